Source: an optimization exercise on an open RTL-to-GDS flow (aim: a short achievable clock period and few clock cycles per item). Production flows keep margins and buffers that such runs may drop.
RTL that was checked went through simulation tests only; none was proved equivalent to the original.
Order is by start time. A run may have started before the one above it ended, and the first run may already hold edits.
Some runs may be left out. An edit can pass the tests and still lose a function that they never use.
No functional check of the RTL was part of run 1.
Power figures rest on the tool's default switching activity, not on a simulated workload.

==> design.v <==
`default_nettype none
module armv7_multicycle_core #(
    parameter int ADDR_WIDTH = 10
) (
    input  logic                  Clock,
    input  logic                  Reset,
    input  logic                  Halt,
    output logic                  mem_req,
    output logic                  mem_we,
    output logic [ADDR_WIDTH-1:0] mem_addr,
    output logic [31:0]           mem_wdata,
    input  logic [31:0]           mem_rdata,
    input  logic                  mem_ack,
    output logic [ADDR_WIDTH-1:0] pc,
    output logic [31:0]           instr,
    output logic [2:0]            state,
    output logic [3:0]            flags,
    output logic                  retired
);
    localparam int AW = ADDR_WIDTH;
    function automatic logic [31:0] ror32(input logic [31:0] x, input logic [4:0] n);
        logic [63:0] t;
        t = {x, x} >> n;
        ror32 = t[31:0];
    endfunction
    function automatic logic cond_pass(input logic [3:0] c, input logic [3:0] f);
        logic base;
        case (c[3:1])
            3'd0:    base = f[2];
            3'd1:    base = f[1];
            3'd2:    base = f[3];
            3'd3:    base = f[0];
            3'd4:    base = f[1] & ~f[2];
            3'd5:    base = (f[3] == f[0]);
            3'd6:    base = ~f[2] & (f[3] == f[0]);
            default: base = 1'b1;
        endcase
        cond_pass = base ^ c[0];
    endfunction
    logic [31:0]   r_regs [16];
    logic [3:0]    r_flags;
    logic [AW-1:0] r_pc;           
    logic          r_rq_v;         
    logic          r_rq_q;         
    logic          r_rq_data;
    logic          r_rq_we;
    logic [AW-1:0] r_rq_addr;
    logic [31:0]   r_rq_wdata;
    logic          r_hb;           
    logic          r_xv;
    logic          r_x_done;       
    logic          r_x_isdata;     
    logic [31:0]   r_ir;
    logic [AW-1:0] r_x_pc4, r_x_brt;
    logic          r_wv;
    logic          r_w_alu;
    logic [31:0]   r_w_ir;
    logic [AW-1:0] r_w_npc;
    logic [31:0]   r_w_a, r_w_b;
    logic          r_w_fwd;
    logic [31:0]   r_last_res;
    logic          r_last_wr;
    logic [3:0] w_op, w_rd;
    logic       w_cond_nv, w_wr_pot, w_sets_flags;
    assign w_op         = r_w_ir[24:21];
    assign w_rd         = r_w_ir[15:12];
    assign w_cond_nv    = (r_w_ir[31:28] == 4'hF);
    assign w_wr_pot     = r_wv & r_w_alu & (~w_op[3] | w_op[2]) & ~w_cond_nv;
    assign w_sets_flags = r_wv & r_w_alu & r_w_ir[20] & ~w_cond_nv;
    logic [31:0] op_a, op_b;
    assign op_a = (r_w_fwd & r_last_wr) ? r_last_res : r_w_a;
    assign op_b = r_w_b;
    logic [31:0] w_add_x, w_add_y, w_logic_res, w_alu_res;
    logic        w_add_cin, w_arith, w_alu_v;
    logic [32:0] w_sum;
    logic [3:0]  w_alu_flags;
    logic        w_cond, w_we, w_fe;
    always_comb begin
        w_add_x     = op_a;
        w_add_y     = op_b;
        w_add_cin   = 1'b0;
        w_arith     = 1'b1;
        w_logic_res = 32'd0;
        case (w_op)
            4'b0010, 4'b1010: begin w_add_y = ~op_b; w_add_cin = 1'b1; end
            4'b0011: begin w_add_x = op_b; w_add_y = ~op_a; w_add_cin = 1'b1; end
            4'b0100, 4'b1011: ;
            4'b0101: w_add_cin = r_flags[1];
            4'b0110: begin w_add_y = ~op_b; w_add_cin = r_flags[1]; end
            4'b0111: begin w_add_x = op_b; w_add_y = ~op_a; w_add_cin = r_flags[1]; end
            default: w_arith = 1'b0;
        endcase
        case (w_op)
            4'b0000, 4'b1000: w_logic_res = op_a & op_b;
            4'b0001, 4'b1001: w_logic_res = op_a ^ op_b;
            4'b1100:          w_logic_res = op_a | op_b;
            4'b1101:          w_logic_res = op_b;
            4'b1110:          w_logic_res = op_a & ~op_b;
            4'b1111:          w_logic_res = ~op_b;
            default:          w_logic_res = 32'd0;
        endcase
    end
    assign w_sum       = {1'b0, w_add_x} + {1'b0, w_add_y} + {32'd0, w_add_cin};
    assign w_alu_res   = w_arith ? w_sum[31:0] : w_logic_res;
    assign w_alu_v     = (w_add_x[31] == w_add_y[31]) & (w_sum[31] != w_add_x[31]);
    assign w_alu_flags = {w_alu_res[31], (w_alu_res == 32'd0),
                          w_arith ? w_sum[32] : r_flags[1],
                          w_arith ? w_alu_v   : r_flags[0]};
    assign w_cond      = cond_pass(r_w_ir[31:28], r_flags);
    assign w_we        = w_wr_pot & w_cond;
    assign w_fe        = w_sets_flags & w_cond;
    logic [2:0] x_ty;
    logic [3:0] x_rn, x_rd, x_rm;
    logic       x_is_i, x_is_r, x_is_d, x_is_b, x_alu, x_load;
    logic       x_cond_dep, x_cond, x_ls, x_wr_pot, x_sf_pot;
    logic       x_flag_haz, x_rm_haz, x_ls_haz, x_can, x_fwd;
    logic [AW-1:0] x_npc;
    assign x_ty       = r_ir[27:25];
    assign x_rn       = r_ir[19:16];
    assign x_rd       = r_ir[15:12];
    assign x_rm       = r_ir[3:0];
    assign x_is_i     = (x_ty == 3'b001);
    assign x_is_r     = (x_ty == 3'b000);
    assign x_is_d     = (x_ty == 3'b010);
    assign x_is_b     = (x_ty == 3'b101);
    assign x_alu      = x_is_i | x_is_r;
    assign x_load     = r_ir[20];
    assign x_cond_dep = (r_ir[31:29] != 3'b111);
    assign x_cond     = cond_pass(r_ir[31:28], r_flags);
    assign x_ls       = x_is_d & x_cond;
    assign x_wr_pot   = r_xv & x_alu & (~r_ir[24] | r_ir[23]) & (r_ir[31:28] != 4'hF);
    assign x_sf_pot   = r_xv & x_alu & r_ir[20] & (r_ir[31:28] != 4'hF);
    assign x_npc      = (x_is_b & x_cond) ? r_x_brt : r_x_pc4;
    assign x_fwd      = w_wr_pot & (w_rd == x_rn);
    assign x_flag_haz = (x_is_d | x_is_b) & x_cond_dep & w_sets_flags;
    assign x_rm_haz   = x_is_r & w_wr_pot & (w_rd == x_rm);
    assign x_ls_haz   = x_ls & ((w_wr_pot & (w_rd == x_rn)) |
                                (~x_load & w_wr_pot & (w_rd == x_rd)));
    assign x_can      = r_xv & ~r_x_done & ~x_flag_haz & ~x_rm_haz & ~x_ls_haz;
    logic [31:0] x_rm_v, x_shifted, x_imm_rot, x_op2;
    logic [4:0]  x_shamt;
    assign x_shamt   = r_ir[11:7];
    assign x_imm_rot = ror32({{24{r_ir[7]}}, r_ir[7:0]}, {r_ir[11:8], 1'b0});
    always_comb begin
        x_rm_v = r_regs[x_rm];
        case (r_ir[6:5])
            2'b00:   x_shifted = x_rm_v << x_shamt;
            2'b01:   x_shifted = x_rm_v >> x_shamt;
            2'b10:   x_shifted = $signed(x_rm_v) >>> x_shamt;
            default: x_shifted = ror32(x_rm_v, x_shamt);
        endcase
    end
    assign x_op2 = x_is_i ? x_imm_rot : x_shifted;
    logic [AW-1:0] x_rn_v, x_lsa, x_imm;
    assign x_imm  = AW'(r_ir[9:0]);
    assign x_rn_v = r_regs[x_rn][AW-1:0];
    assign x_lsa  = r_ir[23] ? (x_rn_v + x_imm) : (x_rn_v - x_imm);
    logic x_adv, x_dec_data;
    assign x_adv      = (r_xv & r_x_done & ~r_x_isdata) | (x_can & ~x_ls);
    assign x_dec_data = x_can & x_ls;
    logic          ack, f_ack, d_ack;
    assign ack   = r_rq_v & mem_ack;
    assign f_ack = ack & ~r_rq_data;
    assign d_ack = ack & r_rq_data;
    logic [31:0]   fi;
    logic [2:0]    f_ty;
    logic [3:0]    f_rn, f_rd, f_rm;
    logic          f_is_r, f_is_d, f_is_b, f_cond_dep, f_cond, f_ls;
    logic          f_flag_haz, f_rm_haz, f_rn_haz, f_rd_haz, f_ls_haz, f_haz;
    logic [AW-1:0] f_pc4, f_brt, f_rn_v, f_imm, f_lsa;
    assign fi         = mem_rdata;
    assign f_ty       = fi[27:25];
    assign f_rn       = fi[19:16];
    assign f_rd       = fi[15:12];
    assign f_rm       = fi[3:0];
    assign f_is_r     = (f_ty == 3'b000);
    assign f_is_d     = (f_ty == 3'b010);
    assign f_is_b     = (f_ty == 3'b101);
    assign f_cond_dep = (fi[31:29] != 3'b111);
    assign f_cond     = cond_pass(fi[31:28], r_flags);
    assign f_ls       = f_is_d & f_cond;
    assign f_flag_haz = (f_is_d | f_is_b) & f_cond_dep & (x_sf_pot | w_sets_flags);
    assign f_rm_haz   = f_is_r & x_wr_pot & (x_rd == f_rm);
    assign f_rn_haz   = (x_wr_pot & (x_rd == f_rn)) | (w_wr_pot & (w_rd == f_rn));
    assign f_rd_haz   = (x_wr_pot & (x_rd == f_rd)) | (w_wr_pot & (w_rd == f_rd));
    assign f_ls_haz   = f_ls & (f_rn_haz | (~fi[20] & f_rd_haz));
    assign f_haz      = f_flag_haz | f_rm_haz | f_ls_haz;
    assign f_pc4  = r_rq_addr + AW'(4);
    assign f_brt  = r_rq_addr + AW'({fi[7:0], 2'b00});
    assign f_imm  = AW'(fi[9:0]);
    assign f_rn_v = r_regs[f_rn][AW-1:0];
    assign f_lsa  = fi[23] ? (f_rn_v + f_imm) : (f_rn_v - f_imm);
    logic          hb_next, n_dec;
    logic          n_data, n_we;
    logic [AW-1:0] n_addr;
    logic [31:0]   n_wdata;
    assign hb_next = (r_wv | r_hb) & Halt;
    always_comb begin
        n_dec   = 1'b0;
        n_data  = 1'b0;
        n_we    = 1'b0;
        n_addr  = r_x_pc4;
        n_wdata = r_regs[x_rd];
        if (f_ack) begin
            n_dec   = ~f_haz;
            n_data  = f_ls;
            n_we    = f_ls & ~fi[20];
            n_addr  = f_ls ? f_lsa : ((f_is_b & f_cond) ? f_brt : f_pc4);
            n_wdata = r_regs[f_rd];
        end else if (d_ack) begin
            n_dec   = 1'b1;
        end else if (x_can) begin
            n_dec   = 1'b1;
            n_data  = x_ls;
            n_we    = x_ls & ~x_load;
            n_addr  = x_ls ? x_lsa : x_npc;
        end
    end
    always_ff @(posedge Clock) begin
        if (Reset) begin
            r_rq_v     <= 1'b1;
            r_rq_q     <= 1'b0;
            r_rq_data  <= 1'b0;
            r_rq_we    <= 1'b0;
            r_rq_addr  <= '0;
            r_rq_wdata <= 32'd0;
            r_hb       <= 1'b0;
            r_xv       <= 1'b0;
            r_x_done   <= 1'b0;
            r_x_isdata <= 1'b0;
            r_ir       <= 32'd0;
            r_x_pc4    <= '0;
            r_x_brt    <= '0;
            r_wv       <= 1'b0;
            r_w_alu    <= 1'b0;
            r_w_ir     <= 32'd0;
            r_w_npc    <= '0;
            r_w_a      <= 32'd0;
            r_w_b      <= 32'd0;
            r_w_fwd    <= 1'b0;
            r_last_res <= 32'd0;
            r_last_wr  <= 1'b0;
            r_flags    <= 4'd0;
            r_pc       <= '0;
            for (int i = 0; i < 16; i++) r_regs[i] <= 32'd0;
        end else begin
            r_hb <= hb_next;
            if (n_dec) begin
                r_rq_v     <= ~hb_next;
                r_rq_q     <= hb_next;
                r_rq_data  <= n_data;
                r_rq_we    <= n_we;
                r_rq_addr  <= n_addr;
                r_rq_wdata <= n_wdata;
            end else if (ack) begin
                r_rq_v     <= 1'b0;
            end else if (r_rq_q & ~hb_next) begin
                r_rq_v     <= 1'b1;
                r_rq_q     <= 1'b0;
            end
            if (f_ack) begin
                r_xv       <= 1'b1;
                r_x_done   <= ~f_haz;
                r_x_isdata <= ~f_haz & f_ls;
                r_ir       <= fi;
                r_x_pc4    <= f_pc4;
                r_x_brt    <= f_brt;
            end else if (x_adv | d_ack) begin
                r_xv       <= 1'b0;
                r_x_done   <= 1'b0;
                r_x_isdata <= 1'b0;
            end else if (x_dec_data) begin
                r_x_done   <= 1'b1;
                r_x_isdata <= 1'b1;
            end
            if (x_adv) begin
                r_wv    <= 1'b1;
                r_w_alu <= x_alu;
                r_w_ir  <= r_ir;
                r_w_npc <= x_npc;
                r_w_a   <= r_regs[x_rn];
                r_w_b   <= x_op2;
                r_w_fwd <= x_fwd;
            end else if (d_ack) begin
                r_wv    <= 1'b1;
                r_w_alu <= 1'b0;
                r_w_ir  <= r_ir;
                r_w_npc <= r_x_pc4;
                r_w_fwd <= 1'b0;
            end else begin
                r_wv    <= 1'b0;
                r_w_alu <= 1'b0;
            end
            r_last_res <= w_alu_res;
            r_last_wr  <= w_we;
            if (w_we) r_regs[w_rd] <= w_alu_res;
            if (d_ack & x_load) r_regs[x_rd] <= mem_rdata;
            if (w_fe) r_flags <= w_alu_flags;
            if (r_wv) r_pc <= r_w_npc;
        end
    end
    assign mem_req   = r_rq_v & ~Reset;
    assign mem_we    = r_rq_we & r_rq_v & ~Reset;
    assign mem_addr  = r_rq_addr;
    assign mem_wdata = r_rq_wdata;
    assign state     = r_rq_v ? {1'b0, r_rq_data, r_rq_data} : 3'd1;
    assign pc        = r_pc;
    assign flags     = r_flags;
    assign instr     = r_w_ir;
    assign retired   = r_wv & ~Reset;
endmodule
`default_nettype wire
==> run.sh <==
#!/bin/bash
# synth_recipe.tcl (not shown) runs the flow's synth.tcl, then flattens the netlist and writes it again
# the make line also repeats each setting of config.mk as NAME=value (left out here)
make -C /OpenROAD-flow-scripts/flow DESIGN_CONFIG=/design/flow/config.mk WORK_HOME=/design/flow/orfs CLKGATE_MAP_FILE= SYNTH_SCRIPT=/design/flow/synth_recipe.tcl finish
==> config.mk <==
export PLATFORM = sky130hd
export DESIGN_NAME = armv7_multicycle_core
export DESIGN_NICKNAME = armv7_multicycle_core
export VERILOG_FILES = /design/flow/design.v
export SDC_FILE = /design/flow/constraint.sdc
export NUM_CORES = 4
export LEC_CHECK = 0
export CAP_MARGIN = 20
export CORE_MARGIN = 2
export CORE_UTILIZATION = 40
export SETUP_SLACK_MARGIN = 4.5
export SLEW_MARGIN = 20
==> constraint.sdc <==
create_clock -name core_clock -period 8.0 [get_ports {Clock}]
set_input_delay 1.6000 -clock core_clock [delete_from_list [all_inputs] [get_ports {Clock}]]
set_output_delay 1.6000 -clock core_clock [all_outputs]
set_load 0.01 [all_outputs]
==> results.txt, run 1 <==
----------------------------------------------------
[Hold path]
  Cells on Worst Hold Path ... 2
  Worst hold start ... r_w_a[24]$_SDFFE_PP0N_
  Hold path endpoint ... r_w_a[24]$_SDFFE_PP0N_
  Min-delay worst type ... reg -> reg

[GRT]
  Wire length of the first global-routing pass ... 431 mm
  Number of antenna violations at the first check in global routing ... 23
  Total gr overflow ... 0
  Total GRT Usage ... 39.7%
  Via count of the first global-routing pass ... 55210
  Maximum number of pins on one net before global-route repair ... 80

[Setup path]
  Worst-case register-to-register setup slack ... 3.40 ns
  Maximum net fanout on the critical path ... 12
  Kind of end point of the critical path ... flop
  Crit path buf inv count ... 3
  CP Cell Sequence ... nand2_4 -> buf_8 -> nand3_4 -> nor2_2 -> a221oi_4 -> fa_2 -> inv_2 -> fa_2 -> a21o_1 -> a221oi_4 -> o2bb2ai_4 -> a21bo_4 -> a311oi_4 -> and3b_2 -> o211ai_1 -> buf_4 -> or3b_4 -> a22o_1
  Worst Setup Start Kind ... flop
  Startpoint-to-endpoint class of the critical path ... reg -> reg
  Slowest-stage cell, CP ... sky130_fd_sc_hd__or3b_4
  R2r startpoint ... r_w_ir[23]$_SDFFE_PP0N_
  Stage delay of the slowest cell on the critical path ... 0.46 ns
  CP required ... 8.47 ns
  Worst r2r path cells ... 18
  Crit path max-delay family ... compound AO/OA/AOI/OAI gates
  FF-to-FF End ... r_regs[13][30]$_DFFE_PP_
  Arrival time at the worst endpoint ... 5.07 ns

[Cells and area]
  Area of all placed cells without fillers ... 78000 sq um
  Final std cells w/o fill ... 8114
  Number of fill cells ... 12773
  Number of nets at the end of the flow ... 6126
  Area grow syn2layout ... 29.0%
  Fraction of layout instances using a drive strength above 1 ... 36.8%
  Share of the core filled with cells ... 52.0%

[Logic synthesis]
  Share of the synthesized area in the top cell type ... 25.5%
  Post-synth EDFFs ... 512
  Number of distinct standard cells referenced by the synthesized netlist ... 110
  Area leader, netlist ... sky130_fd_sc_hd__mux4_2
  Synthesized cell area ... 60400 sq um
  Post-synthesis cell count ... 5701
  Net count of the mapped netlist ... 5833
  Main area contributors after synthesis ... sky130_fd_sc_hd__mux4_2 (25%), sky130_fd_sc_hd__edfxtp_1 (25%), sky130_fd_sc_hd__dfxtp_1 (8.9%)
  Top flip-flop cell by instance count after synthesis ... sky130_fd_sc_hd__edfxtp_1
  Post-Synthesis Mean Instance Area ... 10.6 sq um
  Sequential area share after synthesis ... 34.3%
  Async SR Flop Fraction ... 0%
  Flip-flop and latch count after synthesis ... 780
  Ys Warns ... 1

[Detailed routing]
  Total via count in the routed design ... 60396
  Routed Wire Length ... 321 mm
  Routed wire length per instance ... 39.6 um
  Length of the first detailed-routing pass in iterations ... 10
  Count of routing violations after the opening detailed-route iteration ... 11565
  Remaining antenna violation count ... 0
  Vias per cell ... 7.44
  Count of unresolved DRC violations after routing ... 0

[Clock tree]
  Clock tree buffer depth ... 3
  Skew-Pair Late Insertion Delay ... 0.76 ns
  Clock-pin slew of the registers on the worst-case setup and hold paths ... 0.06 ns
  CTS tree ... built
  Sink Count ... 780
  # H-tree levels ... 3
  Clk Tree Root Cell ... sky130_fd_sc_hd__clkbuf_16
  CTS Buf Count ... 94

[Power]
  Worst vdd rail ir drop ... 0.194 mV
  Power density relative to cell area ... 210 nW/um^2
  Reported leakage power ... 26.6 nW
  Total power ... 16.4 mW

[STA]
  RSZ-0062 raised after global routing ... yes
  Max Clock Skew ... 0.0445 ns
  Total setup violations reported at the end of the flow ... 0
  Final worst path period need ... 4.60 ns
  Setup TNS after final layout ... 0 ns
  Final period utilization ... 57.5%
  Max Slew Vio Count ... 0
  Max Clk Rate ... 217 MHz
  Actual slew at the worst max-slew pin ... 1.39 ns
  Fin worst setup slack ... 3.40 ns
  Worst slew margin relative to its limit ... 5.64%
  Worst hold slack ... 0.451 ns
  Endpoints failing hold ... 0

[Die]
  Die Height ... 393 um
  Die Area ... 154000 sq um
  Floorplan core area ... 150000 sq um
  Die width ... 393 um
  Starting Density ... 40.3%
  Number of core rows ... 142
  Boundary Pins ... 130

[Placement]
  Final RePlAce weighted congestion ... 1.05
  Placed inst area ... 64100 sq um
  DP Cell Count ... 7385
  DP Worst Slack ... 1.90 ns
  Detailed Place HPWL ... 183 mm
  Count of buffers from port buffering ... 128

[Outcome]
  Result of the run ... complete, no violations

[Flow run]
  Number of maximum-capacitance violations ... 0

----------------------------------------------------
## sequential cells by signal, indices dropped and copies added (netlist names), 32 cells and up, named ones only
name	count
r_rq_wdata	32
r_w_b	32
r_regs	512
r_last_res	32
r_ir	32
r_w_a	32
r_w_ir	32
## synth_stat cells (19+ instances only)
| cell | instances |
|---|---|
| sky130_fd_sc_hd__buf_1 | 80 |
| sky130_fd_sc_hd__and3_1 | 24 |
| sky130_fd_sc_hd__or2_2 | 19 |
| sky130_fd_sc_hd__clkbuf_1 | 479 |
| sky130_fd_sc_hd__nor2b_1 | 25 |
| sky130_fd_sc_hd__o221ai_1 | 25 |
| sky130_fd_sc_hd__edfxtp_1 | 512 |
| sky130_fd_sc_hd__dfxtp_1 | 268 |
| sky130_fd_sc_hd__nor4_1 | 26 |
| sky130_fd_sc_hd__nor3_1 | 98 |
| sky130_fd_sc_hd__xnor2_1 | 52 |
| sky130_fd_sc_hd__xor2_1 | 48 |
| sky130_fd_sc_hd__o21ai_1 | 26 |
| sky130_fd_sc_hd__a211oi_1 | 71 |
| sky130_fd_sc_hd__o211ai_1 | 36 |
| sky130_fd_sc_hd__nand2b_1 | 19 |
| sky130_fd_sc_hd__nand2_1 | 814 |
| sky130_fd_sc_hd__a22oi_1 | 44 |
| sky130_fd_sc_hd__a21o_1 | 21 |
| sky130_fd_sc_hd__a31oi_1 | 31 |
| sky130_fd_sc_hd__o22ai_1 | 52 |
| sky130_fd_sc_hd__buf_2 | 33 |
| sky130_fd_sc_hd__and2_1 | 29 |
| sky130_fd_sc_hd__a22o_1 | 232 |
| sky130_fd_sc_hd__nor2_1 | 345 |
| sky130_fd_sc_hd__inv_1 | 85 |
| sky130_fd_sc_hd__mux2i_1 | 139 |
| sky130_fd_sc_hd__a21oi_1 | 313 |
| sky130_fd_sc_hd__a311oi_1 | 45 |
| sky130_fd_sc_hd__ha_1 | 91 |
| sky130_fd_sc_hd__o21ai_0 | 465 |
| sky130_fd_sc_hd__or3_1 | 29 |
| sky130_fd_sc_hd__mux4_2 | 684 |
| sky130_fd_sc_hd__mux2_2 | 42 |
| sky130_fd_sc_hd__nand3_1 | 68 |
## cell usage in the layout, fill, tap and decap left out, types with 24 or more instances in the layout
cell type,Yosys,layout
sky130_fd_sc_hd__a211oi_1,71,52
sky130_fd_sc_hd__a21oi_1,313,269
sky130_fd_sc_hd__a21oi_2,0,34
sky130_fd_sc_hd__a22o_1,232,232
sky130_fd_sc_hd__a22oi_1,44,37
sky130_fd_sc_hd__a311oi_1,45,42
sky130_fd_sc_hd__and2_1,29,24
sky130_fd_sc_hd__buf_12,4,125
sky130_fd_sc_hd__buf_16,0,26
sky130_fd_sc_hd__buf_4,11,348
sky130_fd_sc_hd__buf_6,12,119
sky130_fd_sc_hd__buf_8,1,26
sky130_fd_sc_hd__clkbuf_16,0,111
sky130_fd_sc_hd__clkdlybuf4s50_1,0,99
sky130_fd_sc_hd__dfxtp_1,268,228
sky130_fd_sc_hd__diode_2,0,25
sky130_fd_sc_hd__edfxtp_1,512,512
sky130_fd_sc_hd__ha_1,91,70
sky130_fd_sc_hd__inv_1,85,76
sky130_fd_sc_hd__mux2_2,42,27
sky130_fd_sc_hd__mux2i_1,139,84
sky130_fd_sc_hd__mux2i_4,2,38
sky130_fd_sc_hd__mux4_2,684,685
sky130_fd_sc_hd__nand2_1,814,786
sky130_fd_sc_hd__nand3_1,68,54
sky130_fd_sc_hd__nor2_1,345,304
sky130_fd_sc_hd__nor2_4,0,27
sky130_fd_sc_hd__nor3_1,98,61
sky130_fd_sc_hd__nor3_4,0,24
sky130_fd_sc_hd__o211ai_1,36,36
sky130_fd_sc_hd__o21ai_0,465,236
sky130_fd_sc_hd__o21ai_1,26,142
sky130_fd_sc_hd__o21ai_2,1,95
sky130_fd_sc_hd__o22ai_1,52,38
sky130_fd_sc_hd__xnor2_1,52,48
sky130_fd_sc_hd__xor2_1,48,44
## tightest hold or removal path: stages (launching register included)
cell	delay [ns]
sky130_fd_sc_hd__dfxtp_1	0.31
sky130_fd_sc_hd__nand2_1	0.05
sky130_fd_sc_hd__a21oi_1	0.05
## cell type report
class,count,area [sq um],share of cell area (%)
Sequential cell,780,20800,26.7
Antenna cell,25,62.6,0.0802
Timing Repair inverter,2,17.5,0.0225
Multi-Input combinational cell,4230,41200,52.8
Clock buffer,129,2620,3.36
Timing Repair Buffer,796,9780,12.5
Inverter,90,394,0.505
Clock inverter,46,586,0.751
Tap cell,2016,2520,3.23
## how the worst max path moves through the flow
| stage | startpoint | to | slack (ns) | cells after the start |
|---|---|---|---|---|
| 2_1_floorplan | mem_rdata[16] | r_rq_addr[8]$_SDFFE_PP0P_ | 3.38 | 18 |
| 3_3_place_gp | mem_rdata[29] | r_rq_addr[9]$_SDFFE_PP0P_ | 1.89 | 11 |
| 3_5_place_dp | mem_rdata[29] | r_rq_addr[9]$_SDFFE_PP0P_ | 1.90 | 11 |
| 4_1_cts | r_w_ir[23]$_SDFFE_PP0N_ | r_regs[13][30]$_DFFE_PP_ | 3.41 | 17 |
| 5_1_grt | r_w_ir[23]$_SDFFE_PP0N_ | r_regs[4][30]$_DFFE_PP_ | 3.32 | 18 |
| 6_report | r_w_ir[23]$_SDFFE_PP0N_ | r_regs[13][30]$_DFFE_PP_ | 3.40 | 18 |
## power breakdown
part	switching [mW]	internal, mW	total [mW]
Sequential	0.473	4.56	5.03
Clock	1.95	2.68	4.63
Combinational	3.97	2.74	6.71
## per-layer routing
layer  up-vias  share of wire, %  GRT usage, %
met5         -             0.047        0.0957
li1      23072                 -             -
met2      6092                41          55.8
met3      1823                17          18.0
met4        22                10          31.0
met1     29387                32          46.8
## what timing repair did
action	in CTS	in global routing
gates cloned	51	20
setup endpoints to repair	1237	897
hold buffers	0	0
resized for setup	768	391
pin swaps	197	176
setup buffers	321	137
## cell families (layout without fill, tap and decap cells)
kind of cell / after synthesis / after routing / synth area share (%)
multiplexers: 873 / 873 / 28.8
buffers and inverters: 711 / 1063 / 4.83
flip-flops: 780 / 780 / 34.3
other: 1 / 26 / 0.00621
XOR/XNOR: 100 / 100 / 1.45
AND/OR/NAND/NOR: 1558 / 1574 / 11.2
AO/OA/AOI/OAI: 1582 / 1586 / 17.3
adder cells (fa/ha/maj): 96 / 96 / 2.05
==> run 2, diff against run 1 <==
--- a/design.v
+++ b/design.v
@@ -38,7 +38,7 @@
         cond_pass = base ^ c[0];
     endfunction
     logic [31:0]   r_regs [16];
-    logic [3:0]    r_flags;
+    logic          r_n, r_z, r_c, r_v;
     logic [AW-1:0] r_pc;           
     logic          r_rq_v;         
     logic          r_rq_q;         
@@ -56,10 +56,10 @@
     logic          r_w_alu;
     logic [31:0]   r_w_ir;
     logic [AW-1:0] r_w_npc;
-    logic [31:0]   r_w_a, r_w_b;
-    logic          r_w_fwd;
-    logic [31:0]   r_last_res;
-    logic          r_last_wr;
+    logic [31:0]   r_w_a, r_w_b;    
+    logic [31:0]   r_w_x, r_w_y;    
+    logic          r_w_arith;
+    logic          r_w_cin, r_w_cin_c;
     logic [3:0] w_op, w_rd;
     logic       w_cond_nv, w_wr_pot, w_sets_flags;
     assign w_op         = r_w_ir[24:21];
@@ -67,48 +67,39 @@
     assign w_cond_nv    = (r_w_ir[31:28] == 4'hF);
     assign w_wr_pot     = r_wv & r_w_alu & (~w_op[3] | w_op[2]) & ~w_cond_nv;
     assign w_sets_flags = r_wv & r_w_alu & r_w_ir[20] & ~w_cond_nv;
-    logic [31:0] op_a, op_b;
-    assign op_a = (r_w_fwd & r_last_wr) ? r_last_res : r_w_a;
-    assign op_b = r_w_b;
-    logic [31:0] w_add_x, w_add_y, w_logic_res, w_alu_res;
-    logic        w_add_cin, w_arith, w_alu_v;
-    logic [32:0] w_sum;
-    logic [3:0]  w_alu_flags;
+    logic [31:0] w_x, w_y, w_la, w_logic_res, w_alu_res;
+    logic        w_cin, w_alu_v;
+    logic [33:0] w_sum;
     logic        w_cond, w_we, w_fe;
+    logic [3:0]  flags_now;
+    logic [31:0] w_p, w_o;
+    logic        w_z;
+    assign flags_now = {r_n, r_z, r_c, r_v};
+    assign w_x    = r_w_x;
+    assign w_y    = r_w_y;
+    assign w_la   = r_w_a;
+    assign w_cin  = r_w_cin_c ? r_c : r_w_cin;
     always_comb begin
-        w_add_x     = op_a;
-        w_add_y     = op_b;
-        w_add_cin   = 1'b0;
-        w_arith     = 1'b1;
-        w_logic_res = 32'd0;
         case (w_op)
-            4'b0010, 4'b1010: begin w_add_y = ~op_b; w_add_cin = 1'b1; end
-            4'b0011: begin w_add_x = op_b; w_add_y = ~op_a; w_add_cin = 1'b1; end
-            4'b0100, 4'b1011: ;
-            4'b0101: w_add_cin = r_flags[1];
-            4'b0110: begin w_add_y = ~op_b; w_add_cin = r_flags[1]; end
-            4'b0111: begin w_add_x = op_b; w_add_y = ~op_a; w_add_cin = r_flags[1]; end
-            default: w_arith = 1'b0;
-        endcase
-        case (w_op)
-            4'b0000, 4'b1000: w_logic_res = op_a & op_b;
-            4'b0001, 4'b1001: w_logic_res = op_a ^ op_b;
-            4'b1100:          w_logic_res = op_a | op_b;
-            4'b1101:          w_logic_res = op_b;
-            4'b1110:          w_logic_res = op_a & ~op_b;
-            4'b1111:          w_logic_res = ~op_b;
+            4'b0000, 4'b1000: w_logic_res = w_la & r_w_b;
+            4'b0001, 4'b1001: w_logic_res = w_la ^ r_w_b;
+            4'b1100:          w_logic_res = w_la | r_w_b;
+            4'b1101:          w_logic_res = r_w_b;
+            4'b1110:          w_logic_res = w_la & ~r_w_b;
+            4'b1111:          w_logic_res = ~r_w_b;
             default:          w_logic_res = 32'd0;
         endcase
     end
-    assign w_sum       = {1'b0, w_add_x} + {1'b0, w_add_y} + {32'd0, w_add_cin};
-    assign w_alu_res   = w_arith ? w_sum[31:0] : w_logic_res;
-    assign w_alu_v     = (w_add_x[31] == w_add_y[31]) & (w_sum[31] != w_add_x[31]);
-    assign w_alu_flags = {w_alu_res[31], (w_alu_res == 32'd0),
-                          w_arith ? w_sum[32] : r_flags[1],
-                          w_arith ? w_alu_v   : r_flags[0]};
-    assign w_cond      = cond_pass(r_w_ir[31:28], r_flags);
-    assign w_we        = w_wr_pot & w_cond;
-    assign w_fe        = w_sets_flags & w_cond;
+    assign w_sum     = {1'b0, w_x, 1'b1} + {1'b0, w_y, w_cin};
+    assign w_alu_res = r_w_arith ? w_sum[32:1] : w_logic_res;
+    assign w_alu_v   = (w_x[31] == w_y[31]) & (w_sum[32] != w_x[31]);
+    assign w_p       = w_x ^ w_y;
+    assign w_o       = w_x | w_y;
+    assign w_z       = r_w_arith ? ((w_p[0] == w_cin) & (w_p[31:1] == w_o[30:0]))
+                                 : (w_logic_res == 32'd0);
+    assign w_cond    = cond_pass(r_w_ir[31:28], flags_now);
+    assign w_we      = w_wr_pot & w_cond;
+    assign w_fe      = w_sets_flags & w_cond;
     logic [2:0] x_ty;
     logic [3:0] x_rn, x_rd, x_rm;
     logic       x_is_i, x_is_r, x_is_d, x_is_b, x_alu, x_load;
@@ -126,12 +117,14 @@
     assign x_alu      = x_is_i | x_is_r;
     assign x_load     = r_ir[20];
     assign x_cond_dep = (r_ir[31:29] != 3'b111);
-    assign x_cond     = cond_pass(r_ir[31:28], r_flags);
+    assign x_cond     = cond_pass(r_ir[31:28], flags_now);
     assign x_ls       = x_is_d & x_cond;
     assign x_wr_pot   = r_xv & x_alu & (~r_ir[24] | r_ir[23]) & (r_ir[31:28] != 4'hF);
     assign x_sf_pot   = r_xv & x_alu & r_ir[20] & (r_ir[31:28] != 4'hF);
     assign x_npc      = (x_is_b & x_cond) ? r_x_brt : r_x_pc4;
     assign x_fwd      = w_wr_pot & (w_rd == x_rn);
+    logic  x_fwd_now;
+    assign x_fwd_now  = x_fwd & w_cond;
     assign x_flag_haz = (x_is_d | x_is_b) & x_cond_dep & w_sets_flags;
     assign x_rm_haz   = x_is_r & w_wr_pot & (w_rd == x_rm);
     assign x_ls_haz   = x_ls & ((w_wr_pot & (w_rd == x_rn)) |
@@ -151,6 +144,16 @@
         endcase
     end
     assign x_op2 = x_is_i ? x_imm_rot : x_shifted;
+    logic [31:0] x_rn_full;
+    logic [3:0]  x_op;
+    logic        x_rev, x_invb, x_arith, x_cin, x_cin_c;
+    assign x_rn_full = r_regs[x_rn];
+    assign x_op      = r_ir[24:21];
+    assign x_rev     = (x_op == 4'b0011) | (x_op == 4'b0111);
+    assign x_invb    = (x_op == 4'b0010) | (x_op == 4'b0110) | (x_op == 4'b1010);
+    assign x_arith   = (x_op[3:2] == 2'b01) | (x_op[3:1] == 3'b001) | (x_op[3:1] == 3'b101);
+    assign x_cin     = (x_op == 4'b0010) | (x_op == 4'b0011) | (x_op == 4'b1010);
+    assign x_cin_c   = (x_op == 4'b0101) | (x_op == 4'b0110) | (x_op == 4'b0111);
     logic [AW-1:0] x_rn_v, x_lsa, x_imm;
     assign x_imm  = AW'(r_ir[9:0]);
     assign x_rn_v = r_regs[x_rn][AW-1:0];
@@ -167,7 +170,7 @@
     logic [3:0]    f_rn, f_rd, f_rm;
     logic          f_is_r, f_is_d, f_is_b, f_cond_dep, f_cond, f_ls;
     logic          f_flag_haz, f_rm_haz, f_rn_haz, f_rd_haz, f_ls_haz, f_haz;
-    logic [AW-1:0] f_pc4, f_brt, f_rn_v, f_imm, f_lsa;
+    logic [AW-1:0] f_pc4, f_brt, f_imm, f_lsa;
     assign fi         = mem_rdata;
     assign f_ty       = fi[27:25];
     assign f_rn       = fi[19:16];
@@ -177,7 +180,7 @@
     assign f_is_d     = (f_ty == 3'b010);
     assign f_is_b     = (f_ty == 3'b101);
     assign f_cond_dep = (fi[31:29] != 3'b111);
-    assign f_cond     = cond_pass(fi[31:28], r_flags);
+    assign f_cond     = cond_pass(fi[31:28], flags_now);
     assign f_ls       = f_is_d & f_cond;
     assign f_flag_haz = (f_is_d | f_is_b) & f_cond_dep & (x_sf_pot | w_sets_flags);
     assign f_rm_haz   = f_is_r & x_wr_pot & (x_rd == f_rm);
@@ -188,8 +191,16 @@
     assign f_pc4  = r_rq_addr + AW'(4);
     assign f_brt  = r_rq_addr + AW'({fi[7:0], 2'b00});
     assign f_imm  = AW'(fi[9:0]);
-    assign f_rn_v = r_regs[f_rn][AW-1:0];
-    assign f_lsa  = fi[23] ? (f_rn_v + f_imm) : (f_rn_v - f_imm);
+    logic [AW-1:0] f_imm_x;
+    logic [AW-1:0] f_lsa_k [16];
+    assign f_imm_x = fi[23] ? f_imm : ~f_imm;
+    always_comb
+        for (int k = 0; k < 16; k++) begin
+            logic [AW:0] t;
+            t = {r_regs[k][AW-1:0], 1'b1} + {f_imm_x, ~fi[23]};
+            f_lsa_k[k] = t[AW:1];
+        end
+    assign f_lsa  = f_lsa_k[f_rn];
     logic          hb_next, n_dec;
     logic          n_data, n_we;
     logic [AW-1:0] n_addr;
@@ -237,10 +248,15 @@
             r_w_npc    <= '0;
             r_w_a      <= 32'd0;
             r_w_b      <= 32'd0;
-            r_w_fwd    <= 1'b0;
-            r_last_res <= 32'd0;
-            r_last_wr  <= 1'b0;
-            r_flags    <= 4'd0;
+            r_w_x      <= 32'd0;
+            r_w_y      <= 32'd0;
+            r_w_arith  <= 1'b0;
+            r_w_cin    <= 1'b0;
+            r_w_cin_c  <= 1'b0;
+            r_n        <= 1'b0;
+            r_z        <= 1'b0;
+            r_c        <= 1'b0;
+            r_v        <= 1'b0;
             r_pc       <= '0;
             for (int i = 0; i < 16; i++) r_regs[i] <= 32'd0;
         end else begin
@@ -278,24 +294,34 @@
                 r_w_alu <= x_alu;
                 r_w_ir  <= r_ir;
                 r_w_npc <= x_npc;
-                r_w_a   <= r_regs[x_rn];
+                r_w_a   <= x_fwd_now ? w_alu_res : x_rn_full;
                 r_w_b   <= x_op2;
-                r_w_fwd <= x_fwd;
+                r_w_x   <= (x_fwd_now & ~x_rev) ? w_alu_res :
+                           (x_rev ? x_op2 : x_rn_full);
+                r_w_y   <= (x_fwd_now & x_rev) ? ~w_alu_res :
+                           (x_rev ? ~x_rn_full : (x_invb ? ~x_op2 : x_op2));
+                r_w_arith <= x_arith;
+                r_w_cin <= x_cin;
+                r_w_cin_c <= x_cin_c;
             end else if (d_ack) begin
                 r_wv    <= 1'b1;
                 r_w_alu <= 1'b0;
                 r_w_ir  <= r_ir;
                 r_w_npc <= r_x_pc4;
-                r_w_fwd <= 1'b0;
             end else begin
                 r_wv    <= 1'b0;
                 r_w_alu <= 1'b0;
             end
-            r_last_res <= w_alu_res;
-            r_last_wr  <= w_we;
             if (w_we) r_regs[w_rd] <= w_alu_res;
             if (d_ack & x_load) r_regs[x_rd] <= mem_rdata;
-            if (w_fe) r_flags <= w_alu_flags;
+            if (w_fe) begin
+                r_n <= w_alu_res[31];
+                r_z <= w_z;
+                if (r_w_arith) begin
+                    r_c <= w_sum[33];
+                    r_v <= w_alu_v;
+                end
+            end
             if (r_wv) r_pc <= r_w_npc;
         end
     end
@@ -305,7 +331,7 @@
     assign mem_wdata = r_rq_wdata;
     assign state     = r_rq_v ? {1'b0, r_rq_data, r_rq_data} : 3'd1;
     assign pc        = r_pc;
-    assign flags     = r_flags;
+    assign flags     = flags_now;
     assign instr     = r_w_ir;
     assign retired   = r_wv & ~Reset;
 endmodule
==> results.txt, run 2 <==
----------------------------------------------------
[GRT]
  Total GRT Usage ... 43.9%
  Via count of the first global-routing pass ... 63135
  Maximum number of pins on one net before global-route repair ... 101
  Total gr overflow ... 0
  Wire length of the first global-routing pass ... 506 mm
  Number of antenna violations at the first check in global routing ... 26

[Logic synthesis]
  Number of distinct standard cells referenced by the synthesized netlist ... 103
  Net count of the mapped netlist ... 6714
  Multiplexer share of the synthesized area ... 25.4%
  Post-synth EDFFs ... 512
  Flip-flop and latch count after synthesis ... 813
  Ys Warns ... 2
  Most frequent cell after synthesis ... sky130_fd_sc_hd__nand2_1
  Fraction of the mapped netlist area in simple logic gates ... 12.8%
  Xor/xnor cell area share of the yosys netlist ... 2.27%
  Sequential area share after synthesis ... 33.2%
  Post-synth top cells ... sky130_fd_sc_hd__nand2_1 (944), sky130_fd_sc_hd__mux4_2 (599), sky130_fd_sc_hd__o21ai_0 (571)
  Synthesized-area fraction occupied by adder cells ... 2.46%
  Async SR Flop Fraction ... 0%
  Post-synthesis cell count ... 6553
  Synthesized-area fraction occupied by ao, oa, aoi and oai cells ... 18.7%
  Share of the synthesized area in the top cell type ... 23.8%
  Top flip-flop cell by instance count after synthesis ... sky130_fd_sc_hd__edfxtp_1
  Main combinational cell family by area after synthesis ... multiplexers
  Main area contributors after synthesis ... sky130_fd_sc_hd__edfxtp_1 (24%), sky130_fd_sc_hd__mux4_2 (21%), sky130_fd_sc_hd__dfxtp_1 (9.3%)
  Area leader, netlist ... sky130_fd_sc_hd__edfxtp_1
  Post-Synthesis Mean Instance Area ... 9.84 sq um
  Synthesized cell area ... 64500 sq um

[STA]
  Setup TNS after final layout ... 0 ns
  Max Clk Rate ... 241 MHz
  Endpoints failing hold ... 0
  Worst slew margin relative to its limit ... 10.7%
  Final worst path period need ... 4.16 ns
  Final period utilization ... 52.0%
  Total setup violations reported at the end of the flow ... 0
  Max Slew Vio Count ... 0
  Worst hold slack ... 0.450 ns
  RSZ-0062 raised after global routing ... yes
  Max Clock Skew ... 0.0462 ns
  Actual slew at the worst max-slew pin ... 1.33 ns

[Setup path]
  CP required ... 8.66 ns
  Arrival time at the worst endpoint ... 4.81 ns
  Worst-case register-to-register setup slack ... 3.84 ns
  Cell repeated most along the worst path ... sky130_fd_sc_hd__buf_12
  Kind of end point of the critical path ... flop
  Worst Setup Start Kind ... flop
  Maximum net fanout on the critical path ... 5
  Stage delay of the slowest cell on the critical path ... 0.60 ns
  CP Cell Sequence ... buf_12 -> buf_12 -> mux4_2 -> mux2_4 -> a222oi_1 -> buf_4 -> nand3_4 -> mux4_2 -> a221oi_4 -> nand4_1 -> o221ai_4 -> buf_12 -> nand2_1 -> a22o_1
  Slowest-stage cell, CP ... sky130_fd_sc_hd__mux4_2
  Startpoint-to-endpoint class of the critical path ... reg -> reg

[Power]
  Portion of total power attributed to the clock network ... 25.6%
  Net switching power ... 7.78 mW
  Flop pwr share ... 27.9%
  Reported leakage power ... 28.6 nW
  Total power ... 18.9 mW
  Power density relative to cell area ... 225 nW/um^2
  Combinational share of power ... 46.5%
  Switch share ... 41.1%
  Internal power of the cells ... 11.1 mW
  Worst vdd rail ir drop ... 0.181 mV

[Detailed routing]
  Total via count in the routed design ... 68031
  Vias per cell ... 7.44
  Length of the first detailed-routing pass in iterations ... 11
  Count of routing violations after the opening detailed-route iteration ... 13328
  Routed wire length per instance ... 41.1 um
  Remaining antenna violation count ... 0
  Count of unresolved DRC violations after routing ... 0
  Routed Wire Length ... 376 mm

[Placement]
  Detailed Place HPWL ... 230 mm
  Count of buffers from port buffering ... 128
  Placed inst area ... 68100 sq um
  Final RePlAce weighted congestion ... 1.05

[Cells and area]
  Area of combinational cells with multiple inputs ... 45400 sq um
  Most used cells in the layout excluding fill and tap cells ... sky130_fd_sc_hd__nand2_1 (905), sky130_fd_sc_hd__mux4_2 (604), sky130_fd_sc_hd__edfxtp_1 (512), sky130_fd_sc_hd__o21ai_0 (462), sky130_fd_sc_hd__buf_4 (409)
  Share of the core filled with cells ... 52.5%
  Number of nets at the end of the flow ... 7051
  Area of all placed cells without fillers ... 84200 sq um
  Most common cell after layout, fill and taps aside ... sky130_fd_sc_hd__nand2_1
  Most flop-heavy register ... r_regs
  Largest register FFs ... 512
  Area grow syn2layout ... 30.6%
  Fraction of layout instances using a drive strength above 1 ... 34.6%
  Number of fill cells ... 13983
  Sequential standard cell area ... 21500 sq um

[Die]
  Die width ... 405 um
  Die Height ... 405 um
  Starting Density ... 40.2%
  Boundary Pins ... 130
  Floorplan core area ... 160000 sq um
  Number of core rows ... 147
  Die Area ... 164000 sq um

[Clock tree]
  CTS tree ... built
  Clock tree buffer depth ... 3
  Hold buffer count at CTS ... 0
  Clk Tree Root Cell ... sky130_fd_sc_hd__clkbuf_16
  Clock-pin slew of the registers on the worst-case setup and hold paths ... 0.06 ns
  Skew-Pair Late Insertion Delay ... 0.77 ns
  Sink Count ... 813
  # H-tree levels ... 3
  CTS Buf Count ... 98

[Hold path]
  Min-delay worst type ... reg -> reg

[Outcome]
  Result of the run ... complete, no violations

[Flow run]
  Number of maximum-capacitance violations ... 0

----------------------------------------------------
-- run 2: changes by cell type after synthesis, sizes merged, moves of 41 or more --
cell    previous run  this run
a22o             232       142
a211oi            71       118
mux4             687       606
mux2i            142       202
nor2             346       449
nand2            814       944
o21ai            492       579
inv               88       187
nand4             13        54
a22oi             44       101
nand3             68       128
-- run 2: cells by family after synthesis --
group,Yosys count
multiplexers,866
AND/OR/NAND/NOR,1900
flip-flops,813
adder cells (fa/ha/maj),125
buffers and inverters,845
XOR/XNOR,167
AO/OA/AOI/OAI,1836
other,1
-- run 2: power by group through the flow --
stage / clock network [mW] / logic, mW / registers, mW
after floorplan: 0 / 3.86 / 5.10
after global placement: 0 / 6.04 / 5.36
after detailed placement: 0 / 6.07 / 5.37
after CTS: 4.80 / 7.77 / 5.24
after global routing: 4.95 / 8.94 / 5.29
final: 4.83 / 8.80 / 5.28
-- run 2: area by class of cell --
type,count,share of cell area (%)
sequential,813,25.5
timing repair buffer,867,12.4
inverter,189,0.865
multi-input combinational,4921,54.0
clock buffer,124,3.14
antenna,20,0.0594
clock inverter,54,0.834
tap,2160,3.21
-- run 2: metal layers --
| metal | wire length [um] | global-route usage (%) | vias to the layer above |
|---|---|---|---|
| li1 | - | - | 25972 |
| met1 | 122000 | 51.0 | 33178 |
| met2 | 152000 | 61.8 | 6798 |
| met3 | 61900 | 20.8 | 2057 |
| met4 | 38600 | 34.7 | 26 |
| met5 | 557 | 1.37 | - |
-- run 2: path summary, 6_finish.rpt --
path	from	to	cells after the start
setup / recovery	flop	r_w_x[23]$_SDFFE_PP0N_	14
hold / removal	r_w_ir[5]$_SDFFE_PP0N_	r_w_ir[5]$_SDFFE_PP0N_	2
setup reg to reg	flop	r_w_x[23]$_SDFFE_PP0N_	14
hold reg to reg	r_w_ir[5]$_SDFFE_PP0N_	r_w_ir[5]$_SDFFE_PP0N_	2
-- run 2: timing repair --
action,in CTS,in global routing
endpoints found under the hold margin,0,0
setup buffers,359,135
pin swaps,270,226
gates cloned,62,8
setup endpoints to repair,1276,979
gates resized for setup,1080,402
-- run 2: critical path: cells and delay by family, from the launching register on --
family,cells,cell delay (ns)
AO/OA/AOI/OAI,4,1.14
buffers and inverters,4,0.67
flip-flops,1,0.37
multiplexers,3,1.49
AND/OR/NAND/NOR,3,0.36
-- run 2: stage by stage --
step	setup slack (ns)	std cells
after floorplan	3.43	6553
after global placement	1.97	8385
after detailed placement	1.89	8386
after CTS	3.95	8985
after global routing	3.83	9133
final	3.84	9148
Testbench counts for the RTL of run 2, summed over its fixed seeds: cycles 115,124, items 72,000.
==> run 3, diff against run 2 <==
--- a/design.v
+++ b/design.v
@@ -52,6 +52,8 @@
     logic          r_x_isdata;     
     logic [31:0]   r_ir;
     logic [AW-1:0] r_x_pc4, r_x_brt;
+    logic [31:0]   r_rmv, r_rnv;
+    logic          r_rm_ok;        
     logic          r_wv;
     logic          r_w_alu;
     logic [31:0]   r_w_ir;
@@ -59,7 +61,7 @@
     logic [31:0]   r_w_a, r_w_b;    
     logic [31:0]   r_w_x, r_w_y;    
     logic          r_w_arith;
-    logic          r_w_cin, r_w_cin_c;
+    logic          r_w_cin;
     logic [3:0] w_op, w_rd;
     logic       w_cond_nv, w_wr_pot, w_sets_flags;
     assign w_op         = r_w_ir[24:21];
@@ -78,7 +80,7 @@
     assign w_x    = r_w_x;
     assign w_y    = r_w_y;
     assign w_la   = r_w_a;
-    assign w_cin  = r_w_cin_c ? r_c : r_w_cin;
+    assign w_cin  = r_w_cin;
     always_comb begin
         case (w_op)
             4'b0000, 4'b1000: w_logic_res = w_la & r_w_b;
@@ -90,7 +92,10 @@
             default:          w_logic_res = 32'd0;
         endcase
     end
-    assign w_sum     = {1'b0, w_x, 1'b1} + {1'b0, w_y, w_cin};
+    logic [31:0] w_s;
+    logic        w_co;
+    ks_add32 u_add (.a(w_x), .b(w_y), .cin(w_cin), .s(w_s), .cout(w_co));
+    assign w_sum     = {w_co, w_s, 1'b0};
     assign w_alu_res = r_w_arith ? w_sum[32:1] : w_logic_res;
     assign w_alu_v   = (w_x[31] == w_y[31]) & (w_sum[32] != w_x[31]);
     assign w_p       = w_x ^ w_y;
@@ -125,17 +130,20 @@
     assign x_fwd      = w_wr_pot & (w_rd == x_rn);
     logic  x_fwd_now;
     assign x_fwd_now  = x_fwd & w_cond;
-    assign x_flag_haz = (x_is_d | x_is_b) & x_cond_dep & w_sets_flags;
-    assign x_rm_haz   = x_is_r & w_wr_pot & (w_rd == x_rm);
-    assign x_ls_haz   = x_ls & ((w_wr_pot & (w_rd == x_rn)) |
-                                (~x_load & w_wr_pot & (w_rd == x_rd)));
-    assign x_can      = r_xv & ~r_x_done & ~x_flag_haz & ~x_rm_haz & ~x_ls_haz;
+    logic  x_need_nz, x_need_cv;
+    assign x_need_nz  = ~((r_ir[31:29] == 3'b001) | (r_ir[31:29] == 3'b011));
+    assign x_need_cv  = ~((r_ir[31:29] == 3'b000) | (r_ir[31:29] == 3'b010));
+    assign x_flag_haz = (x_is_d | x_is_b) & x_cond_dep & w_sets_flags &
+                        (x_need_nz | (x_need_cv & r_w_arith));
+    assign x_rm_haz   = x_is_r & ~r_rm_ok;
+    assign x_ls_haz   = x_ls & w_wr_pot & (w_rd == x_rn);
+    assign x_can      = r_xv & ~r_x_done & ~x_flag_haz & ~x_ls_haz;
     logic [31:0] x_rm_v, x_shifted, x_imm_rot, x_op2;
     logic [4:0]  x_shamt;
     assign x_shamt   = r_ir[11:7];
     assign x_imm_rot = ror32({{24{r_ir[7]}}, r_ir[7:0]}, {r_ir[11:8], 1'b0});
     always_comb begin
-        x_rm_v = r_regs[x_rm];
+        x_rm_v = r_rmv;
         case (r_ir[6:5])
             2'b00:   x_shifted = x_rm_v << x_shamt;
             2'b01:   x_shifted = x_rm_v >> x_shamt;
@@ -147,19 +155,26 @@
     logic [31:0] x_rn_full;
     logic [3:0]  x_op;
     logic        x_rev, x_invb, x_arith, x_cin, x_cin_c;
-    assign x_rn_full = r_regs[x_rn];
+    assign x_rn_full = r_rnv;
     assign x_op      = r_ir[24:21];
     assign x_rev     = (x_op == 4'b0011) | (x_op == 4'b0111);
     assign x_invb    = (x_op == 4'b0010) | (x_op == 4'b0110) | (x_op == 4'b1010);
     assign x_arith   = (x_op[3:2] == 2'b01) | (x_op[3:1] == 3'b001) | (x_op[3:1] == 3'b101);
     assign x_cin     = (x_op == 4'b0010) | (x_op == 4'b0011) | (x_op == 4'b1010);
     assign x_cin_c   = (x_op == 4'b0101) | (x_op == 4'b0110) | (x_op == 4'b0111);
-    logic [AW-1:0] x_rn_v, x_lsa, x_imm;
+    logic [AW-1:0] x_imm;
     assign x_imm  = AW'(r_ir[9:0]);
-    assign x_rn_v = r_regs[x_rn][AW-1:0];
-    assign x_lsa  = r_ir[23] ? (x_rn_v + x_imm) : (x_rn_v - x_imm);
+    logic [AW-1:0] x_imm_x;
+    logic [AW-1:0] x_lsa_k [16];
+    assign x_imm_x = r_ir[23] ? x_imm : ~x_imm;
+    logic [16*AW-1:0] x_lsa_flat;
+    for (genvar k = 0; k < 16; k++) begin : g_x_lsa
+        ks_add #(.N(AW)) u_add (.a(r_regs[k][AW-1:0]), .b(x_imm_x), .cin(~r_ir[23]),
+                                .s(x_lsa_k[k]));
+        assign x_lsa_flat[k*AW +: AW] = x_lsa_k[k];
+    end
     logic x_adv, x_dec_data;
-    assign x_adv      = (r_xv & r_x_done & ~r_x_isdata) | (x_can & ~x_ls);
+    assign x_adv      = ~x_rm_haz & ((r_xv & r_x_done & ~r_x_isdata) | (x_can & ~x_ls));
     assign x_dec_data = x_can & x_ls;
     logic          ack, f_ack, d_ack;
     assign ack   = r_rq_v & mem_ack;
@@ -170,7 +185,7 @@
     logic [3:0]    f_rn, f_rd, f_rm;
     logic          f_is_r, f_is_d, f_is_b, f_cond_dep, f_cond, f_ls;
     logic          f_flag_haz, f_rm_haz, f_rn_haz, f_rd_haz, f_ls_haz, f_haz;
-    logic [AW-1:0] f_pc4, f_brt, f_imm, f_lsa;
+    logic [AW-1:0] f_pc4, f_brt, f_imm;
     assign fi         = mem_rdata;
     assign f_ty       = fi[27:25];
     assign f_rn       = fi[19:16];
@@ -182,10 +197,15 @@
     assign f_cond_dep = (fi[31:29] != 3'b111);
     assign f_cond     = cond_pass(fi[31:28], flags_now);
     assign f_ls       = f_is_d & f_cond;
-    assign f_flag_haz = (f_is_d | f_is_b) & f_cond_dep & (x_sf_pot | w_sets_flags);
+    logic  f_need_nz, f_need_cv;
+    assign f_need_nz  = ~((fi[31:29] == 3'b001) | (fi[31:29] == 3'b011));
+    assign f_need_cv  = ~((fi[31:29] == 3'b000) | (fi[31:29] == 3'b010));
+    assign f_flag_haz = (f_is_d | f_is_b) & f_cond_dep &
+                        ((x_sf_pot & (f_need_nz | (f_need_cv & x_arith))) |
+                         (w_sets_flags & (f_need_nz | (f_need_cv & r_w_arith))));
     assign f_rm_haz   = f_is_r & x_wr_pot & (x_rd == f_rm);
     assign f_rn_haz   = (x_wr_pot & (x_rd == f_rn)) | (w_wr_pot & (w_rd == f_rn));
-    assign f_rd_haz   = (x_wr_pot & (x_rd == f_rd)) | (w_wr_pot & (w_rd == f_rd));
+    assign f_rd_haz   = x_wr_pot & (x_rd == f_rd);
     assign f_ls_haz   = f_ls & (f_rn_haz | (~fi[20] & f_rd_haz));
     assign f_haz      = f_flag_haz | f_rm_haz | f_ls_haz;
     assign f_pc4  = r_rq_addr + AW'(4);
@@ -194,37 +214,45 @@
     logic [AW-1:0] f_imm_x;
     logic [AW-1:0] f_lsa_k [16];
     assign f_imm_x = fi[23] ? f_imm : ~f_imm;
-    always_comb
-        for (int k = 0; k < 16; k++) begin
-            logic [AW:0] t;
-            t = {r_regs[k][AW-1:0], 1'b1} + {f_imm_x, ~fi[23]};
-            f_lsa_k[k] = t[AW:1];
-        end
-    assign f_lsa  = f_lsa_k[f_rn];
+    logic [16*AW-1:0] f_lsa_flat;
+    for (genvar k = 0; k < 16; k++) begin : g_f_lsa
+        ks_add #(.N(AW)) u_add (.a(r_regs[k][AW-1:0]), .b(f_imm_x), .cin(~fi[23]),
+                                .s(f_lsa_k[k]));
+        assign f_lsa_flat[k*AW +: AW] = f_lsa_k[k];
+    end
+    logic [AW-1:0] n_addr_other, rq_addr_next;
+    logic          n_sel_lsa, n_sel_xlsa;
+    lsa_sel #(.W(AW)) u_lsa_sel (.df(f_lsa_flat), .rnf(f_rn), .self(n_sel_lsa),
+                                 .dx(x_lsa_flat), .rnx(x_rn), .selx(n_sel_xlsa),
+                                 .other(n_addr_other), .y(rq_addr_next));
     logic          hb_next, n_dec;
     logic          n_data, n_we;
-    logic [AW-1:0] n_addr;
     logic [31:0]   n_wdata;
     assign hb_next = (r_wv | r_hb) & Halt;
     always_comb begin
         n_dec   = 1'b0;
         n_data  = 1'b0;
         n_we    = 1'b0;
-        n_addr  = r_x_pc4;
-        n_wdata = r_regs[x_rd];
+        n_sel_lsa    = 1'b0;
+        n_sel_xlsa   = 1'b0;
+        n_addr_other = r_rq_addr;
+        n_wdata = (w_we & (w_rd == x_rd)) ? w_alu_res : r_regs[x_rd];
         if (f_ack) begin
             n_dec   = ~f_haz;
             n_data  = f_ls;
             n_we    = f_ls & ~fi[20];
-            n_addr  = f_ls ? f_lsa : ((f_is_b & f_cond) ? f_brt : f_pc4);
-            n_wdata = r_regs[f_rd];
+            n_sel_lsa    = f_ls;
+            n_addr_other = (f_is_b & f_cond) ? f_brt : f_pc4;
+            n_wdata = (w_we & (w_rd == f_rd)) ? w_alu_res : r_regs[f_rd];
         end else if (d_ack) begin
             n_dec   = 1'b1;
+            n_addr_other = r_x_pc4;
         end else if (x_can) begin
             n_dec   = 1'b1;
             n_data  = x_ls;
             n_we    = x_ls & ~x_load;
-            n_addr  = x_ls ? x_lsa : x_npc;
+            n_sel_xlsa   = x_ls;
+            n_addr_other = x_npc;
         end
     end
     always_ff @(posedge Clock) begin
@@ -242,6 +270,9 @@
             r_ir       <= 32'd0;
             r_x_pc4    <= '0;
             r_x_brt    <= '0;
+            r_rmv      <= 32'd0;
+            r_rnv      <= 32'd0;
+            r_rm_ok    <= 1'b0;
             r_wv       <= 1'b0;
             r_w_alu    <= 1'b0;
             r_w_ir     <= 32'd0;
@@ -252,7 +283,6 @@
             r_w_y      <= 32'd0;
             r_w_arith  <= 1'b0;
             r_w_cin    <= 1'b0;
-            r_w_cin_c  <= 1'b0;
             r_n        <= 1'b0;
             r_z        <= 1'b0;
             r_c        <= 1'b0;
@@ -261,12 +291,12 @@
             for (int i = 0; i < 16; i++) r_regs[i] <= 32'd0;
         end else begin
             r_hb <= hb_next;
+            r_rq_addr <= rq_addr_next;
             if (n_dec) begin
                 r_rq_v     <= ~hb_next;
                 r_rq_q     <= hb_next;
                 r_rq_data  <= n_data;
                 r_rq_we    <= n_we;
-                r_rq_addr  <= n_addr;
                 r_rq_wdata <= n_wdata;
             end else if (ack) begin
                 r_rq_v     <= 1'b0;
@@ -281,13 +311,21 @@
                 r_ir       <= fi;
                 r_x_pc4    <= f_pc4;
                 r_x_brt    <= f_brt;
+                r_rmv      <= (w_we & (w_rd == f_rm)) ? w_alu_res : r_regs[f_rm];
+                r_rnv      <= (w_we & (w_rd == f_rn)) ? w_alu_res : r_regs[f_rn];
+                r_rm_ok    <= ~(x_wr_pot & (x_rd == f_rm));
             end else if (x_adv | d_ack) begin
                 r_xv       <= 1'b0;
                 r_x_done   <= 1'b0;
                 r_x_isdata <= 1'b0;
-            end else if (x_dec_data) begin
-                r_x_done   <= 1'b1;
-                r_x_isdata <= 1'b1;
+            end else begin
+                if (x_can) begin
+                    r_x_done   <= 1'b1;
+                    r_x_isdata <= x_ls;
+                end
+                r_rmv   <= (w_we & (w_rd == x_rm)) ? w_alu_res : r_regs[x_rm];
+                r_rnv   <= (w_we & (w_rd == x_rn)) ? w_alu_res : r_regs[x_rn];
+                r_rm_ok <= 1'b1;
             end
             if (x_adv) begin
                 r_wv    <= 1'b1;
@@ -301,8 +339,7 @@
                 r_w_y   <= (x_fwd_now & x_rev) ? ~w_alu_res :
                            (x_rev ? ~x_rn_full : (x_invb ? ~x_op2 : x_op2));
                 r_w_arith <= x_arith;
-                r_w_cin <= x_cin;
-                r_w_cin_c <= x_cin_c;
+                r_w_cin <= x_cin_c ? ((w_fe & r_w_arith) ? w_sum[33] : r_c) : x_cin;
             end else if (d_ack) begin
                 r_wv    <= 1'b1;
                 r_w_alu <= 1'b0;
@@ -335,4 +372,90 @@
     assign instr     = r_w_ir;
     assign retired   = r_wv & ~Reset;
 endmodule
+module ks_add32 (
+    input  logic [31:0] a,
+    input  logic [31:0] b,
+    input  logic        cin,
+    output logic [31:0] s,
+    output logic        cout
+);
+    logic [32:0] ea, eb, p0;
+    logic [32:0] g [7];
+    logic [32:0] pp [7];
+    assign ea = {a, 1'b1};
+    assign eb = {b, cin};
+    assign p0 = ea ^ eb;
+    always_comb begin
+        pp[0] = p0;
+        g[0]  = ea & eb;
+        for (int l = 0; l < 6; l++) begin
+            for (int i = 0; i < 33; i++) begin
+                if (i >= (1 << l)) begin
+                    g[l+1][i]  = g[l][i] | (pp[l][i] & g[l][i - (1 << l)]);
+                    pp[l+1][i] = pp[l][i] & pp[l][i - (1 << l)];
+                end else begin
+                    g[l+1][i]  = g[l][i];
+                    pp[l+1][i] = pp[l][i];
+                end
+            end
+        end
+    end
+    assign s    = p0[32:1] ^ g[6][31:0];
+    assign cout = g[6][32];
+endmodule
+module ks_add #(
+    parameter int N = 10
+) (
+    input  logic [N-1:0] a,
+    input  logic [N-1:0] b,
+    input  logic         cin,
+    output logic [N-1:0] s
+);
+    localparam int L = (N < 2) ? 1 : (N < 4) ? 2 : (N < 8) ? 3 : (N < 16) ? 4 : (N < 32) ? 5 : 6;
+    logic [N:0] ea, eb, p0;
+    logic [N:0] g [L+1];
+    logic [N:0] pp [L+1];
+    assign ea = {a, 1'b1};
+    assign eb = {b, cin};
+    assign p0 = ea ^ eb;
+    always_comb begin
+        pp[0] = p0;
+        g[0]  = ea & eb;
+        for (int l = 0; l < L; l++) begin
+            for (int i = 0; i <= N; i++) begin
+                if (i >= (1 << l)) begin
+                    g[l+1][i]  = g[l][i] | (pp[l][i] & g[l][i - (1 << l)]);
+                    pp[l+1][i] = pp[l][i] & pp[l][i - (1 << l)];
+                end else begin
+                    g[l+1][i]  = g[l][i];
+                    pp[l+1][i] = pp[l][i];
+                end
+            end
+        end
+    end
+    assign s = p0[N:1] ^ g[L][N-1:0];
+endmodule
+module lsa_sel #(
+    parameter int W = 10
+) (
+    input  logic [16*W-1:0] df,
+    input  logic [3:0]      rnf,
+    input  logic            self,
+    input  logic [16*W-1:0] dx,
+    input  logic [3:0]      rnx,
+    input  logic            selx,
+    input  logic [W-1:0]    other,
+    output logic [W-1:0]    y
+);
+    logic [W-1:0] fn, xn;
+    always_comb begin
+        fn = '0;
+        xn = '0;
+        for (int k = 0; k < 16; k++) begin
+            if (rnf == 4'(k)) fn = df[k*W +: W];
+            if (rnx == 4'(k)) xn = dx[k*W +: W];
+        end
+        y = self ? fn : (selx ? xn : other);
+    end
+endmodule
 `default_nettype wire
--- a/config.mk
+++ b/config.mk
@@ -10,3 +10,4 @@
 export CORE_UTILIZATION = 40
 export SETUP_SLACK_MARGIN = 4.5
 export SLEW_MARGIN = 20
+export SYNTH_HIERARCHICAL = 1
==> results.txt, run 3 <==
----------------------------------------------------
[Logic synthesis]
  Area leader, netlist ... sky130_fd_sc_hd__mux4_2
  Async SR Flop Fraction ... 0%
  Ys Warns ... 16
  Most frequent cell after synthesis ... sky130_fd_sc_hd__mux4_2
  Net count of the mapped netlist ... 9547
  Flip-flop and latch count after synthesis ... 877
  Number of distinct standard cells referenced by the synthesized netlist ... 106
  Main area contributors after synthesis ... sky130_fd_sc_hd__mux4_2 (26%), sky130_fd_sc_hd__edfxtp_1 (17%), sky130_fd_sc_hd__dfxtp_1 (8.0%)
  Post-Synthesis Mean Instance Area ... 10.0 sq um
  Post-synthesis cell count ... 9086
  Top flip-flop cell by instance count after synthesis ... sky130_fd_sc_hd__edfxtp_1
  Synthesized cell area ... 91000 sq um
  Sequential area share after synthesis ... 24.9%
  Share of the synthesized area in the top cell type ... 26.1%
  Post-synth top cells ... sky130_fd_sc_hd__mux4_2 (1056), sky130_fd_sc_hd__nand2_1 (1012), sky130_fd_sc_hd__o21ai_0 (752)
  Post-synth EDFFs ... 512

[Power]
  Reported leakage power ... 37.6 nW
  Power density relative to cell area ... 177 nW/um^2
  Worst vdd rail ir drop ... 0.194 mV
  Total power ... 19.3 mW

[Clock tree]
  Clock tree buffer depth ... 3
  CTS tree ... built
  Sink Count ... 877
  Skew-Pair Late Insertion Delay ... 0.81 ns
  Clk Tree Root Cell ... sky130_fd_sc_hd__clkbuf_16
  Clock-pin slew of the registers on the worst-case setup and hold paths ... 0.07 ns
  CTS Buf Count ... 103
  # H-tree levels ... 3

[Detailed routing]
  Vias per cell ... 7.58
  Routed wire length per instance ... 41.7 um
  Top sig layer ... met5
  Count of unresolved DRC violations after routing ... 0
  Routed Wire Length ... 517 mm
  Remaining antenna violation count ... 0
  Total routed wire length on the met1 layer ... 173 mm
  Met3 layer wire length in the routed design ... 90.7 mm
  Total via count in the routed design ... 94054
  Length of the first detailed-routing pass in iterations ... 10
  Count of routing violations after the opening detailed-route iteration ... 18651
  Routed met2 length ... 203 mm

[STA]
  Max Clk Rate ... 240 MHz
  Actual slew at the worst max-slew pin ... 1.35 ns
  Max Clock Skew ... 0.0650 ns
  Worst slew margin relative to its limit ... 10.3%
  Endpoints failing hold ... 0
  Total setup violations reported at the end of the flow ... 0
  Fin worst setup slack ... 3.84 ns
  Worst hold slack ... 0.455 ns
  Setup TNS after final layout ... 0 ns
  Max Slew Vio Count ... 0
  Final worst path period need ... 4.16 ns
  Final period utilization ... 52.0%
  RSZ-0062 raised after global routing ... yes

[Cells and area]
  Number of fill cells ... 20520
  Area grow syn2layout ... 19.6%
  Area of combinational cells with multiple inputs ... 67000 sq um
  Most common cell after layout, fill and taps aside ... sky130_fd_sc_hd__mux4_2
  Number of nets at the end of the flow ... 9651
  Most flop-heavy register ... r_regs
  Share of the core filled with cells ... 48.0%
  Most used cells in the layout excluding fill and tap cells ... sky130_fd_sc_hd__mux4_2 (1056), sky130_fd_sc_hd__nand2_1 (1000), sky130_fd_sc_hd__o21ai_0 (691), sky130_fd_sc_hd__nor2_1 (573), sky130_fd_sc_hd__edfxtp_1 (512)
  Final std cells w/o fill ... 12401
  Largest register FFs ... 512
  Area of all placed cells without fillers ... 109000 sq um
  Fraction of layout instances using a drive strength above 1 ... 30.9%
  Sequential standard cell area ... 22800 sq um

[Die]
  Floorplan core area ... 227000 sq um
  Die width ... 481 um
  Boundary Pins ... 130
  Die Area ... 231000 sq um
  Starting Density ... 40.1%
  Number of core rows ... 175
  Die Height ... 481 um

[GRT]
  Total GRT Usage ... 42.4%
  Via count of the first global-routing pass ... 83270
  Total gr overflow ... 0
  Number of antenna violations at the first check in global routing ... 90
  Wire length of the first global-routing pass ... 686 mm
  Maximum number of pins on one net before global-route repair ... 141

[Setup path]
  CP Cell Sequence ... buf_16 -> xnor2_4 -> buf_6 -> buf_16 -> fa_2 -> a21oi_2 -> buf_4 -> nor2b_1 -> nor2_1 -> xnor2_1 -> mux4_2 -> nor2b_4 -> o311ai_2 -> a32oi_2 -> o32a_1 -> nor2b_1
  Maximum net fanout on the critical path ... 5
  Crit path max-delay family ... compound AO/OA/AOI/OAI gates
  Kind of end point of the critical path ... flop
  CP required ... 8.65 ns
  Startpoint-to-endpoint class of the critical path ... in -> reg
  Worst Setup Start Kind ... primary input
  Stage delay of the slowest cell on the critical path ... 0.51 ns
  Slowest-stage cell, CP ... sky130_fd_sc_hd__mux4_2
  Crit path buf inv count ... 4
  Arrival time at the worst endpoint ... 4.81 ns

[Placement]
  DP Cell Count ... 11684
  Final RePlAce weighted congestion ... 1.03
  Detailed Place HPWL ... 312 mm
  Count of buffers from port buffering ... 128
  DP Worst Slack ... 1.58 ns
  Placed inst area ... 95800 sq um

[Flow run]
  Number of maximum-capacitance violations ... 0

[Hold path]
  Min-delay worst type ... reg -> reg

[Outcome]
  Result of the run ... complete, no violations

----------------------------------------------------
run 3: area by class of cell:
class | instances | share of cell area [%]
Antenna cell | 113 | 0.260
Clock buffer | 130 | 2.59
Clock inverter | 64 | 0.761
Inverter | 298 | 1.07
Multi-Input combinational cell | 7056 | 61.6
Sequential cell | 877 | 21.0
Tap cell | 3009 | 3.46
Timing Repair Buffer | 852 | 9.22
Timing Repair inverter | 2 | 0.0299
run 3: final timing paths:
kind,start,slack [ns],cells after the start,to
max,mem_rdata[23],3.84,16,r_rq_addr[3]$_SDFF_PP0_
max reg2reg,r_ir[23]$_SDFFE_PP0P_,3.95,16,r_rq_addr[7]$_SDFF_PP0_
min reg2reg,r_w_ir[8]$_SDFFE_PP0P_,0.46,2,r_w_ir[8]$_SDFFE_PP0P_
min,r_w_ir[8]$_SDFFE_PP0P_,0.46,2,r_w_ir[8]$_SDFFE_PP0P_
run 3: routing by layer:
metal | GRT usage, % | vias up
met5 | 2.26 | -
met4 | 30.8 | 60
met3 | 21.5 | 2801
met2 | 57.1 | 9790
met1 | 51.6 | 45957
li1 | - | 35446
run 3: report_power, final:
group          switching, mW  internal, mW
clock                   2.33          2.99
sequential             0.638          5.06
combinational           4.85          3.39
run 3: cell families after synthesis:
| logic type | share of synthesized area (%) |
|---|---|
| xor+xnor | 4.50 |
| other cells | 0.00412 |
| flops | 24.9 |
| buf+inv | 5.39 |
| simple gates | 12.6 |
| fa+ha+maj | 6.13 |
| compound gates | 16.8 |
| mux | 29.6 |
run 3: worst min-delay path: cells and delay by family, from the launching register on:
kind | cells | cell delay [ns]
flops | 1 | 0.31
simple gates | 1 | 0.05
compound gates | 1 | 0.05
run 3: modules after synthesis, one instance, submodules excluded, a selection:
module                 copies in the design  area [sq um]
armv7_multicycle_core                     1         71900
ks_add32                                  1          1850
run 3: timing repair:
item                                    in CTS  in global routing
endpoints found under the setup margin    1373                558
gates cloned                                50                 21
setup buffers                              255                 84
pin swaps                                  132                194
hold buffers                                 0                  0
gates resized for setup                    631                454
Testbench counts for the RTL of run 3, summed over its fixed seeds: cycles 112,230, items 72,000.
==> run 4, diff against run 3 <==
--- a/design.v
+++ b/design.v
@@ -130,13 +130,10 @@
     assign x_fwd      = w_wr_pot & (w_rd == x_rn);
     logic  x_fwd_now;
     assign x_fwd_now  = x_fwd & w_cond;
-    logic  x_need_nz, x_need_cv;
-    assign x_need_nz  = ~((r_ir[31:29] == 3'b001) | (r_ir[31:29] == 3'b011));
-    assign x_need_cv  = ~((r_ir[31:29] == 3'b000) | (r_ir[31:29] == 3'b010));
-    assign x_flag_haz = (x_is_d | x_is_b) & x_cond_dep & w_sets_flags &
-                        (x_need_nz | (x_need_cv & r_w_arith));
+    assign x_flag_haz = (x_is_d | x_is_b) & x_cond_dep & w_sets_flags;
     assign x_rm_haz   = x_is_r & ~r_rm_ok;
-    assign x_ls_haz   = x_ls & w_wr_pot & (w_rd == x_rn);
+    assign x_ls_haz   = x_ls & ((w_wr_pot & (w_rd == x_rn)) |
+                                (~x_load & w_wr_pot & (w_rd == x_rd)));
     assign x_can      = r_xv & ~r_x_done & ~x_flag_haz & ~x_ls_haz;
     logic [31:0] x_rm_v, x_shifted, x_imm_rot, x_op2;
     logic [4:0]  x_shamt;
@@ -162,17 +159,18 @@
     assign x_arith   = (x_op[3:2] == 2'b01) | (x_op[3:1] == 3'b001) | (x_op[3:1] == 3'b101);
     assign x_cin     = (x_op == 4'b0010) | (x_op == 4'b0011) | (x_op == 4'b1010);
     assign x_cin_c   = (x_op == 4'b0101) | (x_op == 4'b0110) | (x_op == 4'b0111);
-    logic [AW-1:0] x_imm;
+    logic [AW-1:0] x_lsa, x_imm;
     assign x_imm  = AW'(r_ir[9:0]);
     logic [AW-1:0] x_imm_x;
     logic [AW-1:0] x_lsa_k [16];
     assign x_imm_x = r_ir[23] ? x_imm : ~x_imm;
-    logic [16*AW-1:0] x_lsa_flat;
-    for (genvar k = 0; k < 16; k++) begin : g_x_lsa
-        ks_add #(.N(AW)) u_add (.a(r_regs[k][AW-1:0]), .b(x_imm_x), .cin(~r_ir[23]),
-                                .s(x_lsa_k[k]));
-        assign x_lsa_flat[k*AW +: AW] = x_lsa_k[k];
-    end
+    always_comb
+        for (int k = 0; k < 16; k++) begin
+            logic [AW:0] t;
+            t = {r_regs[k][AW-1:0], 1'b1} + {x_imm_x, ~r_ir[23]};
+            x_lsa_k[k] = t[AW:1];
+        end
+    assign x_lsa  = x_lsa_k[x_rn];
     logic x_adv, x_dec_data;
     assign x_adv      = ~x_rm_haz & ((r_xv & r_x_done & ~r_x_isdata) | (x_can & ~x_ls));
     assign x_dec_data = x_can & x_ls;
@@ -185,7 +183,7 @@
     logic [3:0]    f_rn, f_rd, f_rm;
     logic          f_is_r, f_is_d, f_is_b, f_cond_dep, f_cond, f_ls;
     logic          f_flag_haz, f_rm_haz, f_rn_haz, f_rd_haz, f_ls_haz, f_haz;
-    logic [AW-1:0] f_pc4, f_brt, f_imm;
+    logic [AW-1:0] f_pc4, f_brt, f_imm, f_lsa;
     assign fi         = mem_rdata;
     assign f_ty       = fi[27:25];
     assign f_rn       = fi[19:16];
@@ -197,15 +195,10 @@
     assign f_cond_dep = (fi[31:29] != 3'b111);
     assign f_cond     = cond_pass(fi[31:28], flags_now);
     assign f_ls       = f_is_d & f_cond;
-    logic  f_need_nz, f_need_cv;
-    assign f_need_nz  = ~((fi[31:29] == 3'b001) | (fi[31:29] == 3'b011));
-    assign f_need_cv  = ~((fi[31:29] == 3'b000) | (fi[31:29] == 3'b010));
-    assign f_flag_haz = (f_is_d | f_is_b) & f_cond_dep &
-                        ((x_sf_pot & (f_need_nz | (f_need_cv & x_arith))) |
-                         (w_sets_flags & (f_need_nz | (f_need_cv & r_w_arith))));
+    assign f_flag_haz = (f_is_d | f_is_b) & f_cond_dep & (x_sf_pot | w_sets_flags);
     assign f_rm_haz   = f_is_r & x_wr_pot & (x_rd == f_rm);
     assign f_rn_haz   = (x_wr_pot & (x_rd == f_rn)) | (w_wr_pot & (w_rd == f_rn));
-    assign f_rd_haz   = x_wr_pot & (x_rd == f_rd);
+    assign f_rd_haz   = (x_wr_pot & (x_rd == f_rd)) | (w_wr_pot & (w_rd == f_rd));
     assign f_ls_haz   = f_ls & (f_rn_haz | (~fi[20] & f_rd_haz));
     assign f_haz      = f_flag_haz | f_rm_haz | f_ls_haz;
     assign f_pc4  = r_rq_addr + AW'(4);
@@ -214,45 +207,37 @@
     logic [AW-1:0] f_imm_x;
     logic [AW-1:0] f_lsa_k [16];
     assign f_imm_x = fi[23] ? f_imm : ~f_imm;
-    logic [16*AW-1:0] f_lsa_flat;
-    for (genvar k = 0; k < 16; k++) begin : g_f_lsa
-        ks_add #(.N(AW)) u_add (.a(r_regs[k][AW-1:0]), .b(f_imm_x), .cin(~fi[23]),
-                                .s(f_lsa_k[k]));
-        assign f_lsa_flat[k*AW +: AW] = f_lsa_k[k];
-    end
-    logic [AW-1:0] n_addr_other, rq_addr_next;
-    logic          n_sel_lsa, n_sel_xlsa;
-    lsa_sel #(.W(AW)) u_lsa_sel (.df(f_lsa_flat), .rnf(f_rn), .self(n_sel_lsa),
-                                 .dx(x_lsa_flat), .rnx(x_rn), .selx(n_sel_xlsa),
-                                 .other(n_addr_other), .y(rq_addr_next));
+    always_comb
+        for (int k = 0; k < 16; k++) begin
+            logic [AW:0] t;
+            t = {r_regs[k][AW-1:0], 1'b1} + {f_imm_x, ~fi[23]};
+            f_lsa_k[k] = t[AW:1];
+        end
+    assign f_lsa  = f_lsa_k[f_rn];
     logic          hb_next, n_dec;
     logic          n_data, n_we;
+    logic [AW-1:0] n_addr;
     logic [31:0]   n_wdata;
     assign hb_next = (r_wv | r_hb) & Halt;
     always_comb begin
         n_dec   = 1'b0;
         n_data  = 1'b0;
         n_we    = 1'b0;
-        n_sel_lsa    = 1'b0;
-        n_sel_xlsa   = 1'b0;
-        n_addr_other = r_rq_addr;
-        n_wdata = (w_we & (w_rd == x_rd)) ? w_alu_res : r_regs[x_rd];
+        n_addr  = r_x_pc4;
+        n_wdata = r_regs[x_rd];
         if (f_ack) begin
             n_dec   = ~f_haz;
             n_data  = f_ls;
             n_we    = f_ls & ~fi[20];
-            n_sel_lsa    = f_ls;
-            n_addr_other = (f_is_b & f_cond) ? f_brt : f_pc4;
-            n_wdata = (w_we & (w_rd == f_rd)) ? w_alu_res : r_regs[f_rd];
+            n_addr  = f_ls ? f_lsa : ((f_is_b & f_cond) ? f_brt : f_pc4);
+            n_wdata = r_regs[f_rd];
         end else if (d_ack) begin
             n_dec   = 1'b1;
-            n_addr_other = r_x_pc4;
         end else if (x_can) begin
             n_dec   = 1'b1;
             n_data  = x_ls;
             n_we    = x_ls & ~x_load;
-            n_sel_xlsa   = x_ls;
-            n_addr_other = x_npc;
+            n_addr  = x_ls ? x_lsa : x_npc;
         end
     end
     always_ff @(posedge Clock) begin
@@ -291,12 +276,12 @@
             for (int i = 0; i < 16; i++) r_regs[i] <= 32'd0;
         end else begin
             r_hb <= hb_next;
-            r_rq_addr <= rq_addr_next;
             if (n_dec) begin
                 r_rq_v     <= ~hb_next;
                 r_rq_q     <= hb_next;
                 r_rq_data  <= n_data;
                 r_rq_we    <= n_we;
+                r_rq_addr  <= n_addr;
                 r_rq_wdata <= n_wdata;
             end else if (ack) begin
                 r_rq_v     <= 1'b0;
@@ -403,59 +388,4 @@
     assign s    = p0[32:1] ^ g[6][31:0];
     assign cout = g[6][32];
 endmodule
-module ks_add #(
-    parameter int N = 10
-) (
-    input  logic [N-1:0] a,
-    input  logic [N-1:0] b,
-    input  logic         cin,
-    output logic [N-1:0] s
-);
-    localparam int L = (N < 2) ? 1 : (N < 4) ? 2 : (N < 8) ? 3 : (N < 16) ? 4 : (N < 32) ? 5 : 6;
-    logic [N:0] ea, eb, p0;
-    logic [N:0] g [L+1];
-    logic [N:0] pp [L+1];
-    assign ea = {a, 1'b1};
-    assign eb = {b, cin};
-    assign p0 = ea ^ eb;
-    always_comb begin
-        pp[0] = p0;
-        g[0]  = ea & eb;
-        for (int l = 0; l < L; l++) begin
-            for (int i = 0; i <= N; i++) begin
-                if (i >= (1 << l)) begin
-                    g[l+1][i]  = g[l][i] | (pp[l][i] & g[l][i - (1 << l)]);
-                    pp[l+1][i] = pp[l][i] & pp[l][i - (1 << l)];
-                end else begin
-                    g[l+1][i]  = g[l][i];
-                    pp[l+1][i] = pp[l][i];
-                end
-            end
-        end
-    end
-    assign s = p0[N:1] ^ g[L][N-1:0];
-endmodule
-module lsa_sel #(
-    parameter int W = 10
-) (
-    input  logic [16*W-1:0] df,
-    input  logic [3:0]      rnf,
-    input  logic            self,
-    input  logic [16*W-1:0] dx,
-    input  logic [3:0]      rnx,
-    input  logic            selx,
-    input  logic [W-1:0]    other,
-    output logic [W-1:0]    y
-);
-    logic [W-1:0] fn, xn;
-    always_comb begin
-        fn = '0;
-        xn = '0;
-        for (int k = 0; k < 16; k++) begin
-            if (rnf == 4'(k)) fn = df[k*W +: W];
-            if (rnx == 4'(k)) xn = dx[k*W +: W];
-        end
-        y = self ? fn : (selx ? xn : other);
-    end
-endmodule
 `default_nettype wire
--- a/config.mk
+++ b/config.mk
@@ -10,4 +10,3 @@
 export CORE_UTILIZATION = 40
 export SETUP_SLACK_MARGIN = 4.5
 export SLEW_MARGIN = 20
-export SYNTH_HIERARCHICAL = 1
==> results.txt, run 4 <==
----------------------------------------------------
[Cells and area]
  Area of combinational cells with multiple inputs ... 50600 sq um
  Number of fill cells ... 16504
  Most common cell after layout, fill and taps aside ... sky130_fd_sc_hd__mux4_2
  Area grow syn2layout ... 18.5%
  Final std cells w/o fill ... 9627
  Most flop-heavy register ... r_regs
  Share of the core filled with cells ... 47.8%
  Largest register FFs ... 512
  Most used cells in the layout excluding fill and tap cells ... sky130_fd_sc_hd__mux4_2 (1005), sky130_fd_sc_hd__nand2_1 (920), sky130_fd_sc_hd__edfxtp_1 (512), sky130_fd_sc_hd__o21ai_0 (499), sky130_fd_sc_hd__nor2_1 (422)
  Sequential standard cell area ... 22800 sq um
  Number of nets at the end of the flow ... 7173
  Fraction of layout instances using a drive strength above 1 ... 31.0%

[STA]
  Final period utilization ... 49.2%
  Endpoints failing hold ... 0
  Max Slew Vio Count ... 0
  Final worst path period need ... 3.94 ns
  Max Clk Rate ... 254 MHz
  Setup TNS after final layout ... 0 ns
  Total setup violations reported at the end of the flow ... 0
  RSZ-0062 raised after global routing ... yes
  Actual slew at the worst max-slew pin ... 1.47 ns
  Worst slew margin relative to its limit ... 1.88%
  Max Clock Skew ... 0.0960 ns

[Outcome]
  Result of the run ... complete, no violations

[Logic synthesis]
  Flip-flop and latch count after synthesis ... 877
  Net count of the mapped netlist ... 7223
  Xor/xnor cell area share of the yosys netlist ... 1.86%
  Synthesized-area fraction occupied by adder cells ... 2.07%
  Post-Synthesis Mean Instance Area ... 10.6 sq um
  Fraction of the mapped netlist area in simple logic gates ... 11.2%
  Main area contributors after synthesis ... sky130_fd_sc_hd__mux4_2 (30%), sky130_fd_sc_hd__edfxtp_1 (21%), sky130_fd_sc_hd__dfxtp_1 (9.8%)
  Top flip-flop cell by instance count after synthesis ... sky130_fd_sc_hd__edfxtp_1
  Post-synth EDFFs ... 512
  Sequential area share after synthesis ... 30.3%
  Ys Warns ... 6
  Share of the synthesized area in the top cell type ... 30.2%
  Post-synthesis cell count ... 7064
  Post-synth top cells ... sky130_fd_sc_hd__mux4_2 (1005), sky130_fd_sc_hd__nand2_1 (928), sky130_fd_sc_hd__o21ai_0 (557)
  Synthesized-area fraction occupied by ao, oa, aoi and oai cells ... 16.0%
  Multiplexer share of the synthesized area ... 33.1%
  Async SR Flop Fraction ... 0%
  Number of distinct standard cells referenced by the synthesized netlist ... 112
  Main combinational cell family by area after synthesis ... multiplexers
  Synthesized cell area ... 74900 sq um
  Most frequent cell after synthesis ... sky130_fd_sc_hd__mux4_2
  Area leader, netlist ... sky130_fd_sc_hd__mux4_2

[Clock tree]
  # H-tree levels ... 3
  Clock tree buffer depth ... 3
  Clk Tree Root Cell ... sky130_fd_sc_hd__clkbuf_16
  Sink Count ... 877
  Skew-Pair Late Insertion Delay ... 0.84 ns
  Clock-pin slew of the registers on the worst-case setup and hold paths ... 0.06 ns
  CTS tree ... built
  CTS Buf Count ... 104

[Die]
  Floorplan core area ... 186000 sq um
  Die width ... 437 um
  Die Area ... 191000 sq um
  Starting Density ... 40.3%
  Number of core rows ... 158
  Die Height ... 437 um
  Boundary Pins ... 130

[Placement]
  Detailed Place HPWL ... 229 mm
  DP Cell Count ... 9071
  Count of buffers from port buffering ... 128
  Final RePlAce weighted congestion ... 0.996

[Detailed routing]
  Remaining antenna violation count ... 0
  Vias per cell ... 7.70
  Routed Wire Length ... 393 mm
  Routed wire length per instance ... 40.8 um
  Length of the first detailed-routing pass in iterations ... 14
  Count of routing violations after the opening detailed-route iteration ... 14972
  Count of unresolved DRC violations after routing ... 0
  Total via count in the routed design ... 74154

[GRT]
  Total GRT Usage ... 39.3%
  Wire length of the first global-routing pass ... 533 mm
  Total gr overflow ... 0
  Via count of the first global-routing pass ... 67342
  Number of antenna violations at the first check in global routing ... 44
  Maximum number of pins on one net before global-route repair ... 105

[Flow run]
  Number of maximum-capacitance violations ... 0

[Power]
  Total power ... 18.1 mW
  Power density relative to cell area ... 203 nW/um^2
  Worst vdd rail ir drop ... 0.181 mV
  Reported leakage power ... 29.2 nW

[Hold path]
  Min-delay worst type ... reg -> reg

[Setup path]
  Startpoint-to-endpoint class of the critical path ... reg -> reg
  Worst Setup Start Kind ... flop
  CP required ... 8.65 ns
  Maximum net fanout on the critical path ... 8
  Kind of end point of the critical path ... flop
  Arrival time at the worst endpoint ... 4.59 ns

----------------------------------------------------
run 4: changes by cell type in the layout (fill, tap and decap cells not counted), sizes merged, moves of 144 or more:
cell	delta
a21oi	-144
buf	-238
ha	-270
nor2	-169
o21ai	-158
xnor2	-208
run 4: cell families (layout without fill, tap and decap cells):
family                   after synthesis  count (layout)
XOR/XNOR                             159             159
multiplexers                        1213            1213
buffers and inverters                980             987
other                                  1              44
AND/OR/NAND/NOR                     1894            1914
flip-flops                           877             877
AO/OA/AOI/OAI                       1817            1830
adder cells (fa/ha/maj)              123             123
run 4: metal layers:
layer | global-route usage [%] | vias to the layer above | wire, um
met4 | 28.2 | 44 | 38500
li1 | - | 27766 | -
met3 | 21.5 | 2232 | 72500
met5 | 1.51 | - | 1980
met1 | 47.0 | 36052 | 126000
met2 | 52.8 | 8060 | 154000
run 4: worst paths after layout:
path                                             start                        end  slack [ns]  depth (start not counted)
worst max-delay path             r_ir[18]$_SDFFE_PP0P_  r_rq_addr[7]$_SDFFE_PP0P_        4.06                         11
worst min-delay path            r_w_ir[9]$_SDFFE_PP0N_     r_w_ir[9]$_SDFFE_PP0N_        0.45                          2
worst max register to register   r_ir[18]$_SDFFE_PP0P_  r_rq_addr[7]$_SDFFE_PP0P_        4.06                         11
worst min register to register  r_w_ir[9]$_SDFFE_PP0N_     r_w_ir[9]$_SDFFE_PP0N_        0.45                          2
run 4: stage by stage:
step / hold WS, ns / setup slack (ns) / instance area, sq um
3_5_place_dp: 0.448 / 2.04 / 78400
5_1_grt: 0.460 / 3.99 / 88700
6_report: 0.445 / 4.06 / 88700
2_1_floorplan: 0.429 / 3.58 / 75900
3_3_place_gp: 0.439 / 1.71 / 78300
4_1_cts: 0.449 / 4.17 / 86700
run 4: final cells by class:
class                      count  share of cell area, %
multi-input combinational   5240                   57.1
sequential                   877                   25.7
timing repair buffer         614                   8.66
tap                         2480                   3.50
clock buffer                 133                   3.24
clock inverter                63                  0.922
inverter                     176                  0.791
antenna                       43                  0.121
timing repair inverter         1                0.00987
run 4: report_power, final:
part | leakage, nW | internal [mW] | switching, mW
Sequential | 8.29 | 5.13 | 0.722
Clock | 1.78 | 3.01 | 2.30
Combinational | 19.1 | 2.77 | 4.13
run 4: critical path: stages (launching register included):
cell and delay, ns:
sky130_fd_sc_hd__dfxtp_4 0.45, sky130_fd_sc_hd__clkinvlp_4 0.16, sky130_fd_sc_hd__and3_2 0.35, sky130_fd_sc_hd__a222oi_1 0.35, sky130_fd_sc_hd__o21ai_0 0.12, sky130_fd_sc_hd__o22a_1 0.34
sky130_fd_sc_hd__ha_4 0.25, sky130_fd_sc_hd__or4_4 0.51, sky130_fd_sc_hd__o211ai_1 0.41, sky130_fd_sc_hd__or4b_4 0.54, sky130_fd_sc_hd__a31oi_4 0.22, sky130_fd_sc_hd__o41ai_2 0.08
run 4: timing repair:
| item | 4_1_cts | 5_1_grt |
|---|---|---|
| cloned | 65 | 14 |
| resized for setup | 443 | 193 |
| pin swaps | 88 | 76 |
| setup endpoints to repair | 1326 | 603 |
| setup buffers | 154 | 82 |
| hold buffers | 0 | 0 |
Testbench counts for the RTL of run 4, summed over its fixed seeds: cycles 112,860, items 72,000.
==> run 5, diff against run 4 <==
--- a/design.v
+++ b/design.v
@@ -130,10 +130,13 @@
     assign x_fwd      = w_wr_pot & (w_rd == x_rn);
     logic  x_fwd_now;
     assign x_fwd_now  = x_fwd & w_cond;
-    assign x_flag_haz = (x_is_d | x_is_b) & x_cond_dep & w_sets_flags;
+    logic  x_need_nz, x_need_cv;
+    assign x_need_nz  = ~((r_ir[31:29] == 3'b001) | (r_ir[31:29] == 3'b011));
+    assign x_need_cv  = ~((r_ir[31:29] == 3'b000) | (r_ir[31:29] == 3'b010));
+    assign x_flag_haz = (x_is_d | x_is_b) & x_cond_dep & w_sets_flags &
+                        (x_need_nz | (x_need_cv & r_w_arith));
     assign x_rm_haz   = x_is_r & ~r_rm_ok;
-    assign x_ls_haz   = x_ls & ((w_wr_pot & (w_rd == x_rn)) |
-                                (~x_load & w_wr_pot & (w_rd == x_rd)));
+    assign x_ls_haz   = x_ls & w_wr_pot & (w_rd == x_rn);
     assign x_can      = r_xv & ~r_x_done & ~x_flag_haz & ~x_ls_haz;
     logic [31:0] x_rm_v, x_shifted, x_imm_rot, x_op2;
     logic [4:0]  x_shamt;
@@ -195,10 +198,15 @@
     assign f_cond_dep = (fi[31:29] != 3'b111);
     assign f_cond     = cond_pass(fi[31:28], flags_now);
     assign f_ls       = f_is_d & f_cond;
-    assign f_flag_haz = (f_is_d | f_is_b) & f_cond_dep & (x_sf_pot | w_sets_flags);
+    logic  f_need_nz, f_need_cv;
+    assign f_need_nz  = ~((fi[31:29] == 3'b001) | (fi[31:29] == 3'b011));
+    assign f_need_cv  = ~((fi[31:29] == 3'b000) | (fi[31:29] == 3'b010));
+    assign f_flag_haz = (f_is_d | f_is_b) & f_cond_dep &
+                        ((x_sf_pot & (f_need_nz | (f_need_cv & x_arith))) |
+                         (w_sets_flags & (f_need_nz | (f_need_cv & r_w_arith))));
     assign f_rm_haz   = f_is_r & x_wr_pot & (x_rd == f_rm);
     assign f_rn_haz   = (x_wr_pot & (x_rd == f_rn)) | (w_wr_pot & (w_rd == f_rn));
-    assign f_rd_haz   = (x_wr_pot & (x_rd == f_rd)) | (w_wr_pot & (w_rd == f_rd));
+    assign f_rd_haz   = x_wr_pot & (x_rd == f_rd);
     assign f_ls_haz   = f_ls & (f_rn_haz | (~fi[20] & f_rd_haz));
     assign f_haz      = f_flag_haz | f_rm_haz | f_ls_haz;
     assign f_pc4  = r_rq_addr + AW'(4);
@@ -224,13 +232,13 @@
         n_data  = 1'b0;
         n_we    = 1'b0;
         n_addr  = r_x_pc4;
-        n_wdata = r_regs[x_rd];
+        n_wdata = (w_we & (w_rd == x_rd)) ? w_alu_res : r_regs[x_rd];
         if (f_ack) begin
             n_dec   = ~f_haz;
             n_data  = f_ls;
             n_we    = f_ls & ~fi[20];
             n_addr  = f_ls ? f_lsa : ((f_is_b & f_cond) ? f_brt : f_pc4);
-            n_wdata = r_regs[f_rd];
+            n_wdata = (w_we & (w_rd == f_rd)) ? w_alu_res : r_regs[f_rd];
         end else if (d_ack) begin
             n_dec   = 1'b1;
         end else if (x_can) begin
==> results.txt, run 5 <==
----------------------------------------------------
[Outcome]
  Result of the run ... complete, no violations

[Detailed routing]
  Total via count in the routed design ... 73641
  Routed wire length per instance ... 40.1 um
  Vias per cell ... 7.61
  Routed Wire Length ... 388 mm
  Count of unresolved DRC violations after routing ... 0
  Count of routing violations after the opening detailed-route iteration ... 14558
  Length of the first detailed-routing pass in iterations ... 13
  Remaining antenna violation count ... 0

[Die]
  Die Height ... 435 um
  Floorplan core area ... 185000 sq um
  Starting Density ... 40.1%
  Boundary Pins ... 130
  Die Area ... 189000 sq um
  Number of core rows ... 158
  Die width ... 435 um

[Logic synthesis]
  Number of distinct standard cells referenced by the synthesized netlist ... 110
  Synthesized cell area ... 74300 sq um
  Post-synthesis cell count ... 7147
  Post-Synthesis Mean Instance Area ... 10.4 sq um
  Area leader, netlist ... sky130_fd_sc_hd__mux4_2
  Flip-flop and latch count after synthesis ... 877
  Post-synth EDFFs ... 512
  Net count of the mapped netlist ... 7306
  Ys Warns ... 6
  Sequential area share after synthesis ... 30.5%
  Share of the synthesized area in the top cell type ... 30.7%
  Post-synth top cells ... sky130_fd_sc_hd__nand2_1 (1022), sky130_fd_sc_hd__mux4_2 (1014), sky130_fd_sc_hd__o21ai_0 (547)
  Top flip-flop cell by instance count after synthesis ... sky130_fd_sc_hd__edfxtp_1
  Most frequent cell after synthesis ... sky130_fd_sc_hd__nand2_1
  Async SR Flop Fraction ... 0%
  Main area contributors after synthesis ... sky130_fd_sc_hd__mux4_2 (31%), sky130_fd_sc_hd__edfxtp_1 (21%), sky130_fd_sc_hd__dfxtp_1 (9.8%)

[GRT]
  Number of antenna violations at the first check in global routing ... 43
  Via count of the first global-routing pass ... 66527
  Total gr overflow ... 0
  Wire length of the first global-routing pass ... 520 mm
  Maximum number of pins on one net before global-route repair ... 137
  Total GRT Usage ... 38.4%

[Power]
  Total power ... 15.8 mW
  Flop pwr share ... 35.2%
  Portion of total power attributed to the clock network ... 32.6%
  Switch share ... 36.5%
  Net switching power ... 5.78 mW
  Worst vdd rail ir drop ... 0.166 mV
  Combinational share of power ... 32.2%
  Power density relative to cell area ... 180 nW/um^2
  Internal power of the cells ... 10.1 mW
  Reported leakage power ... 28.9 nW

[Flow run]
  Number of maximum-capacitance violations ... 0

[Setup path]
  Arrival time at the worst endpoint ... 4.74 ns
  Startpoint-to-endpoint class of the critical path ... reg -> reg
  Slowest-stage cell, CP ... sky130_fd_sc_hd__a21oi_1
  Stage delay of the slowest cell on the critical path ... 0.72 ns
  CP required ... 8.66 ns
  Crit path buf inv count ... 1
  Worst-case register-to-register setup slack ... 3.92 ns
  Maximum net fanout on the critical path ... 24
  Crit path max-delay family ... compound AO/OA/AOI/OAI gates
  CP Cell Sequence ... buf_6 -> nor2b_1 -> a22o_1 -> nand2_1 -> o21ai_0 -> o21ai_0 -> a21oi_1 -> ha_1 -> nand3_1 -> a21oi_1 -> o31ai_2 -> a21oi_1 -> nand3b_1 -> a311oi_1
  Cell repeated most along the worst path ... sky130_fd_sc_hd__a21oi_1
  Kind of end point of the critical path ... flop
  Worst Setup Start Kind ... flop
  Worst r2r path cells ... 14
  Logic depth of the worst path, buffers included ... 14

[Placement]
  Count of buffers from port buffering ... 128
  Final RePlAce weighted congestion ... 1.01
  DP Worst Slack ... 1.88 ns
  Detailed Place HPWL ... 228 mm

[Clock tree]
  CTS Buf Count ... 103
  # H-tree levels ... 3
  Clock-pin slew of the registers on the worst-case setup and hold paths ... 0.06 ns
  Skew-Pair Late Insertion Delay ... 0.81 ns
  Hold buffer count at CTS ... 0
  Sink Count ... 877
  Clock tree buffer depth ... 3
  Clk Tree Root Cell ... sky130_fd_sc_hd__clkbuf_16
  CTS tree ... built

[STA]
  Final worst path period need ... 4.08 ns
  Max Slew Vio Count ... 0
  Endpoints failing hold ... 0
  Max Clock Skew ... 0.0566 ns
  Max Clk Rate ... 245 MHz
  Worst slew margin relative to its limit ... 13.9%
  Total setup violations reported at the end of the flow ... 0
  Final period utilization ... 51.0%
  Fin worst setup slack ... 3.92 ns
  Setup TNS after final layout ... 0 ns
  RSZ-0062 raised after global routing ... yes
  Actual slew at the worst max-slew pin ... 1.29 ns

[Cells and area]
  Largest register FFs ... 512
  Number of nets at the end of the flow ... 7235
  Area grow syn2layout ... 18.8%
  Number of fill cells ... 16638
  Fraction of layout instances using a drive strength above 1 ... 31.0%
  Most common cell after layout, fill and taps aside ... sky130_fd_sc_hd__mux4_2
  Most flop-heavy register ... r_regs
  Most used cells in the layout excluding fill and tap cells ... sky130_fd_sc_hd__mux4_2 (1014), sky130_fd_sc_hd__nand2_1 (1000), sky130_fd_sc_hd__edfxtp_1 (512), sky130_fd_sc_hd__o21ai_0 (496), sky130_fd_sc_hd__nor2_1 (476)

[Hold path]
  Min-delay worst type ... reg -> reg
  Cells on Worst Hold Path ... 2

----------------------------------------------------
-- run 5: changes by cell type after synthesis, sizes merged, moves of 34 or more --
cell,previous run,this run
a22o,145,72
o31ai,21,107
a21oi,341,427
nand2,928,1024
mux2i,140,101
clkbuf,508,542
nor2,460,519
o22ai,35,74
a311oi,64,18
-- run 5: layout make-up --
class / instances / area, sq um / area share (%)
sequential: 877 / 22800 / 25.9
multi-input combinational: 5299 / 50300 / 57.0
clock inverter: 57 / 684 / 0.776
inverter: 181 / 721 / 0.817
antenna: 35 / 87.6 / 0.0993
tap: 2480 / 3100 / 3.52
timing repair buffer: 614 / 7620 / 8.64
clock buffer: 137 / 2870 / 3.25
-- run 5: power groups by stage --
stage	combinational [mW]	sequential, mW	clock [mW]
after floorplan	2.91	5.34	0
after global placement	4.17	5.61	0
after detailed placement	4.19	5.63	0
after CTS	4.61	5.53	5.13
after global routing	5.19	5.58	5.29
final	5.10	5.57	5.17
-- run 5: worst reg2reg max path, stage by stage (launching register included) --
cell	delay, ns
sky130_fd_sc_hd__dfxtp_4	0.47
sky130_fd_sc_hd__buf_6	0.28
sky130_fd_sc_hd__nor2b_1	0.51
sky130_fd_sc_hd__a22o_1	0.21
sky130_fd_sc_hd__nand2_1	0.05
sky130_fd_sc_hd__o21ai_0	0.06
sky130_fd_sc_hd__o21ai_0	0.12
sky130_fd_sc_hd__a21oi_1	0.72
sky130_fd_sc_hd__ha_1	0.45
sky130_fd_sc_hd__nand3_1	0.11
sky130_fd_sc_hd__a21oi_1	0.06
sky130_fd_sc_hd__o31ai_2	0.37
sky130_fd_sc_hd__a21oi_1	0.11
sky130_fd_sc_hd__nand3b_1	0.18
sky130_fd_sc_hd__a311oi_1	0.27
-- run 5: timing repair --
action                     4_1_cts  5_1_grt
setup buffers                  159       72
gates resized for setup        549      240
pin swaps                       93       74
setup endpoints to repair     1338      811
gates cloned                    47       24
-- run 5: path summary, 6_finish.rpt --
path | startpoint | end
setup / recovery | r_ir[18]$_SDFFE_PP0P_ | r_rq_addr[7]$_SDFFE_PP0P_
hold / removal | r_w_ir[1]$_SDFFE_PP0P_ | r_w_ir[1]$_SDFFE_PP0P_
setup reg to reg | r_ir[18]$_SDFFE_PP0P_ | r_rq_addr[7]$_SDFFE_PP0P_
hold reg to reg | r_w_ir[1]$_SDFFE_PP0P_ | r_w_ir[1]$_SDFFE_PP0P_
-- run 5: cells by family (layout without fill, tap and decap cells) --
family	count (synthesis)	in the layout	share of synthesized area [%]
adder cells (fa/ha/maj)	123	123	2.09
multiplexers	1163	1163	32.8
flip-flops	877	877	30.5
XOR/XNOR	173	173	2.09
AND/OR/NAND/NOR	2008	2026	11.5
AO/OA/AOI/OAI	1802	1813	15.5
buffers and inverters	1000	989	5.47
other	1	36	0.00505
-- run 5: metal layers --
layer  vias up  global-route usage [%]  part of all wire, %
met5         -                    1.18                 0.17
met4        36                    31.2                   11
met3      2418                    18.1                   17
met2      7919                    54.4                   41
met1     35585                    44.0                   31
li1      27683                       -                    -
-- run 5: metrics by stage --
step	cell area [sq um]	cells	util (%)	hold WS, ns
3_5_place_dp	77700	9149	42.0	0.444
5_1_grt	88200	9655	47.7	0.470
6_report	88200	9680	47.7	0.447
2_1_floorplan	75200	7147	-	0.429
3_3_place_gp	77700	9149	42.0	0.438
4_1_cts	85900	9549	46.4	0.450
Testbench counts for the RTL of run 5, summed over its fixed seeds: cycles 112,230, items 72,000.

==> static timing again, ports no longer ideal <==
Ports are ideal in the flow. The routed layouts listed here were re-timed in OpenROAD. Step 1: set_driving_cell puts a clkbuf_16 on Clock and a buf_2 on each other input, an assumption about the parent block. Step 2 also shifts input and output timing later by t, the mid clock arrival at the registers, as if the neighbouring blocks saw the same clock. Slacks: no drivers / after step 1 / after step 2; pairs: no drivers / after step 1.
run	t, ns	slack for setup (ns)	latest minus earliest clock arrival (ns)	worst register clock-pin slew, ns	worst slew at a driven data input, ns
run 1	0.812	3.399 / 3.399 / 2.831	0.045 / 0.044	0.07 / 0.07	0.41
run 2	0.841	3.843 / 3.822 / 2.980	0.046 / 0.047	0.07 / 0.07	0.33
run 3	0.873	3.841 / 3.510 / 2.637	0.066 / 0.066	0.08 / 0.08	0.65
run 4	0.880	4.062 / 3.862 / 2.982	0.096 / 0.096	0.07 / 0.07	0.46
run 5	0.868	3.921 / 3.654 / 2.941	0.068 / 0.068	0.07 / 0.07	0.50
After both steps setup and hold are still met in every run listed. The setup slack of run 3, which loses most, moves by -0.331 ns with the drivers and by -1.204 ns with both steps.
